What follows belongs to an exercise in optimizing a design on an open flow for small area and a short achievable clock period; a production flow would make more cautious choices.
Function was checked by simulation only, so behaviour that the tests miss may differ from the original.
Runs are listed by start time; runs that overlapped did not see each other's results, and the first one shown may already differ from the original design.
Some runs may be left out. An edit can pass the tests and still lose a function that they never use.
No activity file was given, so power comes from the tool's default toggle rates.

==> flow/design.v <==
`default_nettype none
package packet_pkg;
    localparam int packet_width = 16;
    typedef logic [packet_width-1:0] packet_t;
    localparam int num_edge_pe = 4;
    typedef logic [num_edge_pe-1:0] edge_vec_t;
    localparam int bit_cnt_width = $clog2(packet_width);
    localparam int last_bit = packet_width - 1;
    typedef logic [bit_cnt_width-1:0] bit_cnt_t;
endpackage
`default_nettype wire
`default_nettype none
package mem_pkg;
    localparam int mem_depth = 256;
    localparam int addr_width = $clog2(mem_depth);
    localparam int count_width = addr_width + 1;
    typedef logic [addr_width-1:0] addr_t;
    typedef logic [count_width-1:0] count_t;
    typedef enum logic [2:0] {
        idle            = 3'd0,
        prepare         = 3'd1,
        stream          = 3'd2,
        wait_fifo_stall = 3'd3,
        stall           = 3'd4
    } cntl_state_t;
endpackage
`default_nettype wire
`timescale 1ns/1ps
`default_nettype none
module packet_rx (
    input  logic                clk,
    input  logic                reset,
    input  logic                bank_data,
    input  logic                sos,
    input  logic                eos,
    output logic                word_valid,
    output packet_pkg::packet_t word_data
);
    logic                 in_frame;
    logic                 sample;
    packet_pkg::bit_cnt_t bit_cnt;
    packet_pkg::packet_t  shift_reg;
    assign sample = in_frame && !sos && !eos;
    always_ff @(posedge clk or negedge reset) begin
        if (!reset) begin
            in_frame   <= 1'b0;
            bit_cnt    <= '0;
            word_valid <= 1'b0;
        end else begin
            word_valid <= sample &&
                          (bit_cnt == packet_pkg::bit_cnt_t'(packet_pkg::last_bit));
            if (sos) begin
                in_frame <= 1'b1;
                bit_cnt  <= '0;
            end else if (eos) begin
                in_frame <= 1'b0;
                bit_cnt  <= '0;
            end else if (sample) begin
                bit_cnt <= bit_cnt + 1'b1;
            end
        end
    end
    always_ff @(posedge clk) begin
        if (sample) begin
            shift_reg <= {shift_reg[packet_pkg::packet_width-2:0], bank_data};
        end
    end
    assign word_data = shift_reg;
endmodule
`default_nettype wire
`timescale 1ns/1ps
`default_nettype none
module sram_arbiter (
    input  logic                  clk,
    input  logic                  reset,
    input  logic                  load_req,
    input  packet_pkg::packet_t   load_data,
    input  mem_pkg::addr_t        load_addr,
    input  logic                  wb_enable,
    input  logic                  dp_valid,
    input  packet_pkg::packet_t   dp_packet,
    input  packet_pkg::edge_vec_t edge_valid,
    input  logic [packet_pkg::num_edge_pe*packet_pkg::packet_width-1:0] edge_packets,
    input  mem_pkg::addr_t        wr_addr,
    input  logic                  read_req,
    input  mem_pkg::addr_t        rd_addr,
    input  logic                  cen_hold,
    output logic                  load_grant,
    output logic                  wb_grant,
    output logic                  read_grant,
    output logic                  sram_cen,
    output logic                  sram_wen,
    output mem_pkg::addr_t        sram_addr,
    output packet_pkg::packet_t   sram_wdata
);
    logic                dp_win;
    logic                edge_win;
    logic                wb_any;
    logic                edge_hit;
    packet_pkg::packet_t edge_data;
    always_comb begin
        edge_hit  = 1'b0;
        edge_data = '0;
        for (int i = packet_pkg::num_edge_pe - 1; i >= 0; i--) begin
            if (edge_valid[i]) begin
                edge_hit  = 1'b1;
                edge_data = edge_packets[i*packet_pkg::packet_width +: packet_pkg::packet_width];
            end
        end
    end
    assign wb_any   = wb_enable && (dp_valid || edge_hit);
    assign dp_win   = wb_enable && dp_valid && !cen_hold && !load_req;
    assign edge_win = wb_enable && edge_hit && !dp_valid && !cen_hold && !load_req;
    assign load_grant = load_req && !cen_hold;
    assign wb_grant   = dp_win || edge_win;
    assign read_grant = read_req && !cen_hold && !load_req && !wb_any;
    always_comb begin
        sram_addr  = rd_addr;
        sram_wdata = '0;
        if (load_grant) begin
            sram_addr  = load_addr;
            sram_wdata = load_data;
        end else if (dp_win) begin
            sram_addr  = wr_addr;
            sram_wdata = dp_packet;
        end else if (edge_win) begin
            sram_addr  = wr_addr;
            sram_wdata = edge_data;
        end
    end
    assign sram_wen = !(load_grant || wb_grant);
    assign sram_cen = cen_hold;
endmodule
`default_nettype wire
`timescale 1ns/1ps
`default_nettype none
module packet_sram (
    input  logic                clk,
    input  logic                sram_cen,
    input  logic                sram_wen,
    input  mem_pkg::addr_t      sram_addr,
    input  packet_pkg::packet_t sram_wdata,
    output packet_pkg::packet_t rdata
);
    packet_pkg::packet_t mem [mem_pkg::mem_depth];
    packet_pkg::packet_t rd_q;
    always_ff @(posedge clk) begin
        if (!sram_cen) begin
            if (!sram_wen) begin
                mem[sram_addr] <= sram_wdata;
            end else begin
                rd_q <= mem[sram_addr];
            end
        end
    end
    always_ff @(posedge clk) begin
        rdata <= rd_q;
    end
endmodule
`default_nettype wire
`timescale 1ns/1ps
`default_nettype none
module packet_cntl (
    input  logic           clk,
    input  logic           reset,
    input  logic           sos,
    input  logic           eos,
    input  logic           word_valid,
    input  logic           full,
    input  logic           fifo_stall,
    input  logic           cntl_done,
    input  logic           replay_iter_flag,
    input  logic           load_grant,
    input  logic           wb_grant,
    input  logic           read_grant,
    output logic           load_req,
    output mem_pkg::addr_t load_addr,
    output logic           wb_enable,
    output mem_pkg::addr_t wr_addr,
    output logic           read_req,
    output mem_pkg::addr_t rd_addr,
    output logic           cen_hold,
    output logic           mem2fifo_valid
);
    mem_pkg::cntl_state_t state;
    mem_pkg::cntl_state_t state_next;
    mem_pkg::count_t      load_cnt;
    mem_pkg::count_t      load_len;
    mem_pkg::count_t      load_total;
    mem_pkg::addr_t       wr_ptr;
    mem_pkg::addr_t       rd_ptr;
    logic                 replay;
    logic                 rd_pending;
    assign replay = replay_iter_flag &&
                    (state != mem_pkg::idle) && (state != mem_pkg::prepare);
    assign load_req   = (state == mem_pkg::prepare) && word_valid &&
                        (load_cnt < mem_pkg::count_t'(mem_pkg::mem_depth));
    assign load_addr  = mem_pkg::addr_t'(load_cnt);
    assign load_total = load_cnt + mem_pkg::count_t'(load_grant);
    assign wb_enable = (state == mem_pkg::stream) || (state == mem_pkg::wait_fifo_stall);
    assign read_req  = (state == mem_pkg::stream) && !full && !replay_iter_flag &&
                       (rd_ptr != wr_ptr);
    assign cen_hold  = (state == mem_pkg::stall);
    assign wr_addr = wr_ptr;
    assign rd_addr = rd_ptr;
    always_comb begin
        state_next = state;
        case (state)
            mem_pkg::idle: begin
                if (sos) begin
                    state_next = mem_pkg::prepare;
                end
            end
            mem_pkg::prepare: begin
                if (eos) begin
                    state_next = mem_pkg::stream;
                end
            end
            mem_pkg::stream: begin
                if (cntl_done) begin
                    state_next = mem_pkg::stall;
                end else if (fifo_stall) begin
                    state_next = mem_pkg::wait_fifo_stall;
                end
            end
            mem_pkg::wait_fifo_stall: begin
                if (!fifo_stall) begin
                    state_next = mem_pkg::stream;
                end
            end
            mem_pkg::stall: begin
                if (sos) begin
                    state_next = mem_pkg::prepare;
                end
            end
            default: begin
                state_next = mem_pkg::idle;
            end
        endcase
        if (replay) begin
            state_next = mem_pkg::stream;
        end
    end
    always_ff @(posedge clk or negedge reset) begin
        if (!reset) begin
            state          <= mem_pkg::idle;
            load_cnt       <= '0;
            load_len       <= '0;
            wr_ptr         <= '0;
            rd_ptr         <= '0;
            rd_pending     <= 1'b0;
            mem2fifo_valid <= 1'b0;
        end else begin
            state <= state_next;
            rd_pending     <= read_grant;
            mem2fifo_valid <= rd_pending && !replay_iter_flag &&
                              (state_next != mem_pkg::stall);
            if (sos && (state_next == mem_pkg::prepare)) begin
                load_cnt <= '0;
            end else if (load_grant) begin
                load_cnt <= load_cnt + 1'b1;
            end
            if ((state == mem_pkg::prepare) && eos) begin
                load_len <= load_total;
                wr_ptr   <= mem_pkg::addr_t'(load_total);
                rd_ptr   <= '0;
            end else if (replay) begin
                wr_ptr <= mem_pkg::addr_t'(load_len);
                rd_ptr <= '0;
            end else begin
                if (wb_grant) begin
                    wr_ptr <= wr_ptr + 1'b1;
                end
                if (read_grant) begin
                    rd_ptr <= rd_ptr + 1'b1;
                end
            end
        end
    end
endmodule
`default_nettype wire
`timescale 1ns/1ps
`default_nettype none
module packet_mem_top (
    input  logic                  clk,
    input  logic                  reset,
    input  logic                  bank_data,
    input  logic                  sos,
    input  logic                  eos,
    input  logic                  dp_valid,
    input  packet_pkg::packet_t   dp_packet,
    input  packet_pkg::edge_vec_t edge_valid,
    input  logic [packet_pkg::num_edge_pe*packet_pkg::packet_width-1:0] edge_packets,
    input  logic                  full,
    input  logic                  fifo_stall,
    input  logic                  cntl_done,
    input  logic                  replay_iter_flag,
    output logic                  mem2fifo_valid,
    output packet_pkg::packet_t   mem2fifo_packet,
    output logic                  sram_cen
);
    logic                word_valid;
    packet_pkg::packet_t word_data;
    logic                load_req;
    mem_pkg::addr_t      load_addr;
    logic                wb_enable;
    mem_pkg::addr_t      wr_addr;
    logic                read_req;
    mem_pkg::addr_t      rd_addr;
    logic                cen_hold;
    logic                load_grant;
    logic                wb_grant;
    logic                read_grant;
    logic                sram_wen;
    mem_pkg::addr_t      sram_addr;
    packet_pkg::packet_t sram_wdata;
    packet_rx u_rx (
        .clk        (clk),
        .reset      (reset),
        .bank_data  (bank_data),
        .sos        (sos),
        .eos        (eos),
        .word_valid (word_valid),
        .word_data  (word_data)
    );
    packet_cntl u_cntl (
        .clk              (clk),
        .reset            (reset),
        .sos              (sos),
        .eos              (eos),
        .word_valid       (word_valid),
        .full             (full),
        .fifo_stall       (fifo_stall),
        .cntl_done        (cntl_done),
        .replay_iter_flag (replay_iter_flag),
        .load_grant       (load_grant),
        .wb_grant         (wb_grant),
        .read_grant       (read_grant),
        .load_req         (load_req),
        .load_addr        (load_addr),
        .wb_enable        (wb_enable),
        .wr_addr          (wr_addr),
        .read_req         (read_req),
        .rd_addr          (rd_addr),
        .cen_hold         (cen_hold),
        .mem2fifo_valid   (mem2fifo_valid)
    );
    sram_arbiter u_arb (
        .clk          (clk),
        .reset        (reset),
        .load_req     (load_req),
        .load_data    (word_data),
        .load_addr    (load_addr),
        .wb_enable    (wb_enable),
        .dp_valid     (dp_valid),
        .dp_packet    (dp_packet),
        .edge_valid   (edge_valid),
        .edge_packets (edge_packets),
        .wr_addr      (wr_addr),
        .read_req     (read_req),
        .rd_addr      (rd_addr),
        .cen_hold     (cen_hold),
        .load_grant   (load_grant),
        .wb_grant     (wb_grant),
        .read_grant   (read_grant),
        .sram_cen     (sram_cen),
        .sram_wen     (sram_wen),
        .sram_addr    (sram_addr),
        .sram_wdata   (sram_wdata)
    );
    packet_sram u_sram (
        .clk        (clk),
        .sram_cen   (sram_cen),
        .sram_wen   (sram_wen),
        .sram_addr  (sram_addr),
        .sram_wdata (sram_wdata),
        .rdata      (mem2fifo_packet)
    );
endmodule
`default_nettype wire
==> flow/run.sh <==
#!/bin/bash
# synth_recipe.tcl (not shown) runs the flow's synth.tcl, then flattens the netlist and writes it again
# the make line also repeats each setting of config.mk as NAME=value (left out here)
make -C /OpenROAD-flow-scripts/flow DESIGN_CONFIG=/design/flow/config.mk WORK_HOME=/design/flow/orfs CLKGATE_MAP_FILE= SYNTH_SCRIPT=/design/flow/synth_recipe.tcl finish
==> flow/config.mk <==
export PLATFORM = sky130hd
export DESIGN_NAME = packet_mem_top
export DESIGN_NICKNAME = packet_mem_top
export VERILOG_FILES = /design/flow/design.v
export SDC_FILE = /design/flow/constraint.sdc
export NUM_CORES = 4
export LEC_CHECK = 0
export CAP_MARGIN = 20
export CORE_MARGIN = 2
export CORE_UTILIZATION = 45
export SLEW_MARGIN = 20
==> flow/constraint.sdc <==
create_clock -name core_clock -period 6.0 [get_ports {clk}]
set_input_delay 1.2000 -clock core_clock [delete_from_list [all_inputs] [get_ports {clk}]]
set_output_delay 1.2000 -clock core_clock [all_outputs]
set_load 0.01 [all_outputs]
==> notes.md, run 1 <==
RSZ-0062 raised after global routing = false
Worst Skew = 0.0609 ns
Max FFs per register = 4096
Library cell used as clock root buffer = sky130_fd_sc_hd__clkbuf_16
Detailed router's first-iteration violation count = 15234
Clock transition at the registers of the reported paths = 0.06 ns
Top cells by area in the synthesized netlist = sky130_fd_sc_hd__edfxtp_1 75%, sky130_fd_sc_hd__nand2_1 7.2%, sky130_fd_sc_hd__nand3_1 3.4%, sky130_fd_sc_hd__mux2i_1 2.5%, sky130_fd_sc_hd__a31oi_1 1.5%
Summed instance area of the synthesized netlist = 165000 um^2
Largest reg by FF count = u_sram.mem
Setup TNS = 0 ns
Max-cap violation count = 0
Transition at the pin with the smallest max-transition slack = 1.32 ns
Gate count after technology mapping = 11998
Die footprint = 373000 um^2
Run status = timing/DRC/antenna clean
Worst Setup Slack, final = 0.437 ns
Vias in the first global route = 101251
Total DRC errors in the routed layout = 0
Initial Utilization = 45.2%
Synthesized flop and latch total = 4188
Placer Congestion = 0.941
Worst IR Drop VDD = 0.000387 V
Synthesis warning total = 4
Proportion of synthesized chip area in sequential cells = 75.8%
Fraction of synthesized cell area taken by the top area cell type = 74.9%
Cts-stage hold buffer count = 0
Worst setup slack after placement = -0.735 ns
Average routed wire per standard cell = 29.0 um
Via count normalized by instance count = 6.01
Mean instance size in the synthesized netlist = 13.8 um^2
Sinks on the clock net = 4188
Mapped Nets = 12098
Final Net Count = 12764
Power per cell area = 496 nW/um^2
HPWL Detailed = 319000 um
Type of element capturing the critical path = register
Fraction of registers with async set or reset after synthesis = 1.05%
Cells after DPL = 17048
Count of nets left with antenna violations after detail routing = 0
Die height = 610 um
Crit start category = input pin
# resized after CTS = 0
Final-report setup violation count = 0
Die span in x = 610 um
Total wire length = 516000 um
Total I/O pin count = 112
Layout overhead on the synthesized area = 15.9%
I/O Buffers = 111
Critical path class = input pin to register
Number of buffers inserted during clock tree synthesis = 430
Cell type contributing the most total cell area after synthesis = sky130_fd_sc_hd__edfxtp_1
Global-route wire length before repair = 734000 um
Worst max-slew margin expressed relative to the limit = 11.9%
Largest net degree at the start of global routing = 142
Iteration count of the initial detailed-routing pass = 6
Critical Path AT = 6.28 ns
Clock tree from TritonCTS = done
Initial antenna violation count = 39
Clock latency (worst-skew pair) = 0.99 ns
PnR Total Power = 95.2 mW
Maximum fanout along the worst path = 15
Leakage component of the power = 65.8 nW
Final critical path time including I/O delays and setup = 5.56 ns
Period utilisation layout = 92.7%
Fraction of final layout cells sized beyond drive strength 1 = 12.5%
Number of enable flip-flop cells after synthesis = 4128
Data required time at the worst endpoint = 6.72 ns
Total count of max-transition violations in the final report = 0
Remaining global-route overflow = 0
Maximum buffer depth of the clock tree = 4
Count of vias placed by the detailed router = 107194
H-tree depth = 5
Cell Rows = 222
Count of distinct cell types in the synthesized netlist = 75
Post-synth top flop = sky130_fd_sc_hd__edfxtp_1
Number of non-filler instances in the completed layout = 17836
Placeable Area = 366000 um^2
Path class of the lowest-slack min-delay path = input pin to asynchronous set/reset pin
Max frequency = 180 MHz
Number of buffers inserted to repair setup after CTS = 0
Total track usage = 27.0%
Final hold viol count = 0
Fill cells = 30059
==> cell families (layout without fill, tap and decap cells) <==
group                      Yosys count  count (layout)  share of synthesized area [%]
AOI/OAI and AO/OA                 1341            1341                           5.56
xor gates and xnor gates            35              35                          0.185
adders and majority gates            6               6                         0.0454
buffers and inverters              815            1829                           2.21
DFF                               4188            4188                           75.8
muxes                              442             442                           2.90
other                                0               8                              0
and+or+nand+nor                   5171            5171                           13.3
==> worst paths after layout <==
check                                             from                         endpoint  slack (ns)  cells past startpoint
hold reg to reg            u_rx.shift_reg[6]$_DFFE_PP_      u_rx.shift_reg[7]$_DFFE_PP_        0.44                      0
max in group asynchronous                        reset   u_cntl.load_len[2]$_DFFE_PN0P_        5.37                      1
setup / recovery                         edge_valid[3]        u_sram.rd_q[10]$_DFFE_PP_        0.44                     13
hold / removal                                   reset  u_cntl.mem2fifo_valid$_DFF_PN0_        0.23                      1
min in group core_clock    u_rx.shift_reg[6]$_DFFE_PP_      u_rx.shift_reg[7]$_DFFE_PP_        0.44                      0
setup reg to reg             u_cntl.state[1]$_DFF_PN0_        u_sram.rd_q[10]$_DFFE_PP_        0.62                     14
==> per-stage QoR <==
step	hold WS [ns]	area [um^2]	util, %
finish	0.225	192000	52.4
global route	0.248	192000	52.4
floorplan	0.323	166000	-
CTS	0.367	192000	52.4
detailed placement	0.415	178000	48.8
global placement	0.436	178000	48.8
==> layer usage <==
| layer | up-vias | global-route usage [%] | wire length [um] |
|---|---|---|---|
| met5 | - | 0 | 138 |
| met4 | 18 | 9.43 | 19900 |
| li1 | 46154 | - | - |
| met2 | 5965 | 41.7 | 236000 |
| met3 | 832 | 5.13 | 53500 |
| met1 | 54225 | 38.4 | 207000 |
==> cells in the mapped netlist, types with 30 or more instances <==
| cell type | count |
|---|---|
| sky130_fd_sc_hd__a21oi_1 | 261 |
| sky130_fd_sc_hd__buf_2 | 304 |
| sky130_fd_sc_hd__buf_1 | 108 |
| sky130_fd_sc_hd__a221oi_1 | 37 |
| sky130_fd_sc_hd__mux4_2 | 30 |
| sky130_fd_sc_hd__nand4_1 | 110 |
| sky130_fd_sc_hd__dfrtp_1 | 44 |
| sky130_fd_sc_hd__edfxtp_1 | 4128 |
| sky130_fd_sc_hd__mux2i_1 | 412 |
| sky130_fd_sc_hd__nor3_1 | 46 |
| sky130_fd_sc_hd__o21ai_0 | 64 |
| sky130_fd_sc_hd__nand2_1 | 3177 |
| sky130_fd_sc_hd__o2111ai_1 | 30 |
| sky130_fd_sc_hd__clkbuf_1 | 345 |
| sky130_fd_sc_hd__a31oi_1 | 401 |
| sky130_fd_sc_hd__a32oi_1 | 164 |
| sky130_fd_sc_hd__and2_1 | 30 |
| sky130_fd_sc_hd__a22oi_1 | 135 |
| sky130_fd_sc_hd__and3_1 | 216 |
| sky130_fd_sc_hd__nor2_1 | 392 |
| sky130_fd_sc_hd__o22ai_1 | 49 |
| sky130_fd_sc_hd__a211oi_1 | 65 |
| sky130_fd_sc_hd__nor4_1 | 36 |
| sky130_fd_sc_hd__nand3_1 | 1119 |
==> where the power goes <==
| part | internal (mW) | switching (mW) |
|---|---|---|
| sequential | 35.1 | 0.390 |
| clock | 14.3 | 11.2 |
| combinational | 9.90 | 24.3 |
| total | 59.3 | 35.9 |
==> placed cells by master, fill, tap and decap left out, drive strengths merged, types with 13 or more instances in the layout <==
cell,n
clkinvlp,13
a211oi,66
dfrtp,44
nand3,1119
nand2,3177
a31o,15
and3,216
o31a,17
nor3,49
a22oi,135
a211o,18
nor4,37
nand4,110
edfxtp,4128
a221oi,38
a32oi,164
o2111ai,30
clkbuf,545
bufinv,21
buf,925
a21oi,261
nor2,398
inv,26
o21ai,65
mux2i,412
xnor2,26
mux4,30
a311oi,17
o22ai,49
a31oi,401
a32o,15
or3b,14
o221ai,16
clkinv,189
dfxtp,16
and2,30
clkdlybuf4s50,110
==> worst max-delay path: stages <==
cell,delay (ns)
sky130_fd_sc_hd__clkdlybuf4s50_1,0.48
sky130_fd_sc_hd__or4_4,0.70
sky130_fd_sc_hd__o211a_1,0.30
sky130_fd_sc_hd__a211o_2,0.36
sky130_fd_sc_hd__nor2_1,0.82
sky130_fd_sc_hd__nand2_1,0.36
sky130_fd_sc_hd__buf_4,0.34
sky130_fd_sc_hd__o221ai_1,0.37
sky130_fd_sc_hd__a211oi_1,0.13
sky130_fd_sc_hd__buf_4,0.23
sky130_fd_sc_hd__nor4_2,0.69
sky130_fd_sc_hd__buf_12,0.18
sky130_fd_sc_hd__nor3_1,0.05
==> final cells by class <==
type,count,area [um^2],area share (%)
Antenna cell,8,20.0,0.0104
Clock buffer,545,11400,5.94
Clock inverter,235,1920,1.00
Inverter,14,52.6,0.0274
Multi-Input combinational cell,6995,36900,19.2
Sequential cell,4188,125000,65.4
Tap cell,4816,6030,3.14
Timing Repair Buffer,1035,10100,5.28
==> inputs of run 2 (changes only) <==
==> flow/design.v (replaced) <==
`default_nettype none
package packet_pkg;
    localparam int packet_width = 16;
    typedef logic [packet_width-1:0] packet_t;
    localparam int num_edge_pe = 4;
    typedef logic [num_edge_pe-1:0] edge_vec_t;
    localparam int bit_cnt_width = $clog2(packet_width);
    localparam int last_bit = packet_width - 1;
    typedef logic [bit_cnt_width-1:0] bit_cnt_t;
endpackage
`default_nettype wire
`default_nettype none
package mem_pkg;
    localparam int mem_depth = 256;
    localparam int addr_width = $clog2(mem_depth);
    localparam int count_width = addr_width + 1;
    typedef logic [addr_width-1:0] addr_t;
    typedef logic [count_width-1:0] count_t;
    typedef enum logic [2:0] {
        idle            = 3'd0,
        prepare         = 3'd1,
        stream          = 3'd2,
        wait_fifo_stall = 3'd3,
        stall           = 3'd4
    } cntl_state_t;
endpackage
`default_nettype wire
`timescale 1ns/1ps
`default_nettype none
module packet_rx (
    input  logic                clk,
    input  logic                reset,
    input  logic                bank_data,
    input  logic                sos,
    input  logic                eos,
    output logic                word_valid,
    output packet_pkg::packet_t word_data
);
    logic                 in_frame;
    logic                 sample;
    packet_pkg::bit_cnt_t bit_cnt;
    packet_pkg::packet_t  shift_reg;
    assign sample = in_frame && !sos && !eos;
    always_ff @(posedge clk or negedge reset) begin
        if (!reset) begin
            in_frame   <= 1'b0;
            bit_cnt    <= '0;
            word_valid <= 1'b0;
        end else begin
            word_valid <= sample &&
                          (bit_cnt == packet_pkg::bit_cnt_t'(packet_pkg::last_bit));
            if (sos) begin
                in_frame <= 1'b1;
                bit_cnt  <= '0;
            end else if (eos) begin
                in_frame <= 1'b0;
                bit_cnt  <= '0;
            end else if (sample) begin
                bit_cnt <= bit_cnt + 1'b1;
            end
        end
    end
    always_ff @(posedge clk) begin
        if (sample) begin
            shift_reg <= {shift_reg[packet_pkg::packet_width-2:0], bank_data};
        end
    end
    assign word_data = shift_reg;
endmodule
`default_nettype wire
`timescale 1ns/1ps
`default_nettype none
module sram_arbiter (
    input  logic                  clk,
    input  logic                  reset,
    input  logic                  prep,
    input  packet_pkg::packet_t   load_data,
    input  logic                  dp_valid,
    input  packet_pkg::packet_t   dp_packet,
    input  packet_pkg::edge_vec_t edge_valid,
    input  logic [packet_pkg::num_edge_pe*packet_pkg::packet_width-1:0] edge_packets,
    input  logic                  wr_grant,
    input  mem_pkg::addr_t        wr_pos,
    output logic                  p1_valid,
    output logic                  wa_valid,
    output logic [6:0]            wa_idx,
    output logic [7:0]            wa_pos,
    output packet_pkg::packet_t   wa_data,
    output packet_pkg::packet_t   wa_bus,
    output logic                  wb_valid,
    output logic [6:0]            wb_idx,
    output packet_pkg::packet_t   wb_bus
);
    packet_pkg::packet_t edge_data;
    packet_pkg::packet_t wdata;
    logic                s1_valid;
    mem_pkg::addr_t      s1_pos;
    packet_pkg::packet_t s1_data;
    logic                s2_valid;
    logic [6:0]          s2_idx;
    packet_pkg::packet_t s2_data;
    mem_pkg::addr_t      pos_m1;
    always_comb begin
        edge_data = '0;
        for (int i = packet_pkg::num_edge_pe - 1; i >= 0; i--) begin
            if (edge_valid[i]) begin
                edge_data = edge_packets[i*packet_pkg::packet_width +: packet_pkg::packet_width];
            end
        end
    end
    assign wdata = prep ? load_data : (dp_valid ? dp_packet : edge_data);
    always_ff @(posedge clk or negedge reset) begin
        if (!reset) begin
            s1_valid <= 1'b0;
            s2_valid <= 1'b0;
        end else begin
            s1_valid <= wr_grant;
            s2_valid <= s1_valid && !s1_pos[0];
        end
    end
    assign pos_m1 = wr_pos - 1'b1;
    always_ff @(posedge clk) begin
        s1_pos  <= pos_m1;
        s1_data <= pos_m1[1] ? wdata : ~wdata;
        s2_idx  <= s1_pos[7:1] - 1'b1;
        s2_data <= ~s1_data;
    end
    assign p1_valid = s1_valid;
    assign wa_valid = s1_valid && s1_pos[0];
    assign wa_idx   = s1_pos[7:1];
    assign wa_pos   = s1_pos;
    assign wa_data  = s1_pos[1] ? s1_data : ~s1_data;
    assign wa_bus   = s1_data;
    assign wb_valid = s2_valid;
    assign wb_idx   = s2_idx;
    assign wb_bus   = s2_data;
endmodule
`default_nettype wire
`timescale 1ns/1ps
`default_nettype none
module packet_sram (
    input  logic                clk,
    input  logic                p1_valid,
    input  logic                wa_valid,
    input  logic [6:0]          wa_idx,
    input  logic [7:0]          wa_pos,
    input  packet_pkg::packet_t wa_data,
    input  packet_pkg::packet_t wa_bus,
    input  logic                wb_valid,
    input  logic [6:0]          wb_idx,
    input  packet_pkg::packet_t wb_bus,
    input  mem_pkg::addr_t      rd_pos,
    input  mem_pkg::addr_t      zpos_next,
    input  logic                rd_jump,
    input  logic                rd_hold,
    output packet_pkg::packet_t rdata
);
    localparam int W = packet_pkg::packet_width;
    logic [255:0][W-1:0] q;
    logic [127:0]        sa;
    logic [127:0]        sb;
    logic [127:0]        sh;
    logic [127:0]        rsel;
    logic [W-1:0]        r_even;
    logic [W-1:0]        r_odd;
    logic [W-1:0]        rv;
    logic [W-1:0]        rd_q;
    logic                hit;
    always_comb begin
        for (int i = 0; i < 128; i++) begin
            sa[i]   = wa_valid && (wa_idx == 7'(i));
            sb[i]   = wb_valid && (wb_idx == 7'(i)) && !sa[i];
            sh[i]   = !(sa[i] || sb[i]);
        end
    end
    for (genvar p = 0; p < 256; p++) begin : g_ring
        if (p % 2 == 1) begin : g_shift
            always_ff @(posedge clk) begin
                q[p] <= q[(p + 1) % 256];
            end
        end else begin : g_port
            logic [W-1:0] ba;
            logic [W-1:0] bb;
            assign ba = wa_bus;
            assign bb = wb_bus;
            logic [W-1:0] d;
            ring_port u_port (
                .a  (ba),
                .b  (bb),
                .q  (q[p+1]),
                .sa (sa[p/2]),
                .sb (sb[p/2]),
                .sh (sh[p/2]),
                .d  (d)
            );
            always_ff @(posedge clk) begin
                q[p] <= d;
            end
        end
    end
    localparam int RG = 8;
    logic [W-1:0] grp_e [64/RG];
    logic [W-1:0] grp_o [64/RG];
    logic [63:0]       sel_e;
    logic [63:0]       sel_o;
    logic [64*W-1:0]   tap_e;
    logic [64*W-1:0]   tap_o;
    for (genvar j = 0; j < 64; j++) begin : g_tap
        assign sel_e[j]          = rsel[2*j];
        assign sel_o[j]          = rsel[2*j+1];
        assign tap_e[j*W +: W]   = q[4*j];
        assign tap_o[j*W +: W]   = q[4*j+2];
    end
    for (genvar g = 0; g < 64 / RG; g++) begin : g_rd
        rd_group #(.N(RG)) u_e (
            .sel (sel_e[g*RG +: RG]),
            .w   (tap_e[g*RG*W +: RG*W]),
            .r   (grp_e[g])
        );
        rd_group #(.N(RG)) u_o (
            .sel (sel_o[g*RG +: RG]),
            .w   (tap_o[g*RG*W +: RG*W]),
            .r   (grp_o[g])
        );
    end
    always_comb begin
        r_even = '0;
        r_odd  = '0;
        for (int g = 0; g < 64 / RG; g++) begin
            r_even = r_even | grp_e[g];
            r_odd  = r_odd  | grp_o[g];
        end
        rv = rd_pos[1] ? ~r_odd : r_even;
    end
    assign hit = p1_valid && (wa_pos == rd_pos);
    logic [15:0] rsel_h;
    logic [7:0]  rsel_l;
    logic [15:0] zsel_h;
    logic [7:0]  zsel_l;
    always_comb begin
        for (int i = 0; i < 16; i++) begin
            zsel_h[i] = (zpos_next[7:4] == 4'(i));
        end
        for (int i = 0; i < 8; i++) begin
            zsel_l[i] = (zpos_next[3:1] == 3'(i));
        end
        for (int i = 0; i < 128; i++) begin
            rsel[i] = rsel_h[i/8] && rsel_l[i%8];
        end
    end
    always_ff @(posedge clk) begin
        if (rd_jump) begin
            rsel_h <= zsel_h;
            rsel_l <= zsel_l;
        end else if (!rd_hold) begin
            rsel_l <= {rsel_l[0], rsel_l[7:1]};
            if (rsel_l[0]) begin
                rsel_h <= {rsel_h[0], rsel_h[15:1]};
            end
        end
    end
    logic me, mo, mq;
    always_ff @(posedge clk) begin
        rd_q  <= hit ? wa_data : rv;
        me    <= rd_pos[0] && !rd_pos[1];
        mo    <= rd_pos[0] && rd_pos[1];
        mq    <= !rd_pos[0];
        rdata <= (r_even & {W{me}}) | (~r_odd & {W{mo}}) | (rd_q & {W{mq}});
    end
endmodule
`default_nettype wire
`default_nettype none
module ring_port (
    input  packet_pkg::packet_t a,
    input  packet_pkg::packet_t b,
    input  packet_pkg::packet_t q,
    input  logic                sa,
    input  logic                sb,
    input  logic                sh,
    output packet_pkg::packet_t d
);
    assign d = ~((a & {packet_pkg::packet_width{sa}}) |
                 (b & {packet_pkg::packet_width{sb}}) |
                 (q & {packet_pkg::packet_width{sh}}));
endmodule
`default_nettype wire
`default_nettype none
module rd_group #(
    parameter int N = 8
) (
    input  logic [N-1:0]                         sel,
    input  logic [N*packet_pkg::packet_width-1:0] w,
    output packet_pkg::packet_t                  r
);
    always_comb begin
        r = '0;
        for (int k = 0; k < N; k++) begin
            r = r | (w[k*packet_pkg::packet_width +: packet_pkg::packet_width] &
                     {packet_pkg::packet_width{sel[k]}});
        end
    end
endmodule
`default_nettype wire
`timescale 1ns/1ps
`default_nettype none
module packet_cntl (
    input  logic                clk,
    input  logic                reset,
    input  logic                sos,
    input  logic                eos,
    input  logic                word_valid,
    input  logic                full,
    input  logic                fifo_stall,
    input  logic                cntl_done,
    input  logic                replay_iter_flag,
    input  logic                dp_valid,
    input  packet_pkg::edge_vec_t edge_valid,
    output logic                prep,
    output logic                wr_grant,
    output mem_pkg::addr_t      wr_pos,
    output logic                read_grant,
    output mem_pkg::addr_t      rd_pos,
    output mem_pkg::addr_t      zpos_next,
    output logic                rd_jump,
    output logic                rd_hold,
    output logic                cen_hold,
    output logic                mem2fifo_valid
);
    logic st_idle, st_prep, st_strm, st_wfs, st_stall;
    logic n_idle, n_prep, n_strm, n_wfs, n_stall;
    mem_pkg::addr_t zm;       
    mem_pkg::addr_t wpos;     
    mem_pkg::addr_t rpos;     
    mem_pkg::addr_t lpos;     
    logic           sat;      
    logic           rd_pending;
    logic replay, load_req, wb_en, wb_any, cnt_rst, eos_prep;
    mem_pkg::addr_t rpos_n;
    assign replay   = replay_iter_flag && !st_idle && !st_prep;
    assign load_req = st_prep && word_valid && !sat;
    assign wb_en    = st_strm || st_wfs;
    assign wb_any   = wb_en && (dp_valid || (|edge_valid));
    assign wr_grant = load_req || wb_any;
    assign read_grant = st_strm && !full && !replay_iter_flag && !wb_any &&
                        (rpos != wpos);
    assign n_idle  = st_idle && !sos;
    assign n_prep  = ((st_idle || st_stall) && sos && !replay) || (st_prep && !eos);
    assign n_strm  = replay || (st_prep && eos) ||
                     (st_strm && !cntl_done && !fifo_stall) || (st_wfs && !fifo_stall);
    assign n_wfs   = !replay && ((st_strm && !cntl_done && fifo_stall) ||
                                 (st_wfs && fifo_stall));
    assign n_stall = !replay && ((st_strm && cntl_done) || (st_stall && !sos));
    assign cnt_rst  = sos && n_prep;
    assign eos_prep = st_prep && eos;
    assign prep     = st_prep;
    assign wr_pos   = wpos;
    assign rd_pos   = rpos;
    assign zpos_next = zm;
    assign rd_jump = eos_prep || replay;
    assign rd_hold = read_grant || rpos[0];
    always_comb begin
        if (eos_prep || replay) begin
            rpos_n = zm;
        end else if (!read_grant) begin
            rpos_n = rpos - 1'b1;
        end else begin
            rpos_n = rpos;
        end
    end
    assign cen_hold = st_stall;
    always_ff @(posedge clk or negedge reset) begin
        if (!reset) begin
            st_idle        <= 1'b1;
            st_prep        <= 1'b0;
            st_strm        <= 1'b0;
            st_wfs         <= 1'b0;
            st_stall       <= 1'b0;
            zm             <= '1;
            wpos           <= '0;
            rpos           <= '0;
            lpos           <= '0;
            sat            <= 1'b0;
            rd_pending     <= 1'b0;
            mem2fifo_valid <= 1'b0;
        end else begin
            st_idle  <= n_idle;
            st_prep  <= n_prep;
            st_strm  <= n_strm;
            st_wfs   <= n_wfs;
            st_stall <= n_stall;
            zm <= zm - 1'b1;
            if (cnt_rst) begin
                wpos <= zm;
            end else if (replay) begin
                wpos <= lpos - 1'b1;
            end else if (!wr_grant) begin
                wpos <= wpos - 1'b1;
            end
            if (eos_prep) begin
                lpos <= load_req ? wpos : wpos - 1'b1;
            end else begin
                lpos <= lpos - 1'b1;
            end
            if (cnt_rst) begin
                sat <= 1'b0;
            end else if (load_req && (wpos == zm)) begin
                sat <= 1'b1;
            end
            rpos <= rpos_n;
            rd_pending     <= read_grant;
            mem2fifo_valid <= rd_pending && !replay_iter_flag && !n_stall;
        end
    end
endmodule
`default_nettype wire
`timescale 1ns/1ps
`default_nettype none
module packet_mem_top (
    input  logic                  clk,
    input  logic                  reset,
    input  logic                  bank_data,
    input  logic                  sos,
    input  logic                  eos,
    input  logic                  dp_valid,
    input  packet_pkg::packet_t   dp_packet,
    input  packet_pkg::edge_vec_t edge_valid,
    input  logic [packet_pkg::num_edge_pe*packet_pkg::packet_width-1:0] edge_packets,
    input  logic                  full,
    input  logic                  fifo_stall,
    input  logic                  cntl_done,
    input  logic                  replay_iter_flag,
    output logic                  mem2fifo_valid,
    output packet_pkg::packet_t   mem2fifo_packet,
    output logic                  sram_cen
);
    logic                word_valid;
    packet_pkg::packet_t word_data;
    logic                prep;
    logic                wr_grant;
    mem_pkg::addr_t      wr_pos;
    logic                read_grant;
    mem_pkg::addr_t      rd_pos;
    mem_pkg::addr_t      zpos_next;
    logic                rd_jump;
    logic                rd_hold;
    logic                p1_valid;
    logic                wa_valid;
    logic [6:0]          wa_idx;
    logic [7:0]          wa_pos;
    packet_pkg::packet_t wa_data;
    packet_pkg::packet_t wa_bus;
    logic                wb_valid;
    logic [6:0]          wb_idx;
    packet_pkg::packet_t wb_bus;
    packet_rx u_rx (
        .clk        (clk),
        .reset      (reset),
        .bank_data  (bank_data),
        .sos        (sos),
        .eos        (eos),
        .word_valid (word_valid),
        .word_data  (word_data)
    );
    packet_cntl u_cntl (
        .clk              (clk),
        .reset            (reset),
        .sos              (sos),
        .eos              (eos),
        .word_valid       (word_valid),
        .full             (full),
        .fifo_stall       (fifo_stall),
        .cntl_done        (cntl_done),
        .replay_iter_flag (replay_iter_flag),
        .dp_valid         (dp_valid),
        .edge_valid       (edge_valid),
        .prep             (prep),
        .wr_grant         (wr_grant),
        .wr_pos           (wr_pos),
        .read_grant       (read_grant),
        .rd_pos           (rd_pos),
        .zpos_next        (zpos_next),
        .rd_jump          (rd_jump),
        .rd_hold          (rd_hold),
        .cen_hold         (sram_cen),
        .mem2fifo_valid   (mem2fifo_valid)
    );
    sram_arbiter u_arb (
        .clk          (clk),
        .reset        (reset),
        .prep         (prep),
        .load_data    (word_data),
        .dp_valid     (dp_valid),
        .dp_packet    (dp_packet),
        .edge_valid   (edge_valid),
        .edge_packets (edge_packets),
        .wr_grant     (wr_grant),
        .wr_pos       (wr_pos),
        .p1_valid     (p1_valid),
        .wa_valid     (wa_valid),
        .wa_idx       (wa_idx),
        .wa_pos       (wa_pos),
        .wa_data      (wa_data),
        .wa_bus       (wa_bus),
        .wb_valid     (wb_valid),
        .wb_idx       (wb_idx),
        .wb_bus       (wb_bus)
    );
    packet_sram u_sram (
        .clk      (clk),
        .p1_valid (p1_valid),
        .wa_valid (wa_valid),
        .wa_idx   (wa_idx),
        .wa_pos   (wa_pos),
        .wa_data  (wa_data),
        .wa_bus   (wa_bus),
        .wb_valid (wb_valid),
        .wb_idx   (wb_idx),
        .wb_bus   (wb_bus),
        .rd_pos   (rd_pos),
        .zpos_next (zpos_next),
        .rd_jump   (rd_jump),
        .rd_hold   (rd_hold),
        .rdata    (mem2fifo_packet)
    );
endmodule
`default_nettype wire
--- a/flow/config.mk
+++ b/flow/config.mk
@@ -7,5 +7,14 @@
 export LEC_CHECK = 0
 export CAP_MARGIN = 20
+export CELL_PAD_IN_SITES_DETAIL_PLACEMENT = 1
 export CORE_MARGIN = 2
 export CORE_UTILIZATION = 45
+export CTS_BUF_LIST = sky130_fd_sc_hd__clkbuf_16
+export CTS_CLUSTER_DIAMETER = 100
+export CTS_CLUSTER_SIZE = 25
+export MIN_ROUTING_LAYER = met2
+export SETUP_SLACK_MARGIN = 3.4
 export SLEW_MARGIN = 20
+export SYNTH_HIERARCHICAL = 1
+export SYNTH_MINIMUM_KEEP_SIZE = 0
+export TNS_END_PERCENT = 10
==> notes.md, run 2 <==
Run status = aborted with a tool error
Last stage the flow got to = global routing
First Err = [ERROR GRT-0116] Global routing finished with congestion. Check the congestion regions in the DRC Viewer.
Library cell used as clock root buffer = sky130_fd_sc_hd__clkbuf_16
Summed instance area of the synthesized netlist = 130000 um^2
Mapped Nets = 9757
HPWL Detailed = 459000 um
Top cells by area in the synthesized netlist = sky130_fd_sc_hd__dfxtp_1 64%, sky130_fd_sc_hd__a222oi_1 16%, sky130_fd_sc_hd__a22oi_1 6.0%, sky130_fd_sc_hd__buf_6 4.2%, sky130_fd_sc_hd__nand4_1 1.3%
Total track usage = 72.9%
Vias in the first global route = 160711
Total I/O pin count = 112
Most instantiated library cell after synthesis = sky130_fd_sc_hd__dfxtp_1
Gate count after technology mapping = 9656
H-tree depth = 4
Global-route wire length before repair = 994000 um
I/O Buffers = 111
Mean instance size in the synthesized netlist = 13.5 um^2
Number of enable flip-flop cells after synthesis = 40
Synthesized flop and latch total = 4266
Fraction of registers with async set or reset after synthesis = 1.13%
Remaining global-route overflow = 10
Cell Rows = 197
Largest net degree at the start of global routing = 117
Initial Utilization = 45.2%
Number of buffers inserted during clock tree synthesis = 197
Post-synth top flop = sky130_fd_sc_hd__dfxtp_1
Proportion of synthesized chip area in sequential cells = 66.0%
Sinks on the clock net = 4266
Die height = 542 um
Fraction of synthesized cell area taken by the top area cell type = 64.2%
Synth top cells by count = 4178 x sky130_fd_sc_hd__dfxtp_1, 2064 x sky130_fd_sc_hd__a222oi_1, 1040 x sky130_fd_sc_hd__a22oi_1
Placer Congestion = 1.28
Count of distinct cell types in the synthesized netlist = 85
Maximum buffer depth of the clock tree = 4
Synthesis warning total = 13
Cell type contributing the most total cell area after synthesis = sky130_fd_sc_hd__dfxtp_1
Die span in x = 542 um
[run 2: cell types whose count changed after synthesis, sizes merged, moves of 286 or more]
cell,delta
clkbuf,-286
a31oi,-397
a222oi,+2063
a22oi,+905
nand3,-1090
dfxtp,+4162
nand2,-3068
edfxtp,-4088
mux2i,-408
[run 2: cells by family after synthesis]
kind of cell	Yosys count	synth area share (%)
compound gates	3355	23.0
xor+xnor	93	0.631
fa+ha+maj	7	0.0672
buf+inv	825	5.53
flops	4266	66.0
mux	37	0.348
simple gates	1073	4.36
[run 2: worst min-delay path by stage]
| stage | from | slack, ns | cells past startpoint | to |
|---|---|---|---|---|
| detailed placement | u_sram.q[1379]$_DFF_P_ | 0.34 | 0 | u_sram.q[1363]$_DFF_P_ |
| CTS | u_sram.q[2084]$_DFF_P_ | 0.32 | 0 | u_sram.q[2068]$_DFF_P_ |
| floorplan | u_sram.q[1088]$_DFF_P_ | 0.33 | 0 | u_sram.q[1072]$_DFF_P_ |
| global placement | u_sram.q[3142]$_DFF_P_ | 0.33 | 0 | u_sram.q[3126]$_DFF_P_ |
[run 2: repair_timing]
| action | in CTS |
|---|---|
| setup buffers | 130 |
| hold endpoints to repair | 0 |
| hold buffers | 0 |
| setup endpoints to repair | 2155 |
| cloned | 4 |
| gates resized for setup | 495 |
| pin swaps | 207 |
[run 2: per-stage QoR]
stage | utilization (%) | setup slack [ns] | instance area (um^2) | power [mW] | std cells
after floorplan | - | 3.35 | 130000 | 47.9 | 9656
after global placement | 46.7 | 1.05 | 135000 | 62.5 | 13318
after detailed placement | 46.8 | 1.49 | 135000 | 62.9 | 13326
after CTS | 50.0 | 2.66 | 144000 | 79.0 | 13701
[run 2: metal layers]
metal  GRT usage [%]  GRT overflow
met5            58.1             2
met1               -             -
met3            83.4             3
met4            52.1             4
met2            75.8             1
[run 2: Yosys stat by module (local to each module, per instance), excerpt]
module | cell area [um^2] | times used | cells inside
sram_arbiter | 2580 | 1 | 274
ring_port | 188 | 128 | 19
packet_cntl | 2510 | 1 | 273
packet_sram | 88300 | 1 | 5101
packet_rx | 782 | 1 | 40
[run 2: power by group through the flow]
| stage | Combinational, mW | Clock [mW] | Sequential [mW] |
|---|---|---|---|
| 2_1_floorplan | 6.80 | 0 | 41.2 |
| 3_3_place_gp | 18.9 | 0 | 43.6 |
| 3_5_place_dp | 19.2 | 0 | 43.7 |
| 4_1_cts | 20.1 | 15.5 | 43.3 |
==> inputs of run 3 (changes only) <==
==> flow/design.v: back to that of run 1 <==
==> flow/config.mk (replaced) <==
export PLATFORM = sky130hd
export DESIGN_NAME = packet_mem_top
export DESIGN_NICKNAME = packet_mem_top
export VERILOG_FILES = /design/flow/design.v
export SDC_FILE = /design/flow/constraint.sdc
export NUM_CORES = 4
export LEC_CHECK = 0
export CAP_MARGIN = 20
export CORE_MARGIN = 2
export CORE_UTILIZATION = 45
export CTS_BUF_LIST = sky130_fd_sc_hd__clkbuf_16
export CTS_CLUSTER_DIAMETER = 100
export CTS_CLUSTER_SIZE = 25
export SETUP_SLACK_MARGIN = 2.0
export SLEW_MARGIN = 20
export TNS_END_PERCENT = 20
==> notes.md, run 3 <==
Fraction of registers with async set or reset after synthesis = 1.05%
H-tree depth = 4
Placer Congestion = 0.909
Count of vias placed by the detailed router = 105596
Sinks on the clock net = 4188
GR Layer Usage met3 = 3.68%
Cell area after placement = 179000 um^2
Most used cells in the layout excluding fill and tap cells = 4128 x sky130_fd_sc_hd__edfxtp_1, 3151 x sky130_fd_sc_hd__nand2_1, 1097 x sky130_fd_sc_hd__nand3_1
HPWL Detailed = 303000 um
Crit start category = input pin
Worst Skew = 0.0629 ns
Worst IR Drop VDD = 0.000305 V
Total count of max-transition violations in the final report = 0
Gate count after technology mapping = 11998
Critical path class = input pin to register
Critical Path AT = 5.08 ns
Transition at the pin with the smallest max-transition slack = 1.08 ns
Cells after DPL = 17096
Synthesis warning total = 4
Run status = timing/DRC/antenna clean
Remaining global-route overflow = 0
Power per cell area = 465 nW/um^2
Worst max-slew margin expressed relative to the limit = 28.1%
Count of nets left with antenna violations after detail routing = 0
Total wire length = 503000 um
Period utilisation layout = 73.1%
Largest net degree at the start of global routing = 167
Library cell used as clock root buffer = sky130_fd_sc_hd__clkbuf_16
Fraction of power spent switching nets = 38.9%
Leading cell type in the layout, fill and taps excluded = sky130_fd_sc_hd__edfxtp_1
Top cells by area in the synthesized netlist = sky130_fd_sc_hd__edfxtp_1 75%, sky130_fd_sc_hd__nand2_1 7.2%, sky130_fd_sc_hd__nand3_1 3.4%, sky130_fd_sc_hd__mux2i_1 2.5%, sky130_fd_sc_hd__a31oi_1 1.5%
Layout overhead on the synthesized area = 13.8%
Clock transition at the registers of the reported paths = 0.10 ns
Final Core Density = 51.5%
Cell Rows = 222
Vias in the first global route = 98977
Initial Utilization = 45.2%
Max-cap violation count = 0
Post-route design area = 188000 um^2
Final critical path time including I/O delays and setup = 4.39 ns
Internal power summed over all cells = 53.5 mW
Count of distinct cell types in the synthesized netlist = 75
Routing usage on met2 = 40.8%
Synth top cells by count = 4128 x sky130_fd_sc_hd__edfxtp_1, 3177 x sky130_fd_sc_hd__nand2_1, 1119 x sky130_fd_sc_hd__nand3_1
Number of non-filler instances in the completed layout = 17493
Leakage component of the power = 63.8 nW
Fraction of final layout cells sized beyond drive strength 1 = 13.3%
Largest reg by FF count = u_sram.mem
Clock tree from TritonCTS = done
Global-route wire length before repair = 712000 um
Path class of the lowest-slack min-delay path = input pin to asynchronous set/reset pin
Average routed wire per standard cell = 28.7 um
Reg2Reg Launch Point = u_cntl.load_cnt[8]$_DFFE_PN0P_
Iteration count of the initial detailed-routing pass = 8
Mapped Nets = 12098
Number of enable flip-flop cells after synthesis = 4128
Worst setup startpoint = edge_valid[3]
Max FFs per register = 4096
I/O Buffers = 111
Die footprint = 373000 um^2
Final-report setup violation count = 0
Placeable Area = 366000 um^2
Synthesized flop and latch total = 4188
Most instantiated library cell after synthesis = sky130_fd_sc_hd__edfxtp_1
Max frequency = 228 MHz
Maximum buffer depth of the clock tree = 4
Via count normalized by instance count = 6.04
Cell type contributing the most total cell area after synthesis = sky130_fd_sc_hd__edfxtp_1
Number of buffers inserted during clock tree synthesis = 193
Initial antenna violation count = 19
RSZ-0062 raised after global routing = true
Data required time at the worst endpoint = 6.69 ns
Proportion of power drawn by flip-flops and latches = 40.4%
Cts-stage hold buffer count = 0
Type of element capturing the critical path = register
Summed instance area of the synthesized netlist = 165000 um^2
Net Sw Power = 34.0 mW
Total track usage = 26.1%
Final hold viol count = 0
Maximum fanout along the worst path = 5
Proportion of synthesized chip area in sequential cells = 75.8%
Detailed router's first-iteration violation count = 15118
Clock latency (worst-skew pair) = 0.97 ns
Final Net Count = 12721
Die span in x = 610 um
Total I/O pin count = 112
Post-synth top flop = sky130_fd_sc_hd__edfxtp_1
Die height = 610 um
Fraction of synthesized cell area taken by the top area cell type = 74.9%
Most utilized layer in the global route result = met2
Total DRC errors in the routed layout = 0
Mean instance size in the synthesized netlist = 13.8 um^2
Share of power burned in the clock network = 17.0%
Met1 capacity usage during global routing = 37.5%
Combinational cell fraction of total power = 42.6%
[run 3: changes by cell type after synthesis, moves of 138 or more]
cell | before | now
sky130_fd_sc_hd__a32oi_1 | 0 | 164
sky130_fd_sc_hd__nand3_1 | 29 | 1119
sky130_fd_sc_hd__edfxtp_1 | 40 | 4128
sky130_fd_sc_hd__nand2_1 | 109 | 3177
sky130_fd_sc_hd__a222oi_1 | 2064 | 1
sky130_fd_sc_hd__mux2i_1 | 4 | 412
sky130_fd_sc_hd__a22oi_1 | 1040 | 135
sky130_fd_sc_hd__buf_2 | 166 | 304
sky130_fd_sc_hd__and3_1 | 4 | 216
sky130_fd_sc_hd__clkbuf_1 | 59 | 345
sky130_fd_sc_hd__a31oi_1 | 4 | 401
sky130_fd_sc_hd__dfxtp_1 | 4178 | 16
sky130_fd_sc_hd__nand4_1 | 265 | 110
sky130_fd_sc_hd__buf_6 | 489 | 14
[run 3: worst paths after layout]
kind / endpoint / slack (ns) / cells past startpoint
max: u_sram.rd_q[6]$_DFFE_PP_ / 1.61 / 17
min: u_rx.bit_cnt[3]$_DFFE_PN0P_ / 0.24 / 1
max reg2reg: u_sram.rd_q[6]$_DFFE_PP_ / 1.63 / 18
min reg2reg: u_sram.rdata[9]$_DFF_P_ / 0.36 / 0
max in group asynchronous: u_cntl.state[0]$_DFF_PN0_ / 5.32 / 1
min in group core_clock: u_sram.rdata[9]$_DFF_P_ / 0.36 / 0
[run 3: kinds of logic after synthesis]
family | Yosys count | synth area share [%]
compound gates | 1341 | 5.56
buf+inv | 815 | 2.21
mux | 442 | 2.90
flops | 4188 | 75.8
simple gates | 5171 | 13.3
xor+xnor | 35 | 0.185
fa+ha+maj | 6 | 0.0454
[run 3: worst max-delay path, stage by stage]
cell and delay (ns):
sky130_fd_sc_hd__buf_12 0.10, sky130_fd_sc_hd__or4_4 0.61, sky130_fd_sc_hd__o221a_4 0.27, sky130_fd_sc_hd__a221o_4 0.42, sky130_fd_sc_hd__buf_12 0.17, sky130_fd_sc_hd__nor2_4 0.27
sky130_fd_sc_hd__buf_12 0.17, sky130_fd_sc_hd__buf_12 0.11, sky130_fd_sc_hd__buf_12 0.11, sky130_fd_sc_hd__nand3_2 0.08, sky130_fd_sc_hd__a31oi_4 0.22, sky130_fd_sc_hd__a211o_1 0.21
sky130_fd_sc_hd__a31oi_1 0.08, sky130_fd_sc_hd__buf_4 0.19, sky130_fd_sc_hd__nor4_4 0.57, sky130_fd_sc_hd__buf_4 0.21, sky130_fd_sc_hd__nor3_2 0.03
[run 3: cell type report]
class	instances	area [um^2]
antenna	15	37.5
clock buffer	195	4880
clock inverter	41	358
fill	29815	178000
inverter	14	57.6
multi-input combinational	6996	38300
sequential	4188	125000
tap	4816	6030
timing repair buffer	1228	13200
[run 3: routing by layer]
metal	wire length, um	vias up	part of all wire [%]
li1	-	45730	-
met4	18600	2	3.7
met2	232000	5476	46
met5	13	-	0.0026
met1	204000	53697	41
met3	47800	691	9.5
[run 3: through the flow]
stage / setup slack [ns] / total power [mW] / hold WS, ns / setup TNS, ns
finish: 1.61 / 87.5 / 0.244 / 0
global route: 1.67 / 90.3 / 0.278 / 0
CTS: 1.77 / 86.0 / 0.352 / 0
detailed placement: -0.448 / 69.0 / 0.348 / -3.83
global placement: -0.432 / 68.6 / 0.339 / -2.45
floorplan: 0.799 / 53.3 / 0.323 / 0
[run 3: power groups by stage]
stage	Clock, mW	Combinational, mW	Sequential, mW
floorplan	0	17.2	36.1
global placement	0	32.6	36.0
detailed placement	0	33.0	36.0
CTS	15.1	35.5	35.4
global route	15.9	39.0	35.4
finish	14.9	37.2	35.4
[run 3: what timing repair did]
item                       in CTS  in global routing
setup endpoints to repair    4863               1636
setup buffers                  65                 43
pin swaps                     110                 41
gates resized for setup       335                112
gates cloned                   20                 16
==> inputs of run 4 (changes only) <==
==> flow/design.v: back to that of run 2 <==
--- a/flow/config.mk
+++ b/flow/config.mk
@@ -7,10 +7,14 @@
 export LEC_CHECK = 0
 export CAP_MARGIN = 20
+export CELL_PAD_IN_SITES_DETAIL_PLACEMENT = 2
+export CELL_PAD_IN_SITES_GLOBAL_PLACEMENT = 2
 export CORE_MARGIN = 2
-export CORE_UTILIZATION = 45
+export CORE_UTILIZATION = 40
 export CTS_BUF_LIST = sky130_fd_sc_hd__clkbuf_16
 export CTS_CLUSTER_DIAMETER = 100
 export CTS_CLUSTER_SIZE = 25
-export SETUP_SLACK_MARGIN = 2.0
+export SETUP_SLACK_MARGIN = 3.4
 export SLEW_MARGIN = 20
-export TNS_END_PERCENT = 20
+export SYNTH_HIERARCHICAL = 1
+export SYNTH_MINIMUM_KEEP_SIZE = 0
+export TNS_END_PERCENT = 10
==> notes.md, run 4 <==
Critical Path AT = 4.45 ns
H-tree depth = 4
Most numerous cell on the critical path = sky130_fd_sc_hd__mux2_4
Fraction of registers with async set or reset after synthesis = 1.13%
Leakage component of the power = 53.5 nW
Via count normalized by instance count = 7.08
Worst setup slack after placement = 1.36 ns
Mean instance size in the synthesized netlist = 13.5 um^2
Global-route wire length before repair = 866000 um
Proportion of synthesized chip area in sequential cells = 66.0%
Iteration count of the initial detailed-routing pass = 14
Worst slack on hold paths = 0.338 ns
Number of enable flip-flop cells after synthesis = 40
Power per cell area = 538 nW/um^2
Total I/O pin count = 112
Maximum fanout along the worst path = 5
Critical path class = register to register
Total track usage = 36.9%
Summed instance area of the synthesized netlist = 130000 um^2
Proportion of power drawn by flip-flops and latches = 54.5%
Fraction of synthesized cell area taken by the top area cell type = 64.2%
Synthesized flop and latch total = 4266
Internal power summed over all cells = 47.4 mW
Max FFs per register = 4096
Worst Skew = 0.0543 ns
Library cell used as clock root buffer = sky130_fd_sc_hd__clkbuf_16
Max-cap violation count = 0
Number of buffers inserted during clock tree synthesis = 195
Total count of max-transition violations in the final report = 0
Vias in the first global route = 100738
Count of nets left with antenna violations after detail routing = 0
Leading cell type in the layout, fill and taps excluded = sky130_fd_sc_hd__dfxtp_1
PnR Total Power = 78.7 mW
Data required time at the worst endpoint = 6.89 ns
Clock tree from TritonCTS = done
Mapped Nets = 9757
Slack of the worst reg-to-reg path = 2.44 ns
Transition at the pin with the smallest max-transition slack = 1.28 ns
Final-report setup violation count = 0
Most instantiated library cell after synthesis = sky130_fd_sc_hd__dfxtp_1
Net Sw Power = 31.3 mW
Die span in x = 575 um
FF-to-FF End = u_sram.rd_q[11]$_DFF_P_
Count of vias placed by the detailed router = 101921
Synthesis warning total = 13
Final Core Density = 45.1%
Sinks on the clock net = 4266
I/O Buffers = 111
Placeable Area = 324000 um^2
Cell type contributing the most total cell area after synthesis = sky130_fd_sc_hd__dfxtp_1
Layout overhead on the synthesized area = 12.2%
Average routed wire per standard cell = 44.3 um
Initial antenna violation count = 34
RSZ-0062 raised after global routing = true
Type of element capturing the critical path = register
Crit start category = register
Post-synth top flop = sky130_fd_sc_hd__dfxtp_1
Cell Rows = 209
Final critical path time including I/O delays and setup = 3.56 ns
Fraction of final layout cells sized beyond drive strength 1 = 17.3%
Largest net degree at the start of global routing = 129
Cts-stage hold buffer count = 0
Reg2Reg Launch Point = u_sram.rsel_l[4]$_DFFE_PP_
Path class of the lowest-slack min-delay path = input pin to asynchronous set/reset pin
Combinational cell fraction of total power = 26.0%
Remaining global-route overflow = 0
Top cells by area in the synthesized netlist = sky130_fd_sc_hd__dfxtp_1 64%, sky130_fd_sc_hd__a222oi_1 16%, sky130_fd_sc_hd__a22oi_1 6.0%, sky130_fd_sc_hd__buf_6 4.2%, sky130_fd_sc_hd__nand4_1 1.3%
Run status = timing/DRC/antenna clean
Depth of the worst register-to-register path = 11
Setup TNS = 0 ns
Clock latency (worst-skew pair) = 1.00 ns
Count of distinct cell types in the synthesized netlist = 85
CP cell instances = bufinv_16 -> buf_8 -> nor2_4 -> buf_6 -> a22oi_2 -> nand4_1 -> nor4_4 -> buf_4 -> nand2_4 -> mux2_4 -> mux2_4
Worst max-slew margin expressed relative to the limit = 14.9%
HPWL Detailed = 439000 um
Fraction of power spent switching nets = 39.8%
Period utilisation layout = 59.3%
Share of power burned in the clock network = 19.6%
Die height = 575 um
Max frequency = 281 MHz
Die footprint = 330000 um^2
Largest reg by FF count = u_sram.q
Total wire length = 638000 um
Final hold viol count = 0
Maximum buffer depth of the clock tree = 4
Clock transition at the registers of the reported paths = 0.10 ns
Synth top cells by count = 4178 x sky130_fd_sc_hd__dfxtp_1, 2064 x sky130_fd_sc_hd__a222oi_1, 1040 x sky130_fd_sc_hd__a22oi_1
Worst Setup Slack, final = 2.44 ns
Gate count after technology mapping = 9656
Delay contributed by the slowest stage of the critical path = 0.72 ns
Final Net Count = 10110
Most used cells in the layout excluding fill and tap cells = 4125 x sky130_fd_sc_hd__dfxtp_1, 2064 x sky130_fd_sc_hd__a222oi_1, 825 x sky130_fd_sc_hd__a22oi_1
Worst IR Drop VDD = 0.000622 V
Total DRC errors in the routed layout = 0
Detailed router's first-iteration violation count = 22196
Cell at the slowest stage of the critical path = sky130_fd_sc_hd__nor4_4
Initial Utilization = 40.2%
Placer Congestion = 0.999
run 4: changes by cell type after synthesis, moves of 475 or more:
cell,delta
sky130_fd_sc_hd__buf_6,+475
sky130_fd_sc_hd__nand2_1,-3068
sky130_fd_sc_hd__nand3_1,-1090
sky130_fd_sc_hd__a22oi_1,+905
sky130_fd_sc_hd__edfxtp_1,-4088
sky130_fd_sc_hd__dfxtp_1,+4162
sky130_fd_sc_hd__a222oi_1,+2063
run 4: critical path, delay by kind of cell, from the launching register on:
| kind | cells | cell delay, ns |
|---|---|---|
| buffers and inverters | 4 | 0.80 |
| flip-flops | 1 | 0.45 |
| AO/OA/AOI/OAI | 1 | 0.29 |
| multiplexers | 2 | 0.55 |
| AND/OR/NAND/NOR | 4 | 1.38 |
run 4: power groups by stage:
stage / Combinational (mW) / Clock (mW) / Sequential [mW]
after floorplan: 6.80 / 0 / 41.2
after global placement: 17.9 / 0 / 42.7
after detailed placement: 18.4 / 0 / 42.9
after CTS: 19.3 / 15.6 / 42.5
after global routing: 20.6 / 16.7 / 43.3
final: 20.4 / 15.4 / 42.9
run 4: logic make-up (layout without fill, tap and decap cells):
| group | after synthesis | in the layout | synth area share [%] |
|---|---|---|---|
| flops | 4266 | 4266 | 66.0 |
| compound gates | 3355 | 3355 | 23.0 |
| simple gates | 1073 | 1074 | 4.36 |
| buf+inv | 825 | 1216 | 5.53 |
| xor+xnor | 93 | 93 | 0.631 |
| mux | 37 | 37 | 0.348 |
| fa+ha+maj | 7 | 7 | 0.0672 |
| other cells | 0 | 18 | 0 |
run 4: routing by layer:
metal	track usage (%)	share of wire, %	vias up
met5	0	0.023	-
met4	19.9	6.1	22
met3	6.10	9.0	918
met2	54.6	43	5887
met1	51.4	42	54227
li1	-	-	40867
run 4: through the flow:
| stage | cell area, um^2 | std cells |
|---|---|---|
| after CTS | 144000 | 14264 |
| after floorplan | 130000 | 9656 |
| after global routing | 146000 | 14379 |
| final | 146000 | 14391 |
| after global placement | 135000 | 13888 |
| after detailed placement | 136000 | 13898 |
run 4: how the worst max path moves through the flow:
stage / start / end / slack, ns / cells after the start
after CTS: u_sram.rsel_l[0]$_DFFE_PP_ / u_sram.rd_q[15]$_DFF_P_ / 2.60 / 9
after global routing: u_sram.rsel_l[4]$_DFFE_PP_ / u_sram.rd_q[11]$_DFF_P_ / 2.54 / 11
after detailed placement: u_sram.rsel_l[0]$_DFFE_PP_ / u_sram.rd_q[9]$_DFF_P_ / 1.36 / 10
after global placement: u_sram.rsel_l[0]$_DFFE_PP_ / u_sram.rd_q[9]$_DFF_P_ / 1.25 / 9
after floorplan: replay_iter_flag / u_sram.rsel_l[0]$_DFFE_PP_ / 3.35 / 4
final: u_sram.rsel_l[4]$_DFFE_PP_ / u_sram.rd_q[11]$_DFF_P_ / 2.44 / 11
run 4: cell type report:
| class | count | area, um^2 |
|---|---|---|
| diodes | 18 | 45.0 |
| clock buffers | 200 | 5000 |
| clock inverters | 36 | 241 |
| fillers | 31289 | 178000 |
| inverters | 79 | 462 |
| multi-input cells | 4566 | 40500 |
| flip-flops and latches | 4266 | 86200 |
| well taps | 4325 | 5410 |
| repair buffers | 897 | 8320 |
| repair inverters | 4 | 45.0 |
run 4: Yosys stat by module (local to each module, per instance), excerpt:
module | cells inside | flip-flops and latches | cell area [um^2]
sram_arbiter | 274 | 49 | 2580
packet_sram | 5101 | 4155 | 88300
packet_rx | 40 | 22 | 782
packet_cntl | 273 | 40 | 2510
ring_port | 19 | 0 | 188
run 4: repair_timing:
action	in CTS	in global routing
resized for setup	468	245
hold endpoints to repair	0	0
endpoints found under the setup margin	2159	1872
setup buffers	122	101
gates cloned	8	4
pin swaps	182	136
==> inputs of run 5 (changes only) <==
--- a/flow/design.v
+++ b/flow/design.v
@@ -164,5 +164,4 @@
     logic [W-1:0]        r_even;
     logic [W-1:0]        r_odd;
-    logic [W-1:0]        rv;
     logic [W-1:0]        rd_q;
     logic                hit;
@@ -231,5 +230,4 @@
             r_odd  = r_odd  | grp_o[g];
         end
-        rv = rd_pos[1] ? ~r_odd : r_even;
     end
     assign hit = p1_valid && (wa_pos == rd_pos);
@@ -261,6 +259,9 @@
     end
     logic me, mo, mq;
+    logic ae, ao;
+    assign ae = !hit && !rd_pos[1];
+    assign ao = !hit && rd_pos[1];
     always_ff @(posedge clk) begin
-        rd_q  <= hit ? wa_data : rv;
+        rd_q  <= (r_even & {W{ae}}) | (~r_odd & {W{ao}}) | (wa_data & {W{hit}});
         me    <= rd_pos[0] && !rd_pos[1];
         mo    <= rd_pos[0] && rd_pos[1];
==> notes.md, run 5 <==
Clock transition at the registers of the reported paths = 0.11 ns
Fraction of power spent switching nets = 40.0%
Worst setup slack after placement = 1.49 ns
Type of element capturing the critical path = register
Number of non-filler instances in the completed layout = 14350
Most used cells in the layout excluding fill and tap cells = 4121 x sky130_fd_sc_hd__dfxtp_1, 2064 x sky130_fd_sc_hd__a222oi_1, 781 x sky130_fd_sc_hd__a22oi_1
Fraction of final layout cells sized beyond drive strength 1 = 17.5%
Mean instance size in the synthesized netlist = 13.5 um^2
Proportion of synthesized chip area in sequential cells = 66.0%
Fill cells = 31138
Gate count after technology mapping = 9656
Iteration count of the initial detailed-routing pass = 12
Run status = timing/DRC/antenna clean
H-tree depth = 4
Placeable Area = 324000 um^2
Combinational cell fraction of total power = 25.9%
Total I/O pin count = 112
Synth top cells by count = 4178 x sky130_fd_sc_hd__dfxtp_1, 2064 x sky130_fd_sc_hd__a222oi_1, 1040 x sky130_fd_sc_hd__a22oi_1
Number of buffers inserted during clock tree synthesis = 195
I/O Buffers = 111
RSZ-0062 raised after global routing = true
Final hold viol count = 0
Count of nets left with antenna violations after detail routing = 0
Vias in the first global route = 101123
Max-cap violation count = 0
Worst IR Drop VDD = 0.000708 V
Average routed wire per standard cell = 45.4 um
Proportion of power drawn by flip-flops and latches = 54.5%
Cell Rows = 209
Total count of max-transition violations in the final report = 0
Final critical path time including I/O delays and setup = 3.60 ns
Largest reg by FF count = u_sram.q
Top cells by area in the synthesized netlist = sky130_fd_sc_hd__dfxtp_1 64%, sky130_fd_sc_hd__a222oi_1 16%, sky130_fd_sc_hd__a22oi_1 6.0%, sky130_fd_sc_hd__buf_6 4.2%, sky130_fd_sc_hd__nand4_1 1.3%
Total wire length = 652000 um
Path class of the lowest-slack min-delay path = register to register
Die span in x = 575 um
Cells after DPL = 13878
Worst Setup Slack, final = 2.40 ns
Post-route design area = 146000 um^2
Final-report setup violation count = 0
Post-synth top flop = sky130_fd_sc_hd__dfxtp_1
Largest net degree at the start of global routing = 109
Total track usage = 37.8%
Period utilisation layout = 59.9%
Setup TNS = 0 ns
Cell type contributing the most total cell area after synthesis = sky130_fd_sc_hd__dfxtp_1
Layout overhead on the synthesized area = 12.3%
Die footprint = 330000 um^2
Fraction of registers with async set or reset after synthesis = 1.13%
Final Net Count = 10070
Synthesized flop and latch total = 4266
Detailed router's first-iteration violation count = 22074
Sinks on the clock net = 4266
Library cell used as clock root buffer = sky130_fd_sc_hd__clkbuf_16
Power per cell area = 540 nW/um^2
Clock latency (worst-skew pair) = 0.96 ns
Worst max-slew margin expressed relative to the limit = 19.7%
Maximum fanout along the worst path = 6
Number of enable flip-flop cells after synthesis = 40
Max frequency = 278 MHz
Remaining global-route overflow = 0
Clock tree from TritonCTS = done
Die height = 575 um
Transition at the pin with the smallest max-transition slack = 1.21 ns
Synthesis warning total = 13
Maximum buffer depth of the clock tree = 4
Worst Skew = 0.0443 ns
Crit start category = register
Count of distinct cell types in the synthesized netlist = 86
Initial Utilization = 40.2%
Net Sw Power = 31.6 mW
Mapped Nets = 9757
Share of power burned in the clock network = 19.5%
HPWL Detailed = 447000 um
Internal power summed over all cells = 47.5 mW
Max FFs per register = 4096
Fraction of synthesized cell area taken by the top area cell type = 64.2%
Data required time at the worst endpoint = 6.82 ns
Global-route wire length before repair = 883000 um
Leading cell type in the layout, fill and taps excluded = sky130_fd_sc_hd__dfxtp_1
Placer Congestion = 0.990
Total DRC errors in the routed layout = 0
Critical Path AT = 4.41 ns
Most instantiated library cell after synthesis = sky130_fd_sc_hd__dfxtp_1
Count of vias placed by the detailed router = 102220
Summed instance area of the synthesized netlist = 130000 um^2
Cell area after placement = 136000 um^2
Via count normalized by instance count = 7.12
Critical path class = register to register
Initial antenna violation count = 27
Leakage component of the power = 53.3 nW
-- run 5: repair_timing --
action / 4_1_cts / 5_1_grt
hold buffers: 0 / 0
pin swaps: 216 / 118
cloned: 17 / 0
setup buffers: 132 / 66
gates resized for setup: 568 / 183
endpoints found under the setup margin: 2161 / 1922
-- run 5: modules after synthesis, one instance, submodules excluded, a selection --
module / area [um^2] / times used / cells
packet_cntl: 2510 / 1 / 273
sram_arbiter: 2580 / 1 / 274
packet_rx: 782 / 1 / 40
ring_port: 188 / 128 / 19
packet_sram: 88300 / 1 / 5101
-- run 5: cells by family (layout without fill, tap and decap cells) --
logic type,count (synthesis),after routing,share of synthesized area (%)
adder cells (fa/ha/maj),7,7,0.0672
other,0,18,0
AO/OA/AOI/OAI,3355,3355,23.0
buffers and inverters,825,1175,5.53
AND/OR/NAND/NOR,1073,1074,4.36
multiplexers,37,37,0.348
flip-flops,4266,4266,66.0
XOR/XNOR,93,93,0.631
-- run 5: power groups by stage --
stage	clock network [mW]	registers [mW]	logic, mW
6_report	15.5	43.2	20.5
5_1_grt	16.7	43.6	20.6
4_1_cts	15.7	42.9	19.5
3_5_place_dp	0	43.2	18.4
3_3_place_gp	0	43.1	18.0
2_1_floorplan	0	41.2	6.80
-- run 5: per-layer routing --
layer / vias to the layer above / global-route usage, % / part of all wire (%) / routed length [um]
met5: - / 0 / 0.015 / 98
met4: 14 / 21.7 / 6.6 / 43100
met3: 1042 / 6.38 / 8.6 / 56200
met2: 5726 / 57.9 / 44 / 287000
met1: 54620 / 50.5 / 41 / 265000
li1: 40818 / - / - / -
-- run 5: metrics by stage --
stage               util, %  hold WS [ns]  total power [mW]
CTS                    44.7         0.331              78.0
global route           45.1         0.335              80.9
finish                 45.2         0.338              79.1
floorplan                 -         0.331              47.9
detailed placement     41.8         0.339              61.6
global placement       41.7         0.333              61.0
-- run 5: path summary, 6_finish.rpt --
check / from / end / slack, ns / cells after the start
max in group asynchronous: reset / u_cntl.rpos[1]$_DFFE_PN0P_ / 5.12 / 2
min: u_sram.q[3267]$_DFF_P_ / u_sram.q[3251]$_DFF_P_ / 0.34 / 0
max: u_sram.rsel_l[4]$_DFFE_PP_ / u_sram.rd_q[14]$_DFF_P_ / 2.40 / 10
min reg2reg: u_sram.q[3267]$_DFF_P_ / u_sram.q[3251]$_DFF_P_ / 0.34 / 0
max reg2reg: u_sram.rsel_l[4]$_DFFE_PP_ / u_sram.rd_q[14]$_DFF_P_ / 2.40 / 10
min in group asynchronous: reset / u_cntl.mem2fifo_valid$_DFF_PN0_ / 0.37 / 2
-- run 5: layout make-up --
| cell class | count | area [um^2] | share of cell area [%] |
|---|---|---|---|
| diodes | 18 | 45.0 | 0.0308 |
| clock buffers | 199 | 4980 | 3.40 |
| clock inverters | 36 | 343 | 0.234 |
| inverters | 79 | 505 | 0.345 |
| multi-input cells | 4566 | 40800 | 27.8 |
| flip-flops and latches | 4266 | 86200 | 58.9 |
| well taps | 4325 | 5410 | 3.70 |
| repair buffers | 856 | 8080 | 5.52 |
| repair inverters | 5 | 61.3 | 0.0419 |
-- run 5: worst max-delay path, stage by stage (launching register included) --
cell                        delay (ns)
sky130_fd_sc_hd__edfxtp_1         0.45
sky130_fd_sc_hd__bufinv_16        0.32
sky130_fd_sc_hd__buf_16           0.20
sky130_fd_sc_hd__nor2_4           0.08
sky130_fd_sc_hd__buf_12           0.19
sky130_fd_sc_hd__a22oi_2          0.33
sky130_fd_sc_hd__nand4_1          0.71
sky130_fd_sc_hd__nor4_2           0.53
sky130_fd_sc_hd__nand2_2          0.11
sky130_fd_sc_hd__mux2_2           0.28
sky130_fd_sc_hd__mux2_4           0.25

==> afterwards: timing with drivers on the ports <==
The flow's constraints put no driver on any port. The routed layouts listed below were extracted and timed again, unchanged, in two steps. Step 1, drivers: a clkbuf_16 drives clk and a buf_2 each remaining input, both assumed. Step 2 also shifts input and output timing later by t, the mid clock arrival at the registers, as if the neighbouring blocks saw the same clock. Slacks: ideal / step 1 / step 2; pairs: ideal / step 1.
run	t, ns	setup slack, ns	clock arrival spread, ns	worst data-port slew with drivers (ns)
run 1	1.065	0.437 / 0.507 / -0.557	0.061 / 0.061	0.06
run 3	1.032	1.614 / 1.627 / 0.630	0.082 / 0.082	0.07
run 4	1.066	2.442 / 2.442 / 2.442	0.059 / 0.059	0.08
run 5	1.067	2.403 / 2.403 / 2.403	0.046 / 0.047	0.06
With both steps, setup timing fails in run 1, where it was met with ideal ports. For run 1, which loses most, drivers alone change the setup slack by +0.070 ns; drivers and shift together by -0.994 ns.
